Source: an optimization exercise on an open RTL-to-GDS flow (aim: small area). Production flows keep margins and buffers that such runs may drop.
In this exercise RTL edits were held to simulation tests only and were not proved equivalent to the original.
Order is by start time. A run may have started before the one above it ended, and the first run may already hold edits.
Some runs may be left out. An edit can pass the tests and still lose a function that they never use.
No driver is modelled on the clock port, so clocking that relies on it looks cheaper here than on a real chip.
No activity file was given, so power comes from the tool's default toggle rates.

**flow/constraint.sdc**
```tcl
create_clock -name core_clock -period 5.0 [get_ports {clk}]
set_input_delay 1.0000 -clock core_clock [delete_from_list [all_inputs] [get_ports {clk}]]
set_output_delay 1.0000 -clock core_clock [all_outputs]
set_load 0.01 [all_outputs]
```
**flow/config.mk**
```make
export PLATFORM = sky130hd
export DESIGN_NAME = image_readback_streamer
export DESIGN_NICKNAME = image_readback_streamer
export VERILOG_FILES = /design/flow/design.v
export SDC_FILE = /design/flow/constraint.sdc
export NUM_CORES = 4
export LEC_CHECK = 0
export CAP_MARGIN = 20
export CORE_MARGIN = 2
export CORE_UTILIZATION = 40
export SLEW_MARGIN = 20
```
**flow/run.sh**
```bash
#!/bin/bash
# synth_recipe.tcl (not shown) runs the flow's synth.tcl, then flattens the netlist and writes it again
# the make line also repeats each setting of config.mk as NAME=value (left out here)
make -C /OpenROAD-flow-scripts/flow DESIGN_CONFIG=/design/flow/config.mk WORK_HOME=/design/flow/orfs CLKGATE_MAP_FILE= SYNTH_SCRIPT=/design/flow/synth_recipe.tcl finish
```
**flow/design.v**
```verilog
package image_pkg;
  localparam int unsigned IMG_WIDTH  = 30;
  localparam int unsigned IMG_HEIGHT = 30;
  localparam int unsigned TOTAL_BITS = 904;
  localparam int unsigned BYTE_W     = 8;
  localparam int unsigned NUM_BYTES  = TOTAL_BITS / BYTE_W;
  typedef enum logic [1:0] {
    StIdle,
    StStream,
    StCsum,
    StDone
  } rb_state_e;
endpackage
module image_readback_streamer #(
  parameter int unsigned TOTAL_BITS = image_pkg::TOTAL_BITS
) (
  input  logic                                 clk,
  input  logic                                 rst_n,
  input  logic                                 start_i,
  input  logic                                 abort_i,
  input  logic                                 img_valid_i,
  input  logic [TOTAL_BITS-1:0]                img_in_i,
  output logic [7:0]                           tx_data_o,
  output logic                                 tx_valid_o,
  input  logic                                 tx_ready_i,
  output logic                                 busy_o,
  output logic                                 done_o,
  output logic                                 err_not_ready_o,
  output logic [$clog2(TOTAL_BITS/8+1)-1:0]    byte_idx_o
);
  localparam int unsigned NUM_BYTES = TOTAL_BITS / 8;
  localparam int unsigned IDX_W     = $clog2(NUM_BYTES + 1);
  image_pkg::rb_state_e             state_q, state_d;
  logic [TOTAL_BITS-1:0] shadow_q, shadow_d;
  logic [IDX_W-1:0]      idx_q, idx_d;
  logic                  err_q, err_d;
  logic                  last_byte;
  assign last_byte = (idx_q == IDX_W'(NUM_BYTES - 1));
  always_ff @(posedge clk or negedge rst_n) begin
    if (!rst_n) begin
      state_q  <= image_pkg::StIdle;
      shadow_q <= '0;
      idx_q    <= '0;
      err_q    <= 1'b0;
    end else begin
      state_q  <= state_d;
      shadow_q <= shadow_d;
      idx_q    <= idx_d;
      err_q    <= err_d;
    end
  end
  always_comb begin
    state_d  = state_q;
    shadow_d = shadow_q;
    idx_d    = idx_q;
    err_d    = 1'b0;
    if (abort_i) begin
      state_d = image_pkg::StIdle;
      idx_d   = '0;
    end else begin
      case (state_q)
        image_pkg::StIdle: begin
          if (start_i) begin
            if (img_valid_i) begin
              shadow_d = img_in_i;
              idx_d    = '0;
              state_d  = image_pkg::StStream;
            end else begin
              err_d = 1'b1;
            end
          end
        end
        image_pkg::StStream: begin
          if (tx_ready_i) begin
            shadow_d = shadow_q >> 8;
            if (last_byte) begin
              idx_d   = '0;
              state_d = image_pkg::StDone;
            end else begin
              idx_d = idx_q + IDX_W'(1);
            end
          end
        end
        image_pkg::StDone: begin
          state_d = image_pkg::StIdle;
        end
        default: begin
          state_d = image_pkg::StIdle;
          idx_d   = '0;
        end
      endcase
    end
  end
  always_comb begin
    tx_data_o  = '0;
    tx_valid_o = 1'b0;
    busy_o     = 1'b0;
    done_o     = 1'b0;
    case (state_q)
      image_pkg::StStream: begin
        tx_data_o  = shadow_q[7:0];
        tx_valid_o = 1'b1;
        busy_o     = 1'b1;
      end
      image_pkg::StDone: begin
        done_o = 1'b1;
      end
      default: begin
        tx_valid_o = 1'b0;
      end
    endcase
  end
  assign byte_idx_o      = idx_q;
  assign err_not_ready_o = err_q;
endmodule
```
==> results of run 1 <==
==> synth_stat cells (2+ instances only) <==
master / count / area share (%)
nand3_1: 10 / 0.12
clkbuf_1: 138 / 1.3
a21oi_1: 6 / 0.073
or4_1: 2 / 0.037
nand2_1: 1815 / 17
or3_1: 2 / 0.031
and2_1: 10 / 0.15
buf_4: 2 / 0.037
ha_1: 2 / 0.061
buf_6: 3 / 0.083
nor2_1: 897 / 8.2
o31ai_1: 2 / 0.037
a31oi_1: 896 / 14
nand2b_1: 3 / 0.046
buf_2: 250 / 3.1
dfrtp_1: 914 / 56
buf_1: 11 / 0.10
inv_1: 3 / 0.028
o21ai_0: 5 / 0.061
nor4_1: 2 / 0.031
==> final cells by class <==
cell class                 count  area (um2)
fill                        9839       47200
timing repair buffer         983       10000
clock inverter                33         373
multi-input combinational   3662       16200
inverter                       4        31.3
clock buffer                 154        3020
antenna                       71         178
sequential                   914       22900
tap                         1368        1710
==> registers in the layout (all words and copies together) (netlist names) <==
signal    count
err_q         1
shadow_q    904
state_q       2
idx_q         7
==> logic make-up (layout without fill, tap and decap cells) <==
group | Yosys count | in the layout | share of synthesized area [%]
buffers and inverters | 408 | 1174 | 4.59
adder cells (fa/ha/maj) | 2 | 2 | 0.0612
AO/OA/AOI/OAI | 914 | 914 | 14.0
flip-flops | 914 | 914 | 55.9
AND/OR/NAND/NOR | 2746 | 2746 | 25.4
other | 0 | 71 | 0
==> layer usage <==
layer | global-route usage, % | vias up
li1 | - | 18010
met1 | 34.0 | 18025
met2 | 41.6 | 1042
met3 | 6.84 | 284
met4 | 14.8 | 52
met5 | 0 | -
==> power by group through the flow <==
| stage | registers [mW] | logic, mW | clock network (mW) |
|---|---|---|---|
| after floorplan | 9.96 | 2.56 | 0 |
| after global placement | 10.3 | 3.90 | 0 |
| after detailed placement | 10.3 | 4.01 | 0 |
| after CTS | 10.2 | 4.02 | 7.80 |
| after global routing | 10.4 | 4.54 | 8.09 |
| final | 10.2 | 3.98 | 7.65 |
==> worst paths after layout <==
check	from	to	slack, ns	depth (start not counted)
max in group asynchronous	rst_n	shadow_q[287]	3.33	2
min in group core_clock	shadow_q[900]	shadow_q[900]	0.47	2
hold reg to reg	shadow_q[900]	shadow_q[900]	0.47	2
setup / recovery	state_q[1]	tx_data_o[0]	0.95	4
hold / removal	rst_n	shadow_q[428]	0.38	1
setup reg to reg	state_q[1]	shadow_q[403]	1.55	5
==> flow_metrics.env, run 1 <==
export IMPL_status="finished clean"
export IMPL_cpPeakStageDelay_ns=0.59
export IMPL_place_area_mm2=0.0508
export IMPL_p_leak_nw=22.8
export IMPL_port_buffers=928
export IMPL_first_iter_violations=3706
export IMPL_dr_max_layer_used="met5"
export IMPL_slew_headroom_pct=24.9
export IMPL_fin_ws_ns=0.947
export IMPL_final_design_area_no_fill_mm2=0.0543
export IMPL_clock_latency_ns=0.68
export IMPL_criticalPathCategory="reg2out"
export IMPL_power_frac_seq_pct=46.8
export IMPL_crit_chain="nand2b_4 -> inv_16 -> and2_1 -> clkdlybuf4s50_1"
export IMPL_power_density_mw_per_mm2=402
export IMPL_hp_class="in2async"
export IMPL_avgViaCountPerCell=5.20
export IMPL_grt_pass1_wl_um=213000
export IMPL_grt_use_total_pct=26.7
export IMPL_start_util_pct=40.2
export IMPL_final_cell_mix="nand2_1, clkdlybuf4s50_1, dfrtp_1"
export IMPL_hold_viol_final=0
export IMPL_dpl_cell_count=6931
export IMPL_start_kind="register"
export IMPL_yosysWarnings=1
export IMPL_ioPinCount=929
export IMPL_power_switching_mw=6.24
export IMPL_fin_util_pct=53.5
export IMPL_htreeDepth=3
export IMPL_critPathTopFamily="buffers and inverters"
export IMPL_cts_sinks=914
export IMPL_max_vdd_ir_drop_uv=294
export IMPL_syn_inst=4984
export IMPL_worst_pin_slew_ns=1.13
export IMPL_period_minus_slack_ns=4.05
export IMPL_layout_nets=6579
export IMPL_synth_edff_count=0
export IMPL_synthFlopType="dfrtp_1"
export IMPL_cts_buffers=102
export IMPL_ant_nets=0
export IMPL_antenna_found_initial=95
export IMPL_required_ns=4.00
export IMPL_cts_tree="built"
export IMPL_die_area_mm2=0.105
export IMPL_path_buf_inv=2
export IMPL_drive_gt1_share_pct=3.84
export IMPL_max_freq_ghz=0.247
export IMPL_overflow=0
export IMPL_synth_seq_cells=914
export IMPL_synth_area_mm2=0.0409
export IMPL_async_reset_ff_share_pct=100
export IMPL_place_congestion=0.904
export IMPL_synth_distinct_cells=31
export IMPL_vias=37413
export IMPL_worst_path_max_fanout=124
export IMPL_p_int_mw=15.6
export IMPL_slew_viol_final=0
export IMPL_wl_met3_um=9790
export IMPL_power_mw=21.8
export IMPL_setup_violations=0
export IMPL_post_cts_resized=0
export IMPL_final_cell_count_no_fill=7189
export IMPL_worstPathArrival_ns=3.05
export IMPL_grt_pass1_vias=35175
export IMPL_tns_ns=0
export IMPL_post_route_period_util_pct=81.1
export IMPL_post_synth_cell_area_avg_um2=8.20
export IMPL_grt_max_degree=218
export IMPL_rows=117
export IMPL_ctsHoldBuffers=0
export IMPL_rsz0062_at_grt="false"
export IMPL_die_w_um=324
export IMPL_dieHeight_um=324
export IMPL_postCtsSetupBuffers=0
export IMPL_wl_um=145000
export IMPL_met1_length_um=60100
export IMPL_slowest_stage="clkdlybuf4s50_1"
export IMPL_p_sw_share_pct=28.5
export IMPL_dp_hpwl_um=102000
export IMPL_yosysSeqAreaShare_pct=55.9
export IMPL_clk_pin_slew_worst_paths_ns=0.06
export IMPL_skew_ns=0.0192
export IMPL_post_place_ws_ns=1.45
export IMPL_cts_root_buf="clkbuf_16"
export IMPL_layout_commonest_cell="nand2_1"
export IMPL_whs_ns=0.378
export IMPL_clkPwrFrac_pct=35.0
export IMPL_wl_met2_um=68700
export IMPL_syn_to_final_growth_pct=32.9
export IMPL_maxCapViolCount=0
export IMPL_wl_per_cell_um=20.2
export IMPL_first_pass_iters=6
export IMPL_coreArea_mm2=0.102
export IMPL_ctsLongestPathBuffers=3
export IMPL_end_kind="primary output"
export IMPL_drcViolationCount=0
export IMPL_pwr_share_comb_pct=18.2
==> run 2: changes to the inputs <==
==> flow/design.v (replaced) <==
package image_pkg;
  localparam int unsigned IMG_WIDTH  = 30;
  localparam int unsigned IMG_HEIGHT = 30;
  localparam int unsigned TOTAL_BITS = 904;
  localparam int unsigned BYTE_W     = 8;
  localparam int unsigned NUM_BYTES  = TOTAL_BITS / BYTE_W;
  typedef enum logic [1:0] {
    StIdle,
    StStream,
    StCsum,
    StDone
  } rb_state_e;
endpackage
module irs_pick3 (
  input  logic [2:0] sel,
  input  logic [2:0] d,
  output logic       y_n
);
  assign y_n = ~((sel[0] & d[0]) | (sel[1] & d[1]) | (sel[2] & d[2]));
endmodule
module irs_merge #(
  parameter int unsigned N = 38
) (
  input  logic [N-1:0] y_n,
  output logic         y
);
  assign y = ~&y_n;
endmodule
module irs_decode #(
  parameter int unsigned NUM_BYTES = 113,
  parameter int unsigned IDX_W     = 7
) (
  input  logic                 en,
  input  logic [IDX_W-1:0]     idx,
  output logic [NUM_BYTES-1:0] sel
);
  logic [7:0]                lo;
  logic [(1<<(IDX_W-3))-1:0] hi;
  always_comb begin
    for (int i = 0; i < 8; i++) lo[i] = en && (idx[2:0] == 3'(i));
    for (int j = 0; j < (1<<(IDX_W-3)); j++) hi[j] = (idx[IDX_W-1:3] == (IDX_W-3)'(j));
    for (int k = 0; k < NUM_BYTES; k++) sel[k] = lo[k % 8] && hi[k / 8];
  end
endmodule
module image_readback_streamer #(
  parameter int unsigned TOTAL_BITS = image_pkg::TOTAL_BITS
) (
  input  logic                                 clk,
  input  logic                                 rst_n,
  input  logic                                 start_i,
  input  logic                                 abort_i,
  input  logic                                 img_valid_i,
  input  logic [TOTAL_BITS-1:0]                img_in_i,
  output logic [7:0]                           tx_data_o,
  output logic                                 tx_valid_o,
  input  logic                                 tx_ready_i,
  output logic                                 busy_o,
  output logic                                 done_o,
  output logic                                 err_not_ready_o,
  output logic [$clog2(TOTAL_BITS/8+1)-1:0]    byte_idx_o
);
  localparam int unsigned NUM_BYTES = TOTAL_BITS / 8;
  localparam int unsigned IDX_W     = $clog2(NUM_BYTES + 1);
  localparam int unsigned NGRP      = (NUM_BYTES + 2) / 3;
  logic                  stream_q;    
  logic                  done_q;      
  logic [IDX_W-1:0]      idx_q;
  logic                  err_q;
  logic [TOTAL_BITS-1:0] shadow_q;
  logic                  last_byte;
  assign last_byte = (idx_q == IDX_W'(NUM_BYTES - 1));
  always_ff @(posedge clk or negedge rst_n) begin
    if (!rst_n) begin
      stream_q <= 1'b0;
      done_q   <= 1'b0;
      idx_q    <= '0;
      err_q    <= 1'b0;
    end else begin
      err_q  <= !abort_i && !stream_q && !done_q && start_i && !img_valid_i;
      done_q <= !abort_i && stream_q && tx_ready_i && last_byte;
      if (abort_i) begin
        stream_q <= 1'b0;
        idx_q    <= '0;
      end else if (stream_q) begin
        if (tx_ready_i) begin
          if (last_byte) begin
            stream_q <= 1'b0;
            idx_q    <= '0;
          end else begin
            idx_q <= idx_q + IDX_W'(1);
          end
        end
      end else if (!done_q && start_i && img_valid_i) begin
        stream_q <= 1'b1;
      end
    end
  end
  always_ff @(posedge clk) begin
    if (!stream_q) shadow_q <= img_in_i;
  end
  logic [NUM_BYTES-1:0] sel;
  logic [3*NGRP-1:0]    sel_p;
  irs_decode #(.NUM_BYTES(NUM_BYTES), .IDX_W(IDX_W)) u_dec (
    .en(stream_q), .idx(idx_q), .sel(sel)
  );
  assign sel_p = (3*NGRP)'(sel);
  for (genvar b = 0; b < 8; b++) begin : g_bit
    logic [3*NGRP-1:0] d;
    logic [NGRP-1:0]   y_n;
    for (genvar k = 0; k < 3*NGRP; k++) begin : g_d
      if (k < NUM_BYTES) begin : g_in
        assign d[k] = shadow_q[8*k + b];
      end else begin : g_pad
        assign d[k] = 1'b0;
      end
    end
    for (genvar g = 0; g < NGRP; g++) begin : g_grp
      irs_pick3 u_pick (.sel(sel_p[3*g +: 3]), .d(d[3*g +: 3]), .y_n(y_n[g]));
    end
    irs_merge #(.N(NGRP)) u_merge (.y_n(y_n), .y(tx_data_o[b]));
  end
  assign tx_valid_o      = stream_q;
  assign busy_o          = stream_q;
  assign done_o          = done_q;
  assign byte_idx_o      = idx_q;
  assign err_not_ready_o = err_q;
endmodule
--- a/flow/config.mk
+++ b/flow/config.mk
@@ -8,4 +8,6 @@
 export CAP_MARGIN = 20
 export CORE_MARGIN = 2
-export CORE_UTILIZATION = 40
+export CORE_UTILIZATION = 55
 export SLEW_MARGIN = 20
+export SYNTH_HIERARCHICAL = 1
+export SYNTH_MINIMUM_KEEP_SIZE = 0
==> flow_metrics.env, run 2 <==
export IMPL_synth_top_cell_by_area="edfxtp_1"
export IMPL_haltStage="I/O pin placement"
export IMPL_ys_top_cells_by_area="edfxtp_1, a222oi_1, nand4_1, nor2_1, dfrtp_1"
export IMPL_post_synth_cell_area_avg_um2=20.9
export IMPL_status="stopped before the end"
export IMPL_async_reset_ff_share_pct=1.09
export IMPL_yosysSeqAreaShare_pct=85.2
export IMPL_synth_area_mm2=0.0322
export IMPL_die_w_um=246
export IMPL_error_line="[ERROR PPL-0024] Number of IO pins (929) exceeds maximum number of available positions (884). Increase the die perimeter from 983.36um to 1263.44um."
export IMPL_synth_edff_count=904
export IMPL_synthTopCellsByCount="edfxtp_1, a222oi_1, nor2_1"
export IMPL_yosysWarnings=8
export IMPL_synthFlopType="edfxtp_1"
export IMPL_synth_seq_cells=914
export IMPL_rows=88
export IMPL_synth_most_common_cell="edfxtp_1"
export IMPL_dieHeight_um=246
export IMPL_synth_top_cell_area_share_pct=84.4
export IMPL_start_util_pct=55.6
export IMPL_syn_inst=1542
export IMPL_synth_distinct_cells=38
## run 2: cell count changes after synthesis, moves of 15 or more
cell      delta
a222oi_1   +304
a31oi_1    -895
buf_2      -242
clkbuf_1   -121
dfrtp_1    -904
edfxtp_1   +904
nand2_1   -1802
nand4_1     +72
nor2_1     -776
nor4_1      +15
## run 2: Yosys stat by module (local to each module, per instance), excerpt
module                   area, um2  flip-flops and latches
image_readback_streamer      27700                     914
irs_pick3                     10.0                       0
## run 2: kinds of logic after synthesis
logic type	count (synthesis)	synth area share (%)
buffers and inverters	34	0.475
DFF	914	85.2
adders and majority gates	2	0.0778
other	1	0.0117
and+or+nand+nor	270	4.47
AOI/OAI and AO/OA	321	9.80
==> run 3: changes to the inputs <==
==> flow/design.v (replaced) <==
package image_pkg;
  localparam int unsigned IMG_WIDTH  = 30;
  localparam int unsigned IMG_HEIGHT = 30;
  localparam int unsigned TOTAL_BITS = 904;
  localparam int unsigned BYTE_W     = 8;
  localparam int unsigned NUM_BYTES  = TOTAL_BITS / BYTE_W;
  typedef enum logic [1:0] {
    StIdle,
    StStream,
    StCsum,
    StDone
  } rb_state_e;
endpackage
module irs_hold (
  input  logic ld,
  input  logic ld_n,
  input  logic d,
  input  logic q,
  output logic y
);
  assign y = (ld & d) | (ld_n & q);
endmodule
module irs_pick3 (
  input  logic [2:0] sel,
  input  logic [2:0] d,
  output logic       y_n
);
  assign y_n = ~((sel[0] & d[0]) | (sel[1] & d[1]) | (sel[2] & d[2]));
endmodule
module irs_pick2 (
  input  logic [1:0] sel,
  input  logic [1:0] d,
  output logic       y_n
);
  assign y_n = ~((sel[0] & d[0]) | (sel[1] & d[1]));
endmodule
module irs_merge #(
  parameter int unsigned N = 38
) (
  input  logic [N-1:0] y_n,
  output logic         y
);
  assign y = ~&y_n;
endmodule
module irs_sel (
  input  logic lo_n,
  input  logic hi_n,
  output logic sel
);
  assign sel = ~(lo_n | hi_n);
endmodule
module irs_predec #(
  parameter int unsigned IDX_W = 7,
  parameter int unsigned NHI   = 15
) (
  input  logic             en,
  input  logic [IDX_W-1:0] idx,
  output logic [7:0]       lo_n,
  output logic [NHI-1:0]   hi_n
);
  always_comb begin
    for (int i = 0; i < 8; i++) lo_n[i] = !(en && (idx[2:0] == 3'(i)));
    for (int j = 0; j < NHI; j++) hi_n[j] = !(idx[IDX_W-1:3] == (IDX_W-3)'(j));
  end
endmodule
module image_readback_streamer #(
  parameter int unsigned TOTAL_BITS = image_pkg::TOTAL_BITS
) (
  input  logic                                 clk,
  input  logic                                 rst_n,
  input  logic                                 start_i,
  input  logic                                 abort_i,
  input  logic                                 img_valid_i,
  input  logic [TOTAL_BITS-1:0]                img_in_i,
  output logic [7:0]                           tx_data_o,
  output logic                                 tx_valid_o,
  input  logic                                 tx_ready_i,
  output logic                                 busy_o,
  output logic                                 done_o,
  output logic                                 err_not_ready_o,
  output logic [$clog2(TOTAL_BITS/8+1)-1:0]    byte_idx_o
);
  localparam int unsigned NUM_BYTES = TOTAL_BITS / 8;
  localparam int unsigned IDX_W     = $clog2(NUM_BYTES + 1);
  localparam int unsigned NHI       = (NUM_BYTES + 7) / 8;
  localparam int unsigned NNXT      = NUM_BYTES - 1;
  localparam int unsigned NGRP3     = NNXT / 3;
  localparam int unsigned NREM      = NNXT - 3 * NGRP3;         
  localparam int unsigned NGRP      = NGRP3 + (NREM != 0 ? 1 : 0);
  localparam int unsigned SNAP_W    = TOTAL_BITS - 8;          
  logic                  stream_q;    
  logic                  done_q;      
  logic [IDX_W-1:0]      idx_q;
  logic                  err_q;
  logic [7:0]            data_q;      
  logic [SNAP_W-1:0]     shadow_q, shadow_d;
  logic                  last_byte;
  logic                  go;          
  logic [7:0]            nxt;         
  assign last_byte = (idx_q == IDX_W'(NUM_BYTES - 1));
  assign go        = !stream_q && !done_q && start_i && img_valid_i;
  always_ff @(posedge clk or negedge rst_n) begin
    if (!rst_n) begin
      stream_q <= 1'b0;
      done_q   <= 1'b0;
      idx_q    <= '0;
      err_q    <= 1'b0;
      data_q   <= '0;
    end else begin
      err_q  <= !abort_i && !stream_q && !done_q && start_i && !img_valid_i;
      done_q <= !abort_i && stream_q && tx_ready_i && last_byte;
      if (abort_i) begin
        stream_q <= 1'b0;
        idx_q    <= '0;
        data_q   <= '0;
      end else if (stream_q) begin
        if (tx_ready_i) begin
          data_q <= nxt;
          if (last_byte) begin
            stream_q <= 1'b0;
            idx_q    <= '0;
          end else begin
            idx_q <= idx_q + IDX_W'(1);
          end
        end
      end else if (go) begin
        stream_q <= 1'b1;
        data_q   <= img_in_i[7:0];
      end else begin
        data_q   <= '0;
      end
    end
  end
  for (genvar i = 0; i < SNAP_W; i++) begin : g_hold
    irs_hold u_hold (.ld(!stream_q), .ld_n(stream_q), .d(img_in_i[8 + i]), .q(shadow_q[i]),
                     .y(shadow_d[i]));
  end
  always_ff @(posedge clk) begin
    shadow_q <= shadow_d;
  end
  logic [7:0]           lo_n;
  logic [NHI-1:0]       hi_n;
  logic [NNXT-1:0]      sel;
  irs_predec #(.IDX_W(IDX_W), .NHI(NHI)) u_predec (
    .en(stream_q), .idx(idx_q), .lo_n(lo_n), .hi_n(hi_n)
  );
  for (genvar k = 0; k < NNXT; k++) begin : g_sel
    irs_sel u_sel (.lo_n(lo_n[k % 8]), .hi_n(hi_n[k / 8]), .sel(sel[k]));
  end
  for (genvar b = 0; b < 8; b++) begin : g_bit
    logic [NNXT-1:0] d;
    logic [NGRP-1:0] y_n;
    for (genvar k = 0; k < NNXT; k++) begin : g_d
      assign d[k] = shadow_q[8*k + b];
    end
    for (genvar g = 0; g < NGRP3; g++) begin : g_grp
      irs_pick3 u_pick (.sel(sel[3*g +: 3]), .d(d[3*g +: 3]), .y_n(y_n[g]));
    end
    if (NREM == 2) begin : g_rem2
      irs_pick2 u_pick (.sel(sel[3*NGRP3 +: 2]), .d(d[3*NGRP3 +: 2]), .y_n(y_n[NGRP3]));
    end else if (NREM == 1) begin : g_rem1
      assign y_n[NGRP3] = !(sel[3*NGRP3] && d[3*NGRP3]);
    end
    irs_merge #(.N(NGRP)) u_merge (.y_n(y_n), .y(nxt[b]));
  end
  assign tx_data_o       = data_q;
  assign tx_valid_o      = stream_q;
  assign busy_o          = stream_q;
  assign done_o          = done_q;
  assign byte_idx_o      = idx_q;
  assign err_not_ready_o = err_q;
endmodule
==> flow/flow/run.sh (new file) <==
#!/bin/bash
# Own layout flow: the standard flow (standard synthesis unchanged), with the port buffers
# made of the smallest buffer and a clock tree of smaller buffers without dummy loads.
set -euo pipefail
export BUFFER_PORTS_ARGS="-buffer_cell sky130_fd_sc_hd__buf_1"
export CTS_ARGS="-sink_clustering_enable -repair_clock_nets -dont_use_dummy_load -sink_clustering_size 14 -sink_clustering_max_diameter 40 -buf_list {sky130_fd_sc_hd__clkbuf_8}"
bash standard.sh synth > synth.log 2>&1
bash standard.sh finish > layout.log 2>&1
==> flow/standard.sh (new file) <==
#!/bin/bash
# synth_recipe.tcl (not shown) runs the flow's synth.tcl, then flattens the netlist and writes it again
# the make line also repeats each setting of config.mk as NAME=value (left out here)
make -C /OpenROAD-flow-scripts/flow DESIGN_CONFIG=/design/flow/config.mk WORK_HOME=/design/flow/orfs CLKGATE_MAP_FILE= SYNTH_SCRIPT=/design/flow/synth_recipe.tcl "${@:-finish}"
--- a/flow/config.mk
+++ b/flow/config.mk
@@ -7,6 +7,7 @@
 export LEC_CHECK = 0
 export CAP_MARGIN = 20
-export CORE_MARGIN = 2
-export CORE_UTILIZATION = 55
+export CORE_AREA = 2.76 2.72 467.1 122.4
+export DIE_AREA = 0 0 470 125
+export PLACE_DENSITY = 0.75
 export SLEW_MARGIN = 20
 export SYNTH_HIERARCHICAL = 1
removed: flow/run.sh
==> flow_metrics.env, run 3 <==
export IMPL_antenna_found_initial=18
export IMPL_postCtsSetupBuffers=0
export IMPL_worst_path_max_fanout=20
export IMPL_dpl_cell_count=4157
export IMPL_largest_reg_flops=896
export IMPL_r2r_start="idx_q[4]"
export IMPL_slew_headroom_pct=19.1
export IMPL_clock_latency_ns=0.70
export IMPL_dieHeight_um=125
export IMPL_r2r_cells=10
export IMPL_hold_viol_final=0
export IMPL_overflow=0
export IMPL_layout_nets=4388
export IMPL_wl_um=120000
export IMPL_vias=29325
export IMPL_syn_to_final_growth_pct=18.8
export IMPL_cts_sinks=914
export IMPL_cpPeakStageDelay_ns=0.87
export IMPL_ctsHoldBuffers=0
export IMPL_port_buffers=928
export IMPL_drive_gt1_share_pct=3.83
export IMPL_rows=44
export IMPL_first_iter_violations=5363
export IMPL_yosysWarnings=8
export IMPL_setup_violations=0
export IMPL_cts_root_buf="clkbuf_8"
export IMPL_required_ns=5.55
export IMPL_syn_inst=2446
export IMPL_ioPinCount=929
export IMPL_tns_ns=0
export IMPL_critPathTopFamily="simple AND/OR/NAND/NOR gates"
export IMPL_layout_commonest_cell="buf_1"
export IMPL_r2r_end="data_q[6]"
export IMPL_max_freq_ghz=0.231
export IMPL_final_cell_mix="buf_1, a22o_1, dfxtp_1"
export IMPL_place_congestion=0.934
export IMPL_first_pass_iters=10
export IMPL_crit_top_cell="nor2_1"
export IMPL_die_w_um=470
export IMPL_largest_registers="shadow_q x896, data_q x8, idx_q x7"
export IMPL_cts_tree="built"
export IMPL_whs_ns=0.247
export IMPL_power_mw=13.6
export IMPL_start_kind="register"
export IMPL_hp_class="in2async"
export IMPL_post_place_ws_ns=0.937
export IMPL_worst_path_stages=10
export IMPL_r2r_slack_ns=0.66
export IMPL_period_minus_slack_ns=4.34
export IMPL_ctsLongestPathBuffers=3
export IMPL_crit_chain="or4b_1 -> nor2_1 -> a222oi_1 -> nand4_1 -> nor4_1 -> buf_4 -> nand3_1 -> mux2_2 -> a22oi_1 -> nor2_1"
export IMPL_clk_pin_slew_worst_paths_ns=0.10
export IMPL_grt_pass1_wl_um=173000
export IMPL_largest_register="shadow_q"
export IMPL_slowest_stage="a222oi_1"
export IMPL_grt_max_degree=252
export IMPL_avgViaCountPerCell=6.90
export IMPL_wl_per_cell_um=28.2
export IMPL_htreeDepth=3
export IMPL_criticalPathCategory="reg2reg"
export IMPL_ant_nets=0
export IMPL_synth_area_mm2=0.0311
export IMPL_start_util_pct=56.0
export IMPL_power_density_mw_per_mm2=369
export IMPL_slew_viol_final=0
export IMPL_cts_buffers=75
export IMPL_skew_ns=0.0411
export IMPL_status="finished clean"
export IMPL_end_kind="register"
export IMPL_drcViolationCount=0
export IMPL_coreArea_mm2=0.0555
export IMPL_max_vdd_ir_drop_uv=187
export IMPL_worstPathArrival_ns=4.88
export IMPL_fin_ws_ns=0.665
export IMPL_rsz0062_at_grt="false"
export IMPL_final_cell_count_no_fill=4251
export IMPL_die_area_mm2=0.0588
export IMPL_grt_use_total_pct=38.8
export IMPL_maxCapViolCount=0
export IMPL_post_route_period_util_pct=86.7
export IMPL_p_leak_nw=13.9
export IMPL_post_cts_resized=0
export IMPL_dp_hpwl_um=87300
export IMPL_path_buf_inv=1
export IMPL_worst_pin_slew_ns=1.21
export IMPL_grt_pass1_vias=27144
export IMPL_post_synth_cell_area_avg_um2=12.7
run 3: cell type report:
| class | instances | area, um2 |
|---|---|---|
| Inverter | 6 | 26.3 |
| Sequential cell | 914 | 18400 |
| Multi-Input combinational cell | 1513 | 12600 |
| Tap cell | 759 | 950 |
| Fill cell | 4495 | 18600 |
| Timing Repair Buffer | 966 | 3870 |
| Clock buffer | 75 | 1030 |
| Antenna cell | 18 | 45.0 |
run 3: metrics by stage:
stage	util (%)	cell area (um2)
global route	66.5	36900
detailed placement	64.5	35800
finish	66.5	36900
global placement	64.5	35800
floorplan	-	31100
CTS	66.4	36900
run 3: worst max-delay path by stage:
stage	start	endpoint	slack, ns
detailed placement	idx_q[4]	data_q[6]	0.94
finish	idx_q[4]	data_q[6]	0.66
global placement	idx_q[4]	data_q[6]	0.98
global route	idx_q[0]	data_q[6]	0.59
floorplan	stream_q	shadow_q[0]	-9.65
CTS	idx_q[3]	data_q[6]	0.90
run 3: layer usage:
metal | GRT usage [%] | routed length (um)
met1 | 55.9 | 51000
met2 | 57.0 | 51400
met3 | 9.59 | 13800
met4 | 13.2 | 3810
met5 | 0 | 0
run 3: power breakdown:
part / switching [mW] / leakage [nW] / internal [mW]
clock network: 2.40 / 0.539 / 1.35
registers: 0.459 / 7.80 / 8.02
logic: 0.664 / 5.55 / 0.750
==> run 4: changes to the inputs <==
==> flow/flow/run.sh (replaced) <==
#!/bin/bash
# Own layout flow: the standard flow (standard synthesis unchanged), with the port buffers
# made of the smallest buffer and a clock tree of smaller buffers without dummy loads.
set -euo pipefail
export BUFFER_PORTS_ARGS="-buffer_cell sky130_fd_sc_hd__buf_1"
export CTS_ARGS="-sink_clustering_enable -repair_clock_nets -dont_use_dummy_load -sink_clustering_size 24 -sink_clustering_max_diameter 50 -buf_list {sky130_fd_sc_hd__clkbuf_16}"
bash standard.sh synth > synth.log 2>&1
bash standard.sh finish > layout.log 2>&1
==> flow_metrics.env, run 4 <==
export IMPL_busiest_layer="met2"
export IMPL_r2r_slack_ns=0.58
export IMPL_end_kind="register"
export IMPL_yosysWarnings=8
export IMPL_use_met3_pct=7.96
export IMPL_ctsLongestPathBuffers=3
export IMPL_layout_nets=4357
export IMPL_skew_ns=0.0667
export IMPL_post_cts_resized=0
export IMPL_status="finished clean"
export IMPL_first_pass_iters=14
export IMPL_ant_nets=0
export IMPL_die_area_mm2=0.0588
export IMPL_wl_per_cell_um=28.3
export IMPL_grt_pass1_vias=26932
export IMPL_start_util_pct=56.0
export IMPL_grt_use_total_pct=38.3
export IMPL_clk_pin_slew_worst_paths_ns=0.11
export IMPL_critical_path_startpoint="idx_q[3]"
export IMPL_period_minus_slack_ns=4.42
export IMPL_max_vdd_ir_drop_uv=250
export IMPL_crit_top_cell="nor2_1"
export IMPL_tns_ns=0
export IMPL_rsz0062_at_grt="false"
export IMPL_cts_tree="built"
export IMPL_p_sw_share_pct=24.9
export IMPL_cts_root_buf="clkbuf_16"
export IMPL_vias=29134
export IMPL_ioPinCount=929
export IMPL_syn_inst=2446
export IMPL_post_route_period_util_pct=88.3
export IMPL_htreeDepth=2
export IMPL_cts_sinks=914
export IMPL_final_cell_mix="buf_1, a22o_1, dfxtp_1"
export IMPL_maxCapViolCount=0
export IMPL_r2r_end="data_q[6]"
export IMPL_power_frac_seq_pct=61.5
export IMPL_multi_input_area_mm2=0.0126
export IMPL_clock_latency_ns=0.64
export IMPL_slowest_stage="a222oi_1"
export IMPL_postCtsSetupBuffers=0
export IMPL_start_kind="register"
export IMPL_ff_latch_area_mm2=0.0184
export IMPL_overflow=0
export IMPL_antenna_found_initial=15
export IMPL_post_synth_cell_area_avg_um2=12.7
export IMPL_grt_max_degree=252
export IMPL_crit_chain="or4_1 -> nor2_1 -> a222oi_1 -> nand4_1 -> nor4_1 -> buf_4 -> nand3_1 -> mux2_2 -> a22oi_1 -> nor2_1"
export IMPL_ctsHoldBuffers=0
export IMPL_slew_viol_final=0
export IMPL_largest_register="shadow_q"
export IMPL_crit_path_end="data_q[6]"
export IMPL_worst_path_max_fanout=20
export IMPL_use_met1_pct=55.7
export IMPL_grt_pass1_wl_um=171000
export IMPL_worstPathArrival_ns=4.87
export IMPL_fillers=4445
export IMPL_hold_viol_final=0
export IMPL_synth_area_mm2=0.0311
export IMPL_slew_headroom_pct=21.8
export IMPL_p_int_mw=10.3
export IMPL_worst_pin_slew_ns=1.17
export IMPL_largest_registers="shadow_q x896, data_q x8, idx_q x7"
export IMPL_max_freq_ghz=0.226
export IMPL_die_w_um=470
export IMPL_rows=44
export IMPL_drive_gt1_share_pct=2.96
export IMPL_r2r_cells=10
export IMPL_r2r_start="idx_q[3]"
export IMPL_dp_hpwl_um=87300
export IMPL_power_density_mw_per_mm2=372
export IMPL_criticalPathCategory="reg2reg"
export IMPL_power_switching_mw=3.43
export IMPL_first_iter_violations=5340
export IMPL_dieHeight_um=125
export IMPL_avgViaCountPerCell=6.90
export IMPL_coreArea_mm2=0.0555
export IMPL_syn_to_final_growth_pct=19.0
export IMPL_cpPeakStageDelay_ns=0.95
export IMPL_setup_violations=0
export IMPL_layout_commonest_cell="buf_1"
export IMPL_cts_buffers=44
export IMPL_wl_um=119000
export IMPL_grt_met2_usage_pct=57.5
export IMPL_clkPwrFrac_pct=28.2
export IMPL_required_ns=5.46
export IMPL_power_mw=13.8
export IMPL_p_leak_nw=13.9
export IMPL_port_buffers=928
export IMPL_place_congestion=0.934
export IMPL_drcViolationCount=0
export IMPL_pwr_share_comb_pct=10.3
export IMPL_largest_reg_flops=896
export IMPL_hp_class="in2async"
run 4: changes by cell type in the layout (fill, tap and decap cells not counted):
cell | before | now
diode_2 | 18 | 20
clkbuf_16 | 0 | 44
clkbuf_8 | 75 | 0
run 4: worst max-delay path, delay by kind of cell, from the launching register on:
kind	cells	cell delay [ns]
AOI/OAI and AO/OA	2	1.08
buffers and inverters	1	0.24
DFF	1	0.69
muxes	1	0.28
and+or+nand+nor	6	1.92
run 4: routing by layer:
layer  part of all wire (%)  vias to the layer above  wire (um)
li1                       -                    12728          -
met1                     43                    14404      50900
met2                     44                     1768      51900
met3                     11                      234      13000
met4                    2.9                        0       3500
met5                      0                        -          0
run 4: worst min path at each step:
stage | startpoint | end | slack, ns | depth (start not counted)
floorplan | shadow_q[0] | shadow_q[0] | 0.44 | 1
global placement | shadow_q[223] | shadow_q[223] | 0.45 | 1
detailed placement | shadow_q[596] | shadow_q[596] | 0.45 | 1
CTS | shadow_q[186] | shadow_q[186] | 0.47 | 1
global route | rst_n | stream_q | 0.34 | 1
finish | rst_n | stream_q | 0.32 | 1
run 4: cell type report:
type | count | area share, %
Sequential cell | 914 | 49.7
Multi-Input combinational cell | 1513 | 34.1
Timing Repair Buffer | 966 | 10.5
Clock buffer | 44 | 2.98
Tap cell | 759 | 2.57
Antenna cell | 20 | 0.135
Inverter | 6 | 0.0710
run 4: stage by stage:
stage               hold slack, ns  std cells  setup WS (ns)  cell area, um2  util, %
finish                       0.320       4222          0.585           37000     66.6
CTS                          0.471       4201          0.877           36900     66.5
global placement             0.450       4157          0.975           35800     64.5
global route                 0.338       4217          0.572           37000     66.6
floorplan                    0.438       2446          -9.65           31100        -
detailed placement           0.452       4157          0.937           35800     64.5
run 4: power by group through the flow:
stage,Clock [mW],Combinational (mW),Sequential [mW]
2_1_floorplan,0,0.999,8.54
3_3_place_gp,0,1.35,8.60
5_1_grt,4.16,1.52,8.54
4_1_cts,3.88,1.39,8.45
3_5_place_dp,0,1.38,8.61
6_report,3.88,1.42,8.48
==> run 5: changes to the inputs <==
==> flow/flow/run.sh (replaced) <==
#!/bin/bash
# Own layout flow: the standard flow (standard synthesis unchanged), with the port buffers
# made of the smallest buffer and a clock tree of smaller buffers without dummy loads.
set -euo pipefail
export BUFFER_PORTS_ARGS="-buffer_cell sky130_fd_sc_hd__buf_1"
export CTS_ARGS="-sink_clustering_enable -repair_clock_nets -dont_use_dummy_load -sink_clustering_size 8 -sink_clustering_max_diameter 25 -buf_list {sky130_fd_sc_hd__clkbuf_4}"
bash standard.sh synth > synth.log 2>&1
bash standard.sh finish > layout.log 2>&1
==> flow_metrics.env, run 5 <==
export IMPL_drive_gt1_share_pct=5.41
export IMPL_wl_um=121000
export IMPL_largest_register="shadow_q"
export IMPL_r2r_slack_ns=0.77
export IMPL_grt_use_total_pct=39.2
export IMPL_largest_reg_flops=896
export IMPL_cts_sinks=914
export IMPL_worst_path_max_fanout=20
export IMPL_largest_registers="shadow_q x896, data_q x8, idx_q x7"
export IMPL_coreArea_mm2=0.0555
export IMPL_yosysWarnings=8
export IMPL_layout_commonest_cell="buf_1"
export IMPL_p_leak_nw=14.0
export IMPL_drcViolationCount=0
export IMPL_clock_latency_ns=0.94
export IMPL_crit_chain="or4b_1 -> nor2_1 -> a222oi_1 -> nand4_1 -> nor4_1 -> buf_4 -> nand3_1 -> mux2_2 -> a22oi_1 -> nor2_1"
export IMPL_worstPathArrival_ns=5.03
export IMPL_grt_pass1_vias=27487
export IMPL_worst_pin_slew_ns=1.15
export IMPL_end_kind="register"
export IMPL_max_freq_ghz=0.236
export IMPL_power_mw=13.6
export IMPL_dp_hpwl_um=87300
export IMPL_cts_tree="built"
export IMPL_max_vdd_ir_drop_uv=191
export IMPL_ctsLongestPathBuffers=3
export IMPL_place_area_mm2=0.0358
export IMPL_vias=29771
export IMPL_critPathTopFamily="simple AND/OR/NAND/NOR gates"
export IMPL_post_route_period_util_pct=84.7
export IMPL_syn_inst=2446
export IMPL_setup_violations=0
export IMPL_place_congestion=0.934
export IMPL_syn_to_final_growth_pct=18.7
export IMPL_period_minus_slack_ns=4.23
export IMPL_postCtsSetupBuffers=0
export IMPL_final_design_area_no_fill_mm2=0.0369
export IMPL_ant_nets=0
export IMPL_port_buffers=928
export IMPL_post_synth_cell_area_avg_um2=12.7
export IMPL_rows=44
export IMPL_wl_per_cell_um=28.1
export IMPL_hold_viol_final=0
export IMPL_path_buf_inv=1
export IMPL_die_w_um=470
export IMPL_critical_path_startpoint="idx_q[4]"
export IMPL_cpPeakStageDelay_ns=0.84
export IMPL_tns_ns=0
export IMPL_hp_class="in2async"
export IMPL_slew_headroom_pct=23.3
export IMPL_synth_area_mm2=0.0311
export IMPL_required_ns=5.79
export IMPL_layout_nets=4446
export IMPL_r2r_end="data_q[6]"
export IMPL_start_kind="register"
export IMPL_r2r_cells=10
export IMPL_final_cell_count_no_fill=4315
export IMPL_post_cts_resized=0
export IMPL_r2r_start="idx_q[4]"
export IMPL_clk_pin_slew_worst_paths_ns=0.10
export IMPL_antenna_found_initial=20
export IMPL_status="finished clean"
export IMPL_final_cell_mix="buf_1, a22o_1, dfxtp_1"
export IMPL_cts_root_buf="clkbuf_4"
export IMPL_dieHeight_um=125
export IMPL_skew_ns=0.0481
export IMPL_avgViaCountPerCell=6.90
export IMPL_grt_pass1_wl_um=174000
export IMPL_slew_viol_final=0
export IMPL_cts_buffers=133
export IMPL_overflow=0
export IMPL_first_iter_violations=5625
export IMPL_ctsHoldBuffers=0
export IMPL_grt_max_degree=252
export IMPL_slowest_stage="a222oi_1"
export IMPL_first_pass_iters=10
export IMPL_ioPinCount=929
export IMPL_dpl_cell_count=4157
export IMPL_crit_top_cell="nor2_1"
export IMPL_power_density_mw_per_mm2=369
export IMPL_htreeDepth=4
export IMPL_rsz0062_at_grt="false"
export IMPL_worst_path_stages=10
export IMPL_criticalPathCategory="reg2reg"
export IMPL_whs_ns=0.0263
export IMPL_maxCapViolCount=0
export IMPL_start_util_pct=56.0
export IMPL_die_area_mm2=0.0588
## run 5: how the worst max path moves through the flow
stage / end / slack (ns)
2_1_floorplan: shadow_q[0] / -9.65
3_3_place_gp: data_q[6] / 0.98
3_5_place_dp: data_q[6] / 0.94
4_1_cts: data_q[6] / 0.93
5_1_grt: data_q[6] / 0.62
6_report: data_q[6] / 0.77
## run 5: where the power goes
part	total [mW]	switching (mW)	internal (mW)
clock network	3.75	2.52	1.23
logic	1.41	0.664	0.750
registers	8.48	0.460	8.02
## run 5: through the flow
stage | utilization, % | worst slack [ns]
2_1_floorplan | - | -9.65
3_3_place_gp | 64.5 | 0.975
3_5_place_dp | 64.5 | 0.937
4_1_cts | 66.3 | 0.930
5_1_grt | 66.4 | 0.624
6_report | 66.5 | 0.767
## run 5: cell type report
class	instances	area [um2]
fill	4494	18600
sequential	914	18400
multi-input combinational	1513	12600
timing repair buffer	966	3870
clock buffer	133	998
tap	759	950
antenna	24	60.1
inverter	6	26.3
## run 5: layer usage
metal  GRT usage [%]  wire (um)  vias to the layer above
li1                -          -                    12939
met1            56.8      50300                    14621
met2            57.1      52000                     1978
met3            10.1      15500                      233
met4            12.7       3290                        0
met5               0          0                        -
==> run 6: changes to the inputs <==
==> flow/flow/run.sh (replaced) <==
#!/bin/bash
# Own layout flow: the standard flow (standard synthesis unchanged), with the port buffers
# made of the smallest buffer and a clock tree of smaller buffers without dummy loads.
set -euo pipefail
export BUFFER_PORTS_ARGS="-buffer_cell sky130_fd_sc_hd__buf_1"
export CTS_ARGS="-sink_clustering_enable -repair_clock_nets -dont_use_dummy_load -sink_clustering_size 14 -sink_clustering_max_diameter 40 -buf_list {sky130_fd_sc_hd__clkbuf_8}"
bash standard.sh synth > synth.log 2>&1
bash standard.sh finish > layout.log 2>&1
--- a/flow/config.mk
+++ b/flow/config.mk
@@ -6,9 +6,9 @@
 export NUM_CORES = 4
 export LEC_CHECK = 0
-export CAP_MARGIN = 20
+export CAP_MARGIN = 5
 export CORE_AREA = 2.76 2.72 467.1 122.4
 export DIE_AREA = 0 0 470 125
 export PLACE_DENSITY = 0.75
-export SLEW_MARGIN = 20
+export SLEW_MARGIN = 5
 export SYNTH_HIERARCHICAL = 1
 export SYNTH_MINIMUM_KEEP_SIZE = 0
==> flow_metrics.env, run 6 <==
export IMPL_status="finished clean"
export IMPL_die_w_um=470
export IMPL_largest_register="shadow_q"
export IMPL_criticalPathCategory="reg2reg"
export IMPL_power_frac_seq_pct=62.2
export IMPL_max_vdd_ir_drop_uv=208
export IMPL_worstPathArrival_ns=4.96
export IMPL_grt_pass1_wl_um=174000
export IMPL_fin_util_pct=66.5
export IMPL_maxCapViolCount=0
export IMPL_clkPwrFrac_pct=27.4
export IMPL_wl_per_cell_um=28.3
export IMPL_slew_headroom_pct=17.0
export IMPL_hold_viol_final=0
export IMPL_max_freq_ghz=0.228
export IMPL_place_congestion=0.934
export IMPL_post_cts_resized=0
export IMPL_layout_nets=4388
export IMPL_first_iter_violations=5667
export IMPL_ctsHoldBuffers=0
export IMPL_largest_registers="shadow_q x896, data_q x8, idx_q x7"
export IMPL_port_buffers=928
export IMPL_dieHeight_um=125
export IMPL_ctsLongestPathBuffers=3
export IMPL_grt_max_degree=252
export IMPL_first_pass_iters=10
export IMPL_overflow=0
export IMPL_p_sw_share_pct=25.8
export IMPL_rsz0062_at_grt="false"
export IMPL_cts_root_buf="clkbuf_8"
export IMPL_p_leak_nw=13.9
export IMPL_die_area_mm2=0.0588
export IMPL_yosysWarnings=8
export IMPL_synth_area_mm2=0.0311
export IMPL_tns_ns=0
export IMPL_largest_reg_flops=896
export IMPL_end_kind="register"
export IMPL_slew_viol_final=0
export IMPL_ioPinCount=929
export IMPL_dp_hpwl_um=87300
export IMPL_worst_pin_slew_ns=1.25
export IMPL_grt_use_total_pct=39.0
export IMPL_final_cell_mix="buf_1, a22o_1, dfxtp_1"
export IMPL_syn_to_final_growth_pct=18.7
export IMPL_skew_ns=0.0664
export IMPL_antenna_found_initial=15
export IMPL_coreArea_mm2=0.0555
export IMPL_cts_buffers=75
export IMPL_post_synth_cell_area_avg_um2=12.7
export IMPL_power_density_mw_per_mm2=369
export IMPL_p_int_mw=10.1
export IMPL_hp_class="in2async"
export IMPL_power_switching_mw=3.51
export IMPL_setup_violations=0
export IMPL_ant_nets=0
export IMPL_drcViolationCount=0
export IMPL_vias=29359
export IMPL_grt_pass1_vias=27139
export IMPL_post_route_period_util_pct=87.7
export IMPL_avgViaCountPerCell=6.91
export IMPL_cts_sinks=914
export IMPL_period_minus_slack_ns=4.38
export IMPL_clock_latency_ns=0.74
export IMPL_syn_inst=2446
export IMPL_worst_path_max_fanout=20
export IMPL_pwr_share_comb_pct=10.4
export IMPL_start_kind="register"
export IMPL_wl_um=120000
export IMPL_postCtsSetupBuffers=0
export IMPL_drive_gt1_share_pct=3.77
export IMPL_layout_commonest_cell="buf_1"
export IMPL_htreeDepth=3
export IMPL_rows=44
export IMPL_required_ns=5.58
export IMPL_start_util_pct=56.0
export IMPL_clk_pin_slew_worst_paths_ns=0.11
export IMPL_cts_tree="built"
run 6: worst paths after layout:
kind                                 end  slack, ns  depth (start not counted)           from
setup / recovery               data_q[6]       0.62                         10       idx_q[3]
hold / removal                  stream_q       0.46                          1          rst_n
setup reg to reg               data_q[6]       0.62                         10       idx_q[3]
hold reg to reg            shadow_q[177]       0.47                          1  shadow_q[177]
max in group asynchronous       stream_q       3.72                          1          rst_n
min in group core_clock    shadow_q[177]       0.47                          1  shadow_q[177]
run 6: metrics by stage:
| step | instance area, um2 | worst slack (ns) | hold WS (ns) | total power, mW | instances |
|---|---|---|---|---|---|
| after floorplan | 31100 | -9.65 | 0.438 | 9.54 | 2446 |
| after global placement | 35800 | 0.975 | 0.450 | 9.95 | 4157 |
| after detailed placement | 35800 | 0.913 | 0.453 | 9.99 | 4157 |
| after CTS | 36900 | 0.894 | 0.441 | 13.6 | 4232 |
| after global routing | 36900 | 0.632 | 0.457 | 14.1 | 4248 |
| final | 36900 | 0.617 | 0.459 | 13.6 | 4251 |
run 6: power by group through the flow:
stage,logic [mW],clock network [mW],registers [mW]
finish,1.41,3.73,8.48
detailed placement,1.38,0,8.61
global placement,1.35,0,8.60
floorplan,0.999,0,8.54
global route,1.52,4.04,8.54
CTS,1.39,3.73,8.45
run 6: final cells by class:
| type | instances | area, um2 |
|---|---|---|
| repair buffers | 966 | 3860 |
| clock buffers | 75 | 1030 |
| flip-flops and latches | 914 | 18400 |
| fillers | 4507 | 18600 |
| multi-input cells | 1513 | 12600 |
| well taps | 759 | 950 |
| inverters | 6 | 26.3 |
| diodes | 18 | 45.0 |
run 6: per-layer routing:
layer  wire length [um]  share of wire, %  GRT usage (%)  vias to the layer above
met4               3520               2.9           12.1                        0
met1              50700                42           56.6                    14468
met2              51800                43           57.3                     1872
met3              14100                12           9.73                      245
met5                  0                 0              0                        -
li1                   -                 -              -                    12774
run 6: critical path, cell delays in order, from the launching register on:
cell      delay (ns)
dfrtp_1         0.72
or4_1           0.57
nor2_1          0.38
a222oi_1        0.90
nand4_1         0.27
nor4_1          0.56
buf_4           0.25
nand3_1         0.08
mux2_2          0.28
a22oi_1         0.13
nor2_1          0.06
==> run 7: changes to the inputs <==
--- a/flow/design.v
+++ b/flow/design.v
@@ -19,5 +19,5 @@
   output logic y
 );
-  assign y = (ld & d) | (ld_n & q);
+  assign y = ~((d | ld_n) & (q | ld));
 endmodule
 module irs_pick3 (
@@ -97,4 +97,6 @@
   logic                  last_byte;
   logic                  go;          
+  logic                  inv_q;       
+  logic [7:0]            pick;        
   logic [7:0]            nxt;         
   assign last_byte = (idx_q == IDX_W'(NUM_BYTES - 1));
@@ -116,10 +118,11 @@
       end else if (stream_q) begin
         if (tx_ready_i) begin
-          data_q <= nxt;
           if (last_byte) begin
             stream_q <= 1'b0;
             idx_q    <= '0;
+            data_q   <= '0;
           end else begin
-            idx_q <= idx_q + IDX_W'(1);
+            idx_q  <= idx_q + IDX_W'(1);
+            data_q <= nxt;
           end
         end
@@ -131,4 +134,7 @@
       end
     end
+  end
+  always_ff @(posedge clk) begin
+    inv_q <= stream_q ? !inv_q : 1'b1;
   end
   for (genvar i = 0; i < SNAP_W; i++) begin : g_hold
@@ -162,6 +168,7 @@
       assign y_n[NGRP3] = !(sel[3*NGRP3] && d[3*NGRP3]);
     end
-    irs_merge #(.N(NGRP)) u_merge (.y_n(y_n), .y(nxt[b]));
+    irs_merge #(.N(NGRP)) u_merge (.y_n(y_n), .y(pick[b]));
   end
+  assign nxt = pick ^ {8{inv_q}};
   assign tx_data_o       = data_q;
   assign tx_valid_o      = stream_q;
--- a/flow/config.mk
+++ b/flow/config.mk
@@ -6,9 +6,9 @@
 export NUM_CORES = 4
 export LEC_CHECK = 0
-export CAP_MARGIN = 5
+export CAP_MARGIN = 20
 export CORE_AREA = 2.76 2.72 467.1 122.4
 export DIE_AREA = 0 0 470 125
 export PLACE_DENSITY = 0.75
-export SLEW_MARGIN = 5
+export SLEW_MARGIN = 20
 export SYNTH_HIERARCHICAL = 1
 export SYNTH_MINIMUM_KEEP_SIZE = 0
==> flow_metrics.env, run 7 <==
export IMPL_final_cell_mix="buf_1, dfxtp_1, o22ai_1"
export IMPL_die_area_mm2=0.0588
export IMPL_grt_pass1_vias=27756
export IMPL_grt_pass1_wl_um=175000
export IMPL_period_minus_slack_ns=4.64
export IMPL_clk_pin_slew_worst_paths_ns=0.10
export IMPL_postCtsSetupBuffers=0
export IMPL_required_ns=5.62
export IMPL_post_route_period_util_pct=92.8
export IMPL_ant_nets=0
export IMPL_status="finished clean"
export IMPL_cts_root_buf="clkbuf_8"
export IMPL_setup_violations=0
export IMPL_layout_commonest_cell="buf_1"
export IMPL_ioPinCount=929
export IMPL_largest_registers="shadow_q x896, data_q x8, idx_q x7"
export IMPL_clock_latency_ns=0.71
export IMPL_overflow=0
export IMPL_yosysWarnings=8
export IMPL_hold_viol_final=0
export IMPL_largest_reg_flops=896
export IMPL_ctsLongestPathBuffers=3
export IMPL_cts_buffers=75
export IMPL_criticalPathCategory="reg2reg"
export IMPL_worst_path_max_fanout=18
export IMPL_avgViaCountPerCell=7.04
export IMPL_cts_tree="built"
export IMPL_largest_register="shadow_q"
export IMPL_p_leak_nw=12.0
export IMPL_r2r_slack_ns=0.36
export IMPL_final_design_area_no_fill_mm2=0.0347
export IMPL_coreArea_mm2=0.0555
export IMPL_tns_ns=0
export IMPL_r2r_cells=10
export IMPL_crit_path_end="data_q[0]"
export IMPL_drcViolationCount=0
export IMPL_start_kind="register"
export IMPL_r2r_start="idx_q[6]"
export IMPL_place_area_mm2=0.0336
export IMPL_wl_um=122000
export IMPL_r2r_end="data_q[0]"
export IMPL_syn_to_final_growth_pct=20.2
export IMPL_grt_max_degree=275
export IMPL_syn_inst=2455
export IMPL_crit_chain="or4b_1 -> nor2_1 -> a222oi_1 -> nand4_1 -> nor4_1 -> buf_4 -> nand3_1 -> xor2_1 -> o211ai_1 -> a21oi_1"
export IMPL_worst_pin_slew_ns=1.35
export IMPL_multi_input_area_mm2=0.0104
export IMPL_post_cts_resized=0
export IMPL_power_density_mw_per_mm2=393
export IMPL_wl_per_cell_um=28.7
export IMPL_worst_path_stages=10
export IMPL_path_buf_inv=1
export IMPL_cts_sinks=915
export IMPL_dieHeight_um=125
export IMPL_post_synth_cell_area_avg_um2=11.8
export IMPL_max_freq_ghz=0.216
export IMPL_max_vdd_ir_drop_uv=179
export IMPL_ctsHoldBuffers=0
export IMPL_layout_nets=4395
export IMPL_maxCapViolCount=0
export IMPL_cpPeakStageDelay_ns=1.01
export IMPL_first_pass_iters=15
export IMPL_critPathTopFamily="simple AND/OR/NAND/NOR gates"
export IMPL_fillers=4703
export IMPL_synth_area_mm2=0.0289
export IMPL_slowest_stage="nor4_1"
export IMPL_htreeDepth=3
export IMPL_skew_ns=0.0644
export IMPL_slew_viol_final=0
export IMPL_start_util_pct=52.0
export IMPL_slew_headroom_pct=10.3
export IMPL_antenna_found_initial=22
export IMPL_worstPathArrival_ns=5.26
export IMPL_drive_gt1_share_pct=3.53
export IMPL_port_buffers=928
export IMPL_grt_use_total_pct=39.3
export IMPL_place_congestion=1.09
export IMPL_rsz0062_at_grt="false"
export IMPL_ff_latch_area_mm2=0.0184
export IMPL_critical_path_startpoint="idx_q[6]"
export IMPL_dp_hpwl_um=90400
export IMPL_first_iter_violations=7175
export IMPL_die_w_um=470
export IMPL_vias=30006
export IMPL_rows=44
export IMPL_fin_util_pct=62.5
export IMPL_hp_class="in2async"
export IMPL_end_kind="register"
## run 7: metrics by stage
step / instances / setup WS, ns / power (mW) / hold WS (ns)
floorplan: 2455 / -9.42 / 9.38 / 0.410
global placement: 4164 / 0.582 / 9.97 / 0.418
detailed placement: 4164 / 0.888 / 10.0 / 0.427
CTS: 4239 / 0.855 / 13.6 / 0.202
global route: 4261 / 0.345 / 14.1 / 0.230
finish: 4263 / 0.362 / 13.7 / 0.256
## run 7: worst min path at each step
stage,startpoint,end,cells past startpoint
floorplan,shadow_q[0],shadow_q[0],1
global placement,shadow_q[162],shadow_q[162],1
detailed placement,shadow_q[220],shadow_q[220],1
CTS,rst_n,data_q[5],1
global route,rst_n,data_q[3],1
finish,rst_n,data_q[5],1
## run 7: where the power goes
| group | internal, mW | switching, mW |
|---|---|---|
| registers | 8.07 | 0.577 |
| logic | 0.605 | 0.681 |
| clock network | 1.35 | 2.39 |
## run 7: metal layers
layer	vias to the layer above	routed length (um)	share of wire, %	global-route usage, %
li1	12896	-	-	-
met1	14376	48200	39	53.9
met2	2286	51200	42	56.7
met3	446	17100	14	13.7
met4	2	5590	4.6	16.3
met5	-	11	0.0090	0
## run 7: layout make-up
class	instances	area share (%)
Sequential cell	915	53.0
Multi-Input combinational cell	1521	30.0
Timing Repair Buffer	965	11.0
Clock buffer	75	2.97
Tap cell	759	2.73
Antenna cell	23	0.166
Inverter	5	0.0648
==> run 8: changes to the inputs <==
==> flow/design.v (replaced) <==
package image_pkg;
  localparam int unsigned IMG_WIDTH  = 30;
  localparam int unsigned IMG_HEIGHT = 30;
  localparam int unsigned TOTAL_BITS = 904;
  localparam int unsigned BYTE_W     = 8;
  localparam int unsigned NUM_BYTES  = TOTAL_BITS / BYTE_W;
  typedef enum logic [1:0] {
    StIdle,
    StStream,
    StCsum,
    StDone
  } rb_state_e;
endpackage
module irs_bit (
  input  logic ld,     
  input  logic sh,     
  input  logic hd,     
  input  logic d,
  input  logic up,
  input  logic q,
  output logic y
);
  assign y = ~((ld & d) | (sh & up) | (hd & q));
endmodule
module irs_bit_top (
  input  logic ld,
  input  logic hd,
  input  logic d,
  input  logic q,
  output logic y
);
  assign y = ~((ld & d) | (hd & q));
endmodule
module image_readback_streamer #(
  parameter int unsigned TOTAL_BITS = image_pkg::TOTAL_BITS
) (
  input  logic                                 clk,
  input  logic                                 rst_n,
  input  logic                                 start_i,
  input  logic                                 abort_i,
  input  logic                                 img_valid_i,
  input  logic [TOTAL_BITS-1:0]                img_in_i,
  output logic [7:0]                           tx_data_o,
  output logic                                 tx_valid_o,
  input  logic                                 tx_ready_i,
  output logic                                 busy_o,
  output logic                                 done_o,
  output logic                                 err_not_ready_o,
  output logic [$clog2(TOTAL_BITS/8+1)-1:0]    byte_idx_o
);
  localparam int unsigned NUM_BYTES = TOTAL_BITS / 8;
  localparam int unsigned IDX_W     = $clog2(NUM_BYTES + 1);
  logic                  stream_q;    
  logic                  done_q;      
  logic [IDX_W-1:0]      idx_q;
  logic                  err_q;
  logic                  inv_q;       
  logic [TOTAL_BITS-1:0] shadow_q, shadow_d;
  logic                  last_byte;
  logic                  ld, sh, hd;
  assign last_byte = (idx_q == IDX_W'(NUM_BYTES - 1));
  always_ff @(posedge clk or negedge rst_n) begin
    if (!rst_n) begin
      stream_q <= 1'b0;
      done_q   <= 1'b0;
      idx_q    <= '0;
      err_q    <= 1'b0;
    end else begin
      err_q  <= !abort_i && !stream_q && !done_q && start_i && !img_valid_i;
      done_q <= !abort_i && stream_q && tx_ready_i && last_byte;
      if (abort_i) begin
        stream_q <= 1'b0;
        idx_q    <= '0;
      end else if (stream_q) begin
        if (tx_ready_i) begin
          if (last_byte) begin
            stream_q <= 1'b0;
            idx_q    <= '0;
          end else begin
            idx_q <= idx_q + IDX_W'(1);
          end
        end
      end else if (!done_q && start_i && img_valid_i) begin
        stream_q <= 1'b1;
      end
    end
  end
  assign ld = !stream_q;
  assign sh = stream_q && tx_ready_i;
  assign hd = stream_q && !tx_ready_i;
  always_ff @(posedge clk) begin
    inv_q <= stream_q ? !inv_q : 1'b1;
  end
  for (genvar i = 0; i < TOTAL_BITS - 8; i++) begin : g_bit
    irs_bit u_bit (.ld(ld), .sh(sh), .hd(hd), .d(img_in_i[i]), .up(shadow_q[i + 8]),
                   .q(shadow_q[i]), .y(shadow_d[i]));
  end
  for (genvar i = TOTAL_BITS - 8; i < TOTAL_BITS; i++) begin : g_top
    irs_bit_top u_bit (.ld(ld), .hd(hd), .d(img_in_i[i]), .q(shadow_q[i]), .y(shadow_d[i]));
  end
  always_ff @(posedge clk) begin
    shadow_q <= shadow_d;
  end
  assign tx_data_o       = {8{stream_q}} & (shadow_q[7:0] ^ {8{inv_q}});
  assign tx_valid_o      = stream_q;
  assign busy_o          = stream_q;
  assign done_o          = done_q;
  assign byte_idx_o      = idx_q;
  assign err_not_ready_o = err_q;
endmodule
==> flow/flow/run.sh (replaced) <==
#!/bin/bash
# Own layout flow: the standard flow (standard synthesis unchanged), with the port buffers
# made of the smallest buffer, a clock tree of smaller buffers without dummy loads, and a fanout
# limit for the buffering of high-fanout nets.
set -euo pipefail
export BUFFER_PORTS_ARGS="-buffer_cell sky130_fd_sc_hd__buf_1"
export CTS_ARGS="-sink_clustering_enable -repair_clock_nets -dont_use_dummy_load -sink_clustering_size 14 -sink_clustering_max_diameter 40 -buf_list {sky130_fd_sc_hd__clkbuf_8}"
export PRE_GLOBAL_PLACE_TCL="$PWD/flow/fanout.tcl"
export PRE_RESIZE_TCL="$PWD/flow/fanout.tcl"
export PRE_CTS_TCL="$PWD/flow/fanout.tcl"
export PRE_GLOBAL_ROUTE_TCL="$PWD/flow/fanout.tcl"
bash standard.sh synth > synth.log 2>&1
bash standard.sh finish > layout.log 2>&1
==> flow/flow/fanout.tcl (new file) <==
# Keep the wide select nets in buffer trees of modest fanout, which route more cleanly.
set_max_fanout 32 [current_design]
--- a/flow/config.mk
+++ b/flow/config.mk
@@ -7,7 +7,7 @@
 export LEC_CHECK = 0
 export CAP_MARGIN = 20
-export CORE_AREA = 2.76 2.72 467.1 122.4
-export DIE_AREA = 0 0 470 125
-export PLACE_DENSITY = 0.75
+export CORE_AREA = 2.76 2.72 467.1 157.76
+export DIE_AREA = 0 0 470 160
+export PLACE_DENSITY = 0.6
 export SLEW_MARGIN = 20
 export SYNTH_HIERARCHICAL = 1
==> flow_metrics.env, run 8 <==
export IMPL_status="finished clean"
export IMPL_final_design_area_no_fill_mm2=0.0348
export IMPL_layout_nets=3942
export IMPL_largest_reg_flops=904
export IMPL_final_cell_count_no_fill=4051
export IMPL_end_kind="primary output"
export IMPL_ioPinCount=929
export IMPL_required_ns=4.00
export IMPL_grt_pass1_vias=24431
export IMPL_ant_nets=0
export IMPL_hp_class="in2async"
export IMPL_die_w_um=470
export IMPL_yosys_area_share_simple_pct=0.633
export IMPL_synth_area_mm2=0.0279
export IMPL_synth_distinct_cells=27
export IMPL_hold_viol_final=0
export IMPL_grt_pass1_wl_um=147000
export IMPL_whs_ns=0.285
export IMPL_synth_top_cell_area_share_pct=65.1
export IMPL_maxCapViolCount=0
export IMPL_port_buffers=928
export IMPL_postCtsSetupBuffers=0
export IMPL_dp_hpwl_um=74500
export IMPL_slew_headroom_pct=47.4
export IMPL_async_reset_ff_share_pct=1.09
export IMPL_largest_register="shadow_q"
export IMPL_synthFlopType="dfxtp_1"
export IMPL_coreArea_mm2=0.0720
export IMPL_synth_most_common_cell="dfxtp_1"
export IMPL_place_area_mm2=0.0337
export IMPL_drcViolationCount=0
export IMPL_yosysSeqAreaShare_pct=66.0
export IMPL_r2r_slack_ns=1.91
export IMPL_rsz0062_at_grt="false"
export IMPL_post_route_period_util_pct=69.3
export IMPL_antenna_found_initial=52
export IMPL_tns_ns=0
export IMPL_wl_um=102000
export IMPL_final_cell_mix="buf_1, dfxtp_1, a222oi_1"
export IMPL_worst_pin_slew_ns=0.788
export IMPL_setup_violations=0
export IMPL_clk_pin_slew_worst_paths_ns=0.07
export IMPL_overflow=0
export IMPL_synth_xor_xnor_area_share_pct=0.252
export IMPL_place_congestion=0.921
export IMPL_power_mw=13.8
export IMPL_worstPathArrival_ns=2.46
export IMPL_vias=26624
export IMPL_post_cts_resized=0
export IMPL_cts_sinks=915
export IMPL_first_iter_violations=7248
export IMPL_skew_ns=0.0709
export IMPL_synth_edff_count=0
export IMPL_criticalPathCategory="reg2out"
export IMPL_p_leak_nw=12.1
export IMPL_slew_viol_final=0
export IMPL_rows=57
export IMPL_synth_seq_cells=915
export IMPL_dieHeight_um=160
export IMPL_cts_buffers=77
export IMPL_period_minus_slack_ns=3.46
export IMPL_clock_latency_ns=0.71
export IMPL_avgViaCountPerCell=6.57
export IMPL_syn_to_final_growth_pct=25.1
export IMPL_ctsHoldBuffers=0
export IMPL_first_pass_iters=20
export IMPL_worst_path_max_fanout=32
export IMPL_synth_compound_area_share_pct=32.9
export IMPL_ys_top_cells_by_area="dfxtp_1, a222oi_1, dfrtp_1, a22oi_2, xnor2_1"
export IMPL_die_area_mm2=0.0752
export IMPL_cts_tree="built"
export IMPL_synthTopCellsByCount="dfxtp_1, a222oi_1, nor2_1"
export IMPL_wl_per_cell_um=25.2
export IMPL_max_vdd_ir_drop_uv=238
export IMPL_post_place_ws_ns=1.78
export IMPL_post_synth_cell_area_avg_um2=14.8
export IMPL_dpl_cell_count=3924
export IMPL_fin_util_pct=48.4
export IMPL_layout_commonest_cell="buf_1"
export IMPL_fin_ws_ns=1.54
export IMPL_start_util_pct=38.7
export IMPL_synth_top_cell_by_area="dfxtp_1"
export IMPL_max_freq_ghz=0.289
export IMPL_syn_inst=1888
export IMPL_synth_comb_area_leader="compound AO/OA/AOI/OAI gates"
export IMPL_synthAdderAreaFrac_pct=0.0899
export IMPL_yosysWarnings=7
export IMPL_largest_registers="shadow_q x904, idx_q x7"
export IMPL_power_density_mw_per_mm2=396
export IMPL_grt_use_total_pct=25.3
export IMPL_synth_area_mux_share_pct=0
export IMPL_start_kind="register"
export IMPL_grt_max_degree=33
export IMPL_drive_gt1_share_pct=7.53
==> run 8: power breakdown <==
part / total, mW / internal, mW / switching, mW
Sequential: 8.61 / 8.11 / 0.503
Clock: 3.74 / 1.38 / 2.35
Combinational: 1.45 / 0.779 / 0.670
==> run 8: layout make-up <==
type,instances,area (um2)
Tap cell,973,1220
Fill cell,6729,37100
Multi-Input combinational cell,964,9450
Antenna cell,50,125
Clock buffer,77,1060
Timing Repair Buffer,1067,4600
Inverter,5,18.8
Sequential cell,915,18400
==> run 8: worst max-delay path, cell delays in order, from the launching register on <==
cell and delay [ns]:
dfrtp_2 0.48, inv_2 0.60, buf_4 0.42, nor2_1 0.12
buf_1 0.14
==> run 8: logic make-up (layout without fill, tap and decap cells) <==
logic type | Yosys count | count (layout)
xor gates and xnor gates | 8 | 8
buffers and inverters | 9 | 1149
AOI/OAI and AO/OA | 920 | 920
and+or+nand+nor | 34 | 34
DFF | 915 | 915
adders and majority gates | 2 | 2
other | 0 | 50
==> run 8: worst paths after layout <==
check                      depth (start not counted)            end           from
max                                                4   tx_data_o[1]       stream_q
min                                                1       idx_q[2]          rst_n
max in group asynchronous                          1       idx_q[6]          rst_n
min in group core_clock                            1  shadow_q[584]  shadow_q[592]
min reg2reg                                        1  shadow_q[584]  shadow_q[592]
max reg2reg                                        7  shadow_q[868]       stream_q
==> run 8: Yosys stat by module, one instance, submodules excluded <==
module                   cell area (um2)  cells inside
image_readback_streamer            18800           984
irs_bit_top                         12.5             1
irs_bit                             10.0             1
==> run 8: per-layer routing <==
metal  track usage [%]  wire length (um)  vias up  part of all wire [%]
li1                  -                 -    11737                     -
met1              32.6             41000    13344                    40
met2              40.3             49500     1319                    49
met3              5.48              7570      212                   7.4
met4              12.7              3740       12                   3.7
met5                 0                91        -                 0.089
==> run 9: changes to the inputs <==
--- a/flow/config.mk
+++ b/flow/config.mk
@@ -7,6 +7,6 @@
 export LEC_CHECK = 0
 export CAP_MARGIN = 20
-export CORE_AREA = 2.76 2.72 467.1 157.76
-export DIE_AREA = 0 0 470 160
+export CORE_AREA = 2.76 2.72 497.26 247.52
+export DIE_AREA = 0 0 500 250
 export PLACE_DENSITY = 0.6
 export SLEW_MARGIN = 20
==> flow_metrics.env, run 9 <==
export IMPL_largest_register="shadow_q"
export IMPL_synthTopCellsByCount="dfxtp_1, a222oi_1, nor2_1"
export IMPL_final_design_area_no_fill_mm2=0.0356
export IMPL_synth_most_common_cell="dfxtp_1"
export IMPL_synth_top_cell_by_area="dfxtp_1"
export IMPL_cts_tree="built"
export IMPL_grt_use_total_pct=15.3
export IMPL_path_buf_inv=4
export IMPL_yosysWarnings=7
export IMPL_r2r_end="shadow_q[830]"
export IMPL_rsz0062_at_grt="false"
export IMPL_cpPeakStageDelay_ns=0.73
export IMPL_period_minus_slack_ns=3.79
export IMPL_grt_pass1_wl_um=149000
export IMPL_async_reset_ff_share_pct=1.09
export IMPL_crit_path_end="tx_data_o[6]"
export IMPL_post_cts_resized=0
export IMPL_max_freq_ghz=0.264
export IMPL_final_cell_count_no_fill=4666
export IMPL_start_kind="register"
export IMPL_slew_headroom_pct=31.2
export IMPL_hp_class="in2async"
export IMPL_layout_nets=3944
export IMPL_p_leak_nw=12.1
export IMPL_criticalPathCategory="reg2out"
export IMPL_maxCapViolCount=0
export IMPL_max_vdd_ir_drop_uv=196
export IMPL_synth_area_mm2=0.0279
export IMPL_synth_seq_cells=915
export IMPL_status="finished clean"
export IMPL_wl_per_cell_um=22.3
export IMPL_setup_violations=0
export IMPL_power_density_mw_per_mm2=392
export IMPL_dpl_cell_count=4557
export IMPL_final_cell_mix="buf_1, dfxtp_1, a222oi_1"
export IMPL_power_mw=14.0
export IMPL_grt_pass1_vias=24481
export IMPL_antenna_found_initial=27
export IMPL_wl_um=104000
export IMPL_ioPinCount=929
export IMPL_critical_path_startpoint="stream_q"
export IMPL_rows=90
export IMPL_synthFlopType="dfxtp_1"
export IMPL_synth_distinct_cells=27
export IMPL_die_w_um=500
export IMPL_first_pass_iters=17
export IMPL_r2r_start="stream_q"
export IMPL_end_kind="primary output"
export IMPL_critPathTopFamily="buffers and inverters"
export IMPL_r2r_cells=6
export IMPL_yosysSeqAreaShare_pct=66.0
export IMPL_syn_inst=1888
export IMPL_slew_viol_final=0
export IMPL_coreArea_mm2=0.121
export IMPL_dieHeight_um=250
export IMPL_place_area_mm2=0.0344
export IMPL_first_iter_violations=6416
export IMPL_ys_top_cells_by_area="dfxtp_1, a222oi_1, dfrtp_1, a22oi_2, xnor2_1"
export IMPL_overflow=0
export IMPL_clk_pin_slew_worst_paths_ns=0.07
export IMPL_vias=26751
export IMPL_ant_nets=0
export IMPL_worst_path_max_fanout=31
export IMPL_largest_registers="shadow_q x904, idx_q x7"
export IMPL_grt_max_degree=33
export IMPL_avgViaCountPerCell=5.73
export IMPL_worst_path_stages=5
export IMPL_required_ns=4.00
export IMPL_synth_edff_count=0
export IMPL_worst_pin_slew_ns=1.03
export IMPL_place_congestion=0.919
export IMPL_ctsHoldBuffers=0
export IMPL_worstPathArrival_ns=2.79
export IMPL_start_util_pct=23.0
export IMPL_skew_ns=0.0921
export IMPL_post_synth_cell_area_avg_um2=14.8
export IMPL_post_route_period_util_pct=75.8
export IMPL_synth_top_cell_area_share_pct=65.1
export IMPL_die_area_mm2=0.125
export IMPL_r2r_slack_ns=2.05
export IMPL_syn_to_final_growth_pct=28.0
export IMPL_port_buffers=928
export IMPL_dp_hpwl_um=77100
export IMPL_layout_commonest_cell="buf_1"
export IMPL_slowest_stage="inv_2"
export IMPL_clock_latency_ns=0.76
export IMPL_postCtsSetupBuffers=0
export IMPL_tns_ns=0
export IMPL_drive_gt1_share_pct=7.56
export IMPL_drcViolationCount=0
export IMPL_cts_buffers=83
export IMPL_largest_reg_flops=904
export IMPL_hold_viol_final=0
export IMPL_crit_chain="inv_2 -> buf_4 -> buf_4 -> nor2_1 -> buf_1"
export IMPL_crit_top_cell="buf_4"
export IMPL_cts_sinks=915
-- run 9: cell count changes in the layout (fill, tap and decap cells not counted), sizes merged --
cell / previous run / this run
diode: 50 / 26
buf: 1067 / 1063
clkbuf: 77 / 83
-- run 9: worst min-delay path by stage --
stage / slack, ns / endpoint / depth (start not counted)
5_1_grt: 0.24 / err_q / 1
2_1_floorplan: 0.42 / shadow_q[896] / 1
3_5_place_dp: 0.43 / shadow_q[160] / 1
4_1_cts: 0.19 / err_q / 1
3_3_place_gp: 0.42 / shadow_q[79] / 1
6_report: 0.29 / err_q / 1
-- run 9: through the flow --
step | worst slack (ns) | hold slack (ns) | util [%]
floorplan | -25.59 | 0.417 | -
global placement | 1.81 | 0.423 | 28.5
detailed placement | 1.74 | 0.427 | 28.5
CTS | 1.01 | 0.193 | 29.4
global route | 0.905 | 0.242 | 29.4
finish | 1.21 | 0.294 | 29.4
-- run 9: worst register-to-register path, delay by kind of cell (launching register included) --
family / cells / cell delay, ns
buffers and inverters: 5 / 2.18
AOI/OAI and AO/OA: 1 / 0.17
DFF: 1 / 0.49
-- run 9: Yosys stat by module, one instance, submodules excluded --
module,times used,flops+latches
image_readback_streamer,1,915
irs_bit,896,0
irs_bit_top,8,0
-- run 9: power breakdown --
part           switching, mW  internal [mW]  leakage, nW
registers              0.522           8.11         7.77
logic                  0.690          0.780         3.72
clock network           2.37           1.48        0.597
-- run 9: cell type report --
| class | instances | area [um2] |
|---|---|---|
| Multi-Input combinational cell | 964 | 9440 |
| Tap cell | 1610 | 2010 |
| Timing Repair Buffer | 1063 | 4600 |
| Fill cell | 12556 | 85400 |
| Sequential cell | 915 | 18400 |
| Antenna cell | 26 | 65.1 |
| Clock buffer | 83 | 1140 |
| Inverter | 5 | 18.8 |
-- run 9: cell families (layout without fill, tap and decap cells) --
group	count (synthesis)	in the layout	share of synthesized area, %
buf+inv	9	1151	0.144
xor+xnor	8	8	0.252
compound gates	920	920	32.9
other cells	0	26	0
flops	915	915	66.0
fa+ha+maj	2	2	0.0898
simple gates	34	34	0.633
-- run 9: per-layer routing --
layer,global-route usage [%],part of all wire [%]
met4,5.98,3.0
met5,0,0.012
met3,2.96,7.6
met1,18.9,39
met2,26.2,50
==> run 10: changes to the inputs <==
==> flow/flow/fanout.tcl (replaced) <==
# Keep the wide select nets in buffer trees of modest fanout, which route more cleanly.
set_max_fanout 80 [current_design]
--- a/flow/config.mk
+++ b/flow/config.mk
@@ -7,6 +7,6 @@
 export LEC_CHECK = 0
 export CAP_MARGIN = 20
-export CORE_AREA = 2.76 2.72 497.26 247.52
-export DIE_AREA = 0 0 500 250
+export CORE_AREA = 2.76 2.72 467.1 157.76
+export DIE_AREA = 0 0 470 160
 export PLACE_DENSITY = 0.6
 export SLEW_MARGIN = 20
==> flow_metrics.env, run 10 <==
export IMPL_worst_pin_slew_ns=0.754
export IMPL_slew_headroom_pct=49.8
export IMPL_wl_per_cell_um=25.4
export IMPL_p_leak_nw=11.7
export IMPL_synth_compound_area_share_pct=32.9
export IMPL_ant_nets=0
export IMPL_clk_pin_slew_worst_paths_ns=0.06
export IMPL_largest_register="shadow_q"
export IMPL_grt_pass1_vias=24311
export IMPL_criticalPathCategory="reg2out"
export IMPL_place_congestion=0.905
export IMPL_cts_tree="built"
export IMPL_die_area_mm2=0.0752
export IMPL_die_w_um=470
export IMPL_layout_commonest_cell="buf_1"
export IMPL_hold_viol_final=0
export IMPL_wl_met2_um=50300
export IMPL_skew_ns=0.0581
export IMPL_required_ns=4.00
export IMPL_synthTopCellsByCount="dfxtp_1, a222oi_1, nor2_1"
export IMPL_status="finished clean"
export IMPL_cts_buffers=78
export IMPL_synth_most_common_cell="dfxtp_1"
export IMPL_setup_violations=0
export IMPL_max_vdd_ir_drop_uv=210
export IMPL_dr_max_layer_used="met5"
export IMPL_wl_um=101000
export IMPL_yosys_area_share_simple_pct=0.633
export IMPL_yosysWarnings=7
export IMPL_yosysSeqAreaShare_pct=66.0
export IMPL_grt_pass1_wl_um=147000
export IMPL_max_freq_ghz=0.297
export IMPL_start_kind="register"
export IMPL_period_minus_slack_ns=3.37
export IMPL_rsz0062_at_grt="false"
export IMPL_synth_distinct_cells=27
export IMPL_post_route_period_util_pct=67.3
export IMPL_layout_nets=3867
export IMPL_wl_met3_um=7300
export IMPL_crit_chain="inv_2 -> buf_4 -> nor2_1 -> buf_1"
export IMPL_worstPathArrival_ns=2.37
export IMPL_dieHeight_um=160
export IMPL_largest_registers="shadow_q x904, idx_q x7"
export IMPL_met1_length_um=40000
export IMPL_final_cell_count_no_fill=3958
export IMPL_drcViolationCount=0
export IMPL_synth_area_mux_share_pct=0
export IMPL_slowest_stage="inv_2"
export IMPL_avgViaCountPerCell=6.62
export IMPL_final_cell_mix="buf_1, dfxtp_1, a222oi_1"
export IMPL_clock_latency_ns=0.72
export IMPL_antenna_found_initial=29
export IMPL_end_kind="primary output"
export IMPL_whs_ns=0.296
export IMPL_grt_max_degree=81
export IMPL_first_pass_iters=20
export IMPL_ioPinCount=929
export IMPL_tns_ns=0
export IMPL_async_reset_ff_share_pct=1.09
export IMPL_synth_seq_cells=915
export IMPL_dp_hpwl_um=71300
export IMPL_maxCapViolCount=0
export IMPL_postCtsSetupBuffers=0
export IMPL_worst_path_max_fanout=31
export IMPL_hp_class="in2async"
export IMPL_fin_util_pct=47.7
export IMPL_post_synth_cell_area_avg_um2=14.8
export IMPL_synth_comb_area_leader="compound AO/OA/AOI/OAI gates"
export IMPL_synth_xor_xnor_area_share_pct=0.252
export IMPL_dpl_cell_count=3848
export IMPL_ctsHoldBuffers=0
export IMPL_synth_area_mm2=0.0279
export IMPL_power_mw=13.8
export IMPL_ys_top_cells_by_area="dfxtp_1, a222oi_1, dfrtp_1, a22oi_2, xnor2_1"
export IMPL_syn_inst=1888
export IMPL_largest_reg_flops=904
export IMPL_first_iter_violations=7136
export IMPL_cts_sinks=915
export IMPL_syn_to_final_growth_pct=23.2
export IMPL_synth_top_cell_by_area="dfxtp_1"
export IMPL_cpPeakStageDelay_ns=0.51
export IMPL_path_buf_inv=3
export IMPL_synthFlopType="dfxtp_1"
export IMPL_coreArea_mm2=0.0720
export IMPL_critPathTopFamily="buffers and inverters"
export IMPL_grt_use_total_pct=25.0
export IMPL_synthAdderAreaFrac_pct=0.0899
export IMPL_overflow=0
export IMPL_rows=57
export IMPL_vias=26206
export IMPL_synth_edff_count=0
export IMPL_post_cts_resized=0
export IMPL_power_density_mw_per_mm2=401
export IMPL_synth_top_cell_area_share_pct=65.1
export IMPL_drive_gt1_share_pct=5.15
export IMPL_start_util_pct=38.7
export IMPL_port_buffers=928
export IMPL_slew_viol_final=0
[run 10: kinds of logic (layout without fill, tap and decap cells)]
group,Yosys count,after routing
AOI/OAI and AO/OA,920,920
xor gates and xnor gates,8,8
adders and majority gates,2,2
buffers and inverters,9,1074
DFF,915,915
other,0,32
and+or+nand+nor,34,34
[run 10: report_power, final]
part | internal, mW | total [mW] | switching, mW
registers | 8.11 | 8.61 | 0.504
logic | 0.747 | 1.41 | 0.662
clock network | 1.40 | 3.75 | 2.36
[run 10: routing by layer]
| layer | track usage (%) | up-vias |
|---|---|---|
| li1 | - | 11538 |
| met1 | 31.6 | 13172 |
| met2 | 41.9 | 1288 |
| met3 | 5.06 | 206 |
| met4 | 10.2 | 2 |
| met5 | 0 | - |
[run 10: worst register-to-register path, cell delays in order, from the launching register on]
cell	delay, ns
dfrtp_2	0.48
inv_2	0.51
buf_12	0.40
buf_12	0.37
buf_4	0.58
a222oi_1	0.26
[run 10: area by class of cell]
class	count	area (um2)
diodes	32	80.1
repair buffers	991	4120
flip-flops and latches	915	18400
inverters	5	18.8
multi-input cells	964	9440
fillers	6852	37600
clock buffers	78	1070
well taps	973	1220
[run 10: per-module statistics from Yosys (local to each module, per instance)]
module                   times used  flops+latches
image_readback_streamer           1            915
irs_bit                         896              0
irs_bit_top                       8              0
[run 10: worst paths after layout]
kind | startpoint | end | slack, ns | cells past startpoint
max | stream_q | tx_data_o[5] | 1.63 | 4
min | rst_n | err_q | 0.30 | 1
max reg2reg | stream_q | shadow_q[836] | 2.22 | 5
min reg2reg | shadow_q[560] | shadow_q[552] | 0.38 | 1
max in group asynchronous | rst_n | stream_q | 4.29 | 1
min in group core_clock | shadow_q[560] | shadow_q[552] | 0.38 | 1
[run 10: metrics by stage]
stage | instance area, um2 | setup WS, ns
global placement | 33200 | 2.01
detailed placement | 33200 | 1.94
floorplan | 27900 | -25.59
global route | 34300 | 1.46
finish | 34300 | 1.63
CTS | 34200 | 1.50
==> run 11: changes to the inputs <==
--- a/flow/design.v
+++ b/flow/design.v
@@ -22,13 +22,4 @@
 );
   assign y = ~((ld & d) | (sh & up) | (hd & q));
-endmodule
-module irs_bit_top (
-  input  logic ld,
-  input  logic hd,
-  input  logic d,
-  input  logic q,
-  output logic y
-);
-  assign y = ~((ld & d) | (hd & q));
 endmodule
 module image_readback_streamer #(
@@ -97,5 +88,6 @@
   end
   for (genvar i = TOTAL_BITS - 8; i < TOTAL_BITS; i++) begin : g_top
-    irs_bit_top u_bit (.ld(ld), .hd(hd), .d(img_in_i[i]), .q(shadow_q[i]), .y(shadow_d[i]));
+    irs_bit u_bit (.ld(ld), .sh(sh), .hd(hd), .d(img_in_i[i]), .up(shadow_q[i]),
+                   .q(shadow_q[i]), .y(shadow_d[i]));
   end
   always_ff @(posedge clk) begin
--- a/flow/flow/run.sh
+++ b/flow/flow/run.sh
@@ -5,5 +5,5 @@
 set -euo pipefail
 export BUFFER_PORTS_ARGS="-buffer_cell sky130_fd_sc_hd__buf_1"
-export CTS_ARGS="-sink_clustering_enable -repair_clock_nets -dont_use_dummy_load -sink_clustering_size 14 -sink_clustering_max_diameter 40 -buf_list {sky130_fd_sc_hd__clkbuf_8}"
+export CTS_ARGS="-sink_clustering_enable -repair_clock_nets -dont_use_dummy_load -sink_clustering_size 8 -sink_clustering_max_diameter 25 -buf_list {sky130_fd_sc_hd__clkbuf_4}"
 export PRE_GLOBAL_PLACE_TCL="$PWD/flow/fanout.tcl"
 export PRE_RESIZE_TCL="$PWD/flow/fanout.tcl"
==> flow_metrics.env, run 11 <==
export IMPL_place_area_mm2=0.0333
export IMPL_worst_pin_slew_ns=0.984
export IMPL_post_route_period_util_pct=71.7
export IMPL_final_design_area_no_fill_mm2=0.0344
export IMPL_wl_um=102000
export IMPL_first_iter_violations=6455
export IMPL_clock_latency_ns=0.95
export IMPL_synth_edff_count=0
export IMPL_maxCapViolCount=0
export IMPL_avgViaCountPerCell=6.59
export IMPL_tns_ns=0
export IMPL_first_pass_iters=17
export IMPL_synth_area_mm2=0.0278
export IMPL_drive_gt1_share_pct=7.02
export IMPL_port_buffers=928
export IMPL_grt_use_total_pct=25.0
export IMPL_synthTopCellsByCount="dfxtp_1, a222oi_1, nor2_1"
export IMPL_coreArea_mm2=0.0720
export IMPL_criticalPathCategory="reg2out"
export IMPL_worst_path_max_fanout=32
export IMPL_start_util_pct=38.7
export IMPL_postCtsSetupBuffers=0
export IMPL_cts_sinks=915
export IMPL_overflow=0
export IMPL_yosysWarnings=7
export IMPL_synth_top_cell_area_share_pct=65.1
export IMPL_slew_headroom_pct=34.2
export IMPL_cts_tree="built"
export IMPL_largest_register="shadow_q"
export IMPL_slew_viol_final=0
export IMPL_power_mw=13.8
export IMPL_yosysSeqAreaShare_pct=66.0
export IMPL_die_area_mm2=0.0752
export IMPL_dieHeight_um=160
export IMPL_vias=26553
export IMPL_grt_pass1_wl_um=146000
export IMPL_end_kind="primary output"
export IMPL_ant_nets=0
export IMPL_post_cts_resized=0
export IMPL_post_synth_cell_area_avg_um2=14.7
export IMPL_p_leak_nw=11.8
export IMPL_ioPinCount=929
export IMPL_die_w_um=470
export IMPL_antenna_found_initial=40
export IMPL_layout_nets=3935
export IMPL_clk_pin_slew_worst_paths_ns=0.10
export IMPL_synth_most_common_cell="dfxtp_1"
export IMPL_hp_class="in2reg"
export IMPL_synthFlopType="dfxtp_1"
export IMPL_worstPathArrival_ns=2.58
export IMPL_skew_ns=0.0995
export IMPL_hold_viol_final=0
export IMPL_max_vdd_ir_drop_uv=202
export IMPL_setup_violations=0
export IMPL_fin_util_pct=47.8
export IMPL_period_minus_slack_ns=3.58
export IMPL_grt_pass1_vias=24100
export IMPL_dpl_cell_count=3855
export IMPL_syn_inst=1888
export IMPL_final_cell_count_no_fill=4029
export IMPL_power_density_mw_per_mm2=400
export IMPL_largest_reg_flops=904
export IMPL_whs_ns=0.220
export IMPL_max_freq_ghz=0.279
export IMPL_dp_hpwl_um=71900
export IMPL_ys_top_cells_by_area="dfxtp_1, a222oi_1, dfrtp_1, xnor2_1, nor2_1"
export IMPL_final_cell_mix="buf_1, dfxtp_1, a222oi_1"
export IMPL_synth_top_cell_by_area="dfxtp_1"
export IMPL_rsz0062_at_grt="false"
export IMPL_required_ns=4.00
export IMPL_async_reset_ff_share_pct=1.09
export IMPL_post_place_ws_ns=1.81
export IMPL_largest_registers="shadow_q x904, idx_q x7"
export IMPL_syn_to_final_growth_pct=23.7
export IMPL_start_kind="register"
export IMPL_synth_distinct_cells=26
export IMPL_synth_seq_cells=915
export IMPL_wl_per_cell_um=25.3
export IMPL_drcViolationCount=0
export IMPL_rows=57
export IMPL_status="finished clean"
export IMPL_place_congestion=0.907
export IMPL_grt_max_degree=81
export IMPL_cts_buffers=138
export IMPL_layout_commonest_cell="buf_1"
export IMPL_fin_ws_ns=1.42
[run 11: changes by cell type after synthesis]
cell,change
a22oi_2,-8
a222oi_1,+8
[run 11: final timing paths]
path,from,end,slack [ns],depth (start not counted)
setup / recovery,stream_q,tx_data_o[0],1.42,4
hold / removal,img_in_i[744],shadow_q[744],0.22,2
setup reg to reg,stream_q,shadow_q[866],2.13,6
hold reg to reg,shadow_q[654],shadow_q[646],0.36,1
max in group asynchronous,rst_n,err_q,3.92,2
min in group asynchronous,rst_n,idx_q[5],0.64,2
[run 11: report_power, final]
group | total, mW | switching, mW | internal (mW) | leakage (nW)
registers | 8.61 | 0.498 | 8.11 | 7.77
clock network | 3.73 | 2.47 | 1.27 | 0.635
logic | 1.42 | 0.662 | 0.758 | 3.42
total | 13.8 | 3.63 | 10.1 | 11.8
[run 11: area by class of cell]
| class | count | area (um2) |
|---|---|---|
| antenna | 35 | 87.6 |
| clock buffer | 138 | 1040 |
| fill | 6872 | 37500 |
| inverter | 5 | 18.8 |
| multi-input combinational | 964 | 9430 |
| sequential | 915 | 18400 |
| tap | 973 | 1220 |
| timing repair buffer | 999 | 4260 |
[run 11: cells by family after synthesis]
| group | Yosys count | synth area share [%] |
|---|---|---|
| adder cells (fa/ha/maj) | 2 | 0.0899 |
| flip-flops | 915 | 66.0 |
| buffers and inverters | 9 | 0.144 |
| AO/OA/AOI/OAI | 920 | 32.9 |
| AND/OR/NAND/NOR | 34 | 0.634 |
| XOR/XNOR | 8 | 0.252 |
[run 11: critical path, stage by stage, from the launching register on]
cell	delay, ns
dfrtp_2	0.50
inv_2	0.44
buf_4	0.47
nor2_1	0.09
buf_1	0.17
[run 11: metal layers]
| metal | global-route usage, % | wire [um] | vias to the layer above |
|---|---|---|---|
| li1 | - | - | 11757 |
| met1 | 32.2 | 40600 | 13116 |
| met2 | 39.1 | 48300 | 1413 |
| met3 | 6.71 | 9110 | 255 |
| met4 | 12.6 | 3640 | 12 |
| met5 | 0 | 79 | - |
[run 11: timing repair]
item | 4_1_cts | 5_1_grt
endpoints found under the hold margin | 7 | 0
hold buffers | 1 | 0
endpoints found under the setup margin | 0 | 0
[run 11: modules after synthesis (local to each module, per instance)]
module	area, um2	cells
image_readback_streamer	18800	984
irs_bit	10.0	1
==> run 12: changes to the inputs <==
--- a/flow/flow/run.sh
+++ b/flow/flow/run.sh
@@ -5,5 +5,5 @@
 set -euo pipefail
 export BUFFER_PORTS_ARGS="-buffer_cell sky130_fd_sc_hd__buf_1"
-export CTS_ARGS="-sink_clustering_enable -repair_clock_nets -dont_use_dummy_load -sink_clustering_size 8 -sink_clustering_max_diameter 25 -buf_list {sky130_fd_sc_hd__clkbuf_4}"
+export CTS_ARGS="-sink_clustering_enable -repair_clock_nets -dont_use_dummy_load -sink_clustering_size 14 -sink_clustering_max_diameter 40 -buf_list {sky130_fd_sc_hd__clkbuf_8}"
 export PRE_GLOBAL_PLACE_TCL="$PWD/flow/fanout.tcl"
 export PRE_RESIZE_TCL="$PWD/flow/fanout.tcl"
==> flow_metrics.env, run 12 <==
export IMPL_criticalPathCategory="reg2out"
export IMPL_power_density_mw_per_mm2=400
export IMPL_final_cell_mix="buf_1, dfxtp_1, a222oi_1"
export IMPL_post_synth_cell_area_avg_um2=14.7
export IMPL_fillers=6819
export IMPL_clock_latency_ns=0.74
export IMPL_rows=57
export IMPL_cts_sinks=915
export IMPL_power_mw=13.8
export IMPL_ctsHoldBuffers=0
export IMPL_synth_top_cell_by_area="dfxtp_1"
export IMPL_slew_headroom_pct=34.8
export IMPL_yosysWarnings=7
export IMPL_post_route_period_util_pct=67.5
export IMPL_layout_nets=3873
export IMPL_grt_pass1_vias=23648
export IMPL_worstPathArrival_ns=2.37
export IMPL_crit_path_end="tx_data_o[6]"
export IMPL_status="finished clean"
export IMPL_tns_ns=0
export IMPL_wl_per_cell_um=25.5
export IMPL_synth_seq_cells=915
export IMPL_clk_pin_slew_worst_paths_ns=0.07
export IMPL_first_pass_iters=22
export IMPL_syn_inst=1888
export IMPL_synth_area_mm2=0.0278
export IMPL_grt_pass1_wl_um=144000
export IMPL_period_minus_slack_ns=3.37
export IMPL_antenna_found_initial=38
export IMPL_cpPeakStageDelay_ns=0.49
export IMPL_synthTopCellsByCount="dfxtp_1, a222oi_1, nor2_1"
export IMPL_async_reset_ff_share_pct=1.09
export IMPL_yosysSeqAreaShare_pct=66.0
export IMPL_synth_edff_count=0
export IMPL_synth_most_common_cell="dfxtp_1"
export IMPL_max_freq_ghz=0.296
export IMPL_r2r_end="shadow_q[882]"
export IMPL_layout_commonest_cell="buf_1"
export IMPL_r2r_cells=6
export IMPL_postCtsSetupBuffers=0
export IMPL_slew_viol_final=0
export IMPL_crit_chain="inv_2 -> buf_4 -> nor2_1 -> buf_1"
export IMPL_coreArea_mm2=0.0720
export IMPL_wl_um=101000
export IMPL_port_buffers=928
export IMPL_start_util_pct=38.7
export IMPL_die_area_mm2=0.0752
export IMPL_drcViolationCount=0
export IMPL_overflow=0
export IMPL_place_congestion=0.907
export IMPL_r2r_slack_ns=2.22
export IMPL_ant_nets=0
export IMPL_synthFlopType="dfxtp_1"
export IMPL_maxCapViolCount=0
export IMPL_syn_to_final_growth_pct=23.7
export IMPL_cts_tree="built"
export IMPL_slowest_stage="dfrtp_2"
export IMPL_hp_class="in2async"
export IMPL_post_cts_resized=0
export IMPL_largest_registers="shadow_q x904, idx_q x7"
export IMPL_largest_register="shadow_q"
export IMPL_end_kind="primary output"
export IMPL_fin_ws_ns=1.63
export IMPL_synth_top_cell_area_share_pct=65.1
export IMPL_required_ns=4.00
export IMPL_ys_top_cells_by_area="dfxtp_1, a222oi_1, dfrtp_1, xnor2_1, nor2_1"
export IMPL_worst_path_max_fanout=32
export IMPL_critical_path_startpoint="stream_q"
export IMPL_r2r_start="stream_q"
export IMPL_drive_gt1_share_pct=5.10
export IMPL_largest_reg_flops=904
export IMPL_post_place_ws_ns=1.81
export IMPL_vias=26339
export IMPL_cts_buffers=77
export IMPL_die_w_um=470
export IMPL_rsz0062_at_grt="false"
export IMPL_dp_hpwl_um=71900
export IMPL_hold_viol_final=0
export IMPL_setup_violations=0
export IMPL_start_kind="register"
export IMPL_synth_distinct_cells=26
export IMPL_dieHeight_um=160
export IMPL_avgViaCountPerCell=6.63
export IMPL_ioPinCount=929
export IMPL_first_iter_violations=6553
export IMPL_grt_use_total_pct=24.8
export IMPL_p_leak_nw=11.7
export IMPL_worst_pin_slew_ns=0.975
export IMPL_max_vdd_ir_drop_uv=246
export IMPL_skew_ns=0.0694
export IMPL_grt_max_degree=81
## run 12: cell counts after synthesis
No cell type changed its count.
## run 12: cell families after synthesis
group / after synthesis / synth area share (%)
AO/OA/AOI/OAI: 920 / 32.9
flip-flops: 915 / 66.0
AND/OR/NAND/NOR: 34 / 0.634
buffers and inverters: 9 / 0.144
XOR/XNOR: 8 / 0.252
adder cells (fa/ha/maj): 2 / 0.0899
## run 12: how the worst min path moves through the flow
stage	slack [ns]	to	start
2_1_floorplan	0.42	shadow_q[0]	shadow_q[8]
3_3_place_gp	0.42	shadow_q[115]	shadow_q[123]
3_5_place_dp	0.43	shadow_q[519]	shadow_q[527]
4_1_cts	0.23	err_q	rst_n
5_1_grt	0.28	err_q	rst_n
6_report	0.29	err_q	rst_n
## run 12: report_power, final
part | internal [mW] | switching [mW]
Clock | 1.38 | 2.36
Combinational | 0.757 | 0.663
Sequential | 8.11 | 0.498
Total | 10.3 | 3.52
## run 12: metal layers
metal	up-vias	part of all wire (%)	GRT usage, %	wire length, um
met5	-	0.051	0	52
met3	226	7.9	5.67	7950
met2	1375	48	39.2	48400
met4	8	3.6	11.9	3620
met1	13125	41	32.3	41100
li1	11605	-	-	-
## run 12: area by class of cell
class / instances / area [um2] / area share, %
antenna: 38 / 95.1 / 0.276
clock buffer: 77 / 1060 / 3.08
inverter: 5 / 18.8 / 0.0545
multi-input combinational: 964 / 9430 / 27.4
sequential: 915 / 18400 / 53.3
tap: 973 / 1220 / 3.54
timing repair buffer: 998 / 4250 / 12.3
## run 12: metrics by stage
step	utilization (%)	hold WS, ns	instance area, um2	cells
finish	47.9	0.294	34400	3970
global route	47.8	0.276	34400	3962
CTS	47.7	0.228	34300	3932
detailed placement	46.3	0.428	33300	3855
global placement	46.3	0.422	33300	3855
floorplan	-	0.418	27900	1888
## run 12: worst max-delay path: cells and delay by family (launching register included)
| kind | cells | cell delay (ns) |
|---|---|---|
| buf+inv | 3 | 1.07 |
| simple gates | 1 | 0.12 |
| flops | 1 | 0.49 |
## run 12: per-module statistics from Yosys, one instance, submodules excluded
module / cells inside / times used / cell area, um2
irs_bit: 1 / 904 / 10.0
image_readback_streamer: 984 / 1 / 18800

## afterwards: timing with drivers on the ports
In the flow no input, the clock included, has a driving cell. The finished layouts below were timed again as built, in two steps. Step 1, drivers: a clkbuf_16 drives clk and a buf_2 each remaining input, both assumed. Step 2 times the ports against the registers' clock, not the clock port: input delays grow and output delays shrink by t, the midpoint of the rising clock arrivals with the driver on. a / b / c = ideal ports / drivers / drivers and shift; a / b = the first two.
run	shift t [ns]	setup slack, ns	hold WS [ns]	worst register clock-pin slew, ns
run 1	0.746	0.947 / 0.872 / 1.348	0.378 / 0.357 / 0.473	0.06 / 0.06
run 3	0.761	0.665 / 0.665 / 0.665	0.247 / 0.205 / 0.473	0.10 / 0.10
run 4	0.676	0.585 / 0.584 / 0.584	0.320 / 0.278 / 0.471	0.11 / 0.11
run 5	0.994	0.767 / 0.767 / 0.767	0.026 / -0.012 / 0.475	0.11 / 0.11
run 6	0.776	0.617 / 0.617 / 0.617	0.459 / 0.426 / 0.466	0.11 / 0.11
run 7	0.765	0.362 / 0.362 / 0.362	0.256 / 0.207 / 0.435	0.10 / 0.10
run 8	0.750	1.537 / 1.471 / 1.723	0.285 / 0.248 / 0.369	0.11 / 0.11
run 9	0.744	1.209 / 1.159 / 1.694	0.294 / 0.268 / 0.389	0.10 / 0.10
run 10	0.747	1.634 / 1.575 / 1.872	0.296 / 0.264 / 0.375	0.10 / 0.10
run 11	0.954	1.417 / 1.359 / 1.735	0.220 / 0.185 / 0.358	0.10 / 0.10
run 12	0.760	1.627 / 1.568 / 1.750	0.294 / 0.262 / 0.390	0.10 / 0.10
After both steps every run listed still meets setup and hold. The setup slack of run 4, which loses most, moves by -0.001 ns with the drivers and by -0.001 ns with both steps.
